What follows belongs to an exercise in optimizing a design on an open flow for a short achievable clock period and few clock cycles; a production flow would make more cautious choices.
Only simulation tests tie the RTL to the original design; equivalence was not proved.
The runs stand in the order in which they began. Some may have run side by side, so a run need not build on the results above it, and the first need not be the original design.
Some runs may be left out. An edit can pass the tests and still lose a function that they never use.
No activity file was given, so power comes from the tool's default toggle rates.

`run.sh`:
```
#!/bin/bash
# synth_recipe.tcl (not shown) runs the flow's synth.tcl, then flattens the netlist and writes it again
# the make line also repeats each setting of config.mk as NAME=value (left out here)
make -C /OpenROAD-flow-scripts/flow DESIGN_CONFIG=/design/flow/config.mk WORK_HOME=/design/flow/orfs CLKGATE_MAP_FILE= SYNTH_SCRIPT=/design/flow/synth_recipe.tcl finish
```
`config.mk`:
```
export PLATFORM = sky130hd
export DESIGN_NAME = mipsCpuBus
export DESIGN_NICKNAME = mipsCpuBus
export VERILOG_FILES = /design/flow/design.v
export SDC_FILE = /design/flow/constraint.sdc
export NUM_CORES = 4
export LEC_CHECK = 0
export CAP_MARGIN = 20
export CORE_MARGIN = 2
export CORE_UTILIZATION = 40
export SLEW_MARGIN = 20
```
`constraint.sdc`:
```
create_clock -name core_clock -period 10.0 [get_ports {clk}]
set_input_delay 2.0000 -clock core_clock [delete_from_list [all_inputs] [get_ports {clk}]]
set_output_delay 2.0000 -clock core_clock [all_outputs]
set_load 0.01 [all_outputs]
```
`design.v`:
```
`default_nettype none
package cpuPkg;
    typedef logic [31:0] cpuWord;
    typedef logic [4:0] regIndex;
    localparam cpuWord resetVector = 32'hBFC0_0000;
    localparam cpuWord haltAddress = 32'h0000_0000;    
    localparam regIndex linkRegister = 5'd31;
    typedef enum logic [5:0] {
        opSpecial = 6'b000000,
        opRegimm  = 6'b000001,
        opJ       = 6'b000010,
        opJal     = 6'b000011,
        opBeq     = 6'b000100,
        opBne     = 6'b000101,
        opBlez    = 6'b000110,
        opBgtz    = 6'b000111,
        opAddiu   = 6'b001001,
        opSlti    = 6'b001010,
        opSltiu   = 6'b001011,
        opAndi    = 6'b001100,
        opOri     = 6'b001101,
        opXori    = 6'b001110,
        opLui     = 6'b001111,
        opLw      = 6'b100011,
        opSw      = 6'b101011
    } opCode;
    typedef enum logic [5:0] {
        fnSll  = 6'b000000,
        fnSrl  = 6'b000010,
        fnSra  = 6'b000011,
        fnSllv = 6'b000100,
        fnSrlv = 6'b000110,
        fnSrav = 6'b000111,
        fnJr   = 6'b001000,
        fnJalr = 6'b001001,
        fnAddu = 6'b100001,
        fnSubu = 6'b100011,
        fnAnd  = 6'b100100,
        fnOr   = 6'b100101,
        fnXor  = 6'b100110,
        fnSlt  = 6'b101010,
        fnSltu = 6'b101011
    } fnCode;
    typedef enum logic [4:0] {
        brBltz   = 5'b00000,
        brBgez   = 5'b00001,
        brBltzal = 5'b10000,
        brBgezal = 5'b10001
    } branchCode;
    typedef enum logic [3:0] {
        aluAnd, aluOr, aluXor, aluLui,
        aluAdd, aluSub, aluSlt, aluSltu,
        aluPassA, aluSll, aluSrl, aluSra,
        aluSllv, aluSrlv, aluSrav
    } aluOp;
    typedef enum logic [2:0] {
        stFetch     = 3'b000,
        stDecode    = 3'b001,
        stExecute   = 3'b010,
        stMemory    = 3'b011,
        stWriteback = 3'b100,
        stHalted    = 3'b111
    } cpuState;
endpackage
`default_nettype wire
`default_nettype none
module alu (
    input cpuPkg::aluOp operation,
    input cpuPkg::cpuWord a,
    input cpuPkg::cpuWord b,
    input logic [4:0] shiftAmount,
    output cpuPkg::cpuWord result,
    output logic zero
);
    always_comb begin
        case (operation)
            cpuPkg::aluAnd: result = a & b;
            cpuPkg::aluOr: result = a | b;
            cpuPkg::aluXor: result = a ^ b;
            cpuPkg::aluLui: result = {b[15:0], 16'b0};
            cpuPkg::aluAdd: result = a + b;
            cpuPkg::aluSub: result = a - b;
            cpuPkg::aluSlt: result = {31'b0, $signed(a) < $signed(b)};
            cpuPkg::aluSltu: result = {31'b0, a < b};
            cpuPkg::aluPassA: result = a;
            cpuPkg::aluSll: result = b << shiftAmount;
            cpuPkg::aluSrl: result = b >> shiftAmount;
            cpuPkg::aluSra: result = $signed(b) >>> shiftAmount;
            cpuPkg::aluSllv: result = b << a[4:0];
            cpuPkg::aluSrlv: result = b >> a[4:0];
            cpuPkg::aluSrav: result = $signed(b) >>> a[4:0];
            default: result = '0;
        endcase
    end
    assign zero = result == '0;    
endmodule
`default_nettype wire
`default_nettype none
module registerFile (
    input logic clk,
    input logic reset,
    input logic writeEnable,
    input cpuPkg::regIndex writeIndex,
    input cpuPkg::cpuWord writeData,
    input cpuPkg::regIndex readA,
    input cpuPkg::regIndex readB,
    output cpuPkg::cpuWord dataA,
    output cpuPkg::cpuWord dataB,
    output cpuPkg::cpuWord registerV0
);
    cpuPkg::cpuWord regs [32];
    always_ff @(posedge clk) begin
        if (reset) begin
            for (int i = 0; i < 32; i++) begin
                regs[i] <= '0;
            end
        end else if (writeEnable && writeIndex != '0) begin
            regs[writeIndex] <= writeData;    
        end
    end
    assign dataA = (readA == '0) ? '0 : regs[readA];
    assign dataB = (readB == '0) ? '0 : regs[readB];
    assign registerV0 = regs[2];
endmodule
`default_nettype wire
`default_nettype none
module programCounter (
    input logic clk,
    input logic reset,
    input cpuPkg::cpuState state,
    input logic branchTaken,
    input logic jumpTaken,
    input cpuPkg::cpuWord jumpTarget,
    input cpuPkg::cpuWord branchOffset,
    output cpuPkg::cpuWord pc
);
    cpuPkg::cpuWord target;      
    cpuPkg::cpuWord pcNext;
    logic recorded;      
    logic inDelaySlot;   
    assign pcNext = pc + 32'd4;
    always_ff @(posedge clk) begin
        if (state == cpuPkg::stExecute && jumpTaken) begin
            target <= jumpTarget;
        end else if (state == cpuPkg::stMemory && branchTaken) begin
            target <= pcNext + {branchOffset[29:0], 2'b00};
        end
    end
    always_ff @(posedge clk) begin
        if (reset) begin
            pc <= cpuPkg::resetVector;
            recorded <= 1'b0;
            inDelaySlot <= 1'b0;
        end else if (state == cpuPkg::stWriteback) begin
            pc <= inDelaySlot ? target : pcNext;
            inDelaySlot <= recorded;
            recorded <= 1'b0;
        end else if ((state == cpuPkg::stExecute && jumpTaken) || (state == cpuPkg::stMemory && branchTaken)) begin
            recorded <= 1'b1;
        end
    end
endmodule
`default_nettype wire
`default_nettype none
module instrDecoder (
    input logic clk,
    input logic reset,
    input cpuPkg::cpuState state,
    input cpuPkg::cpuWord pc,
    input cpuPkg::cpuWord readdata,
    input cpuPkg::cpuWord aluResult,
    input logic aluZero,
    output cpuPkg::regIndex readA,
    output cpuPkg::regIndex readB,
    output cpuPkg::aluOp operation,
    output cpuPkg::cpuWord immediate,
    output logic [4:0] shiftAmount,
    output logic useImmediate,
    output logic memRead,
    output logic memWrite,
    output logic branchTaken,
    output logic jumpTaken,
    output cpuPkg::cpuWord jumpTarget,
    output logic regWrite,
    output cpuPkg::regIndex writeIndex,
    output logic [1:0] writeSelect
);
    cpuPkg::cpuWord instruction;
    cpuPkg::cpuWord delaySlotPc;
    cpuPkg::opCode op;
    cpuPkg::fnCode fn;
    cpuPkg::branchCode rtCode;
    logic registerJump;
    logic regimmLink;
    logic linking;
    logic writesRegister;
    logic condition;
    always_ff @(posedge clk) begin
        if (reset) begin
            instruction <= '0;    
        end else if (state == cpuPkg::stDecode) begin
            instruction <= readdata;
        end
    end
    assign op = cpuPkg::opCode'(instruction[31:26]);
    assign fn = cpuPkg::fnCode'(instruction[5:0]);
    assign rtCode = cpuPkg::branchCode'(instruction[20:16]);
    assign readA = instruction[25:21];
    assign readB = instruction[20:16];
    assign shiftAmount = instruction[10:6];
    assign immediate = (op == cpuPkg::opAndi || op == cpuPkg::opOri || op == cpuPkg::opXori)
                     ? {16'b0, instruction[15:0]}
                     : {{16{instruction[15]}}, instruction[15:0]};
    always_comb begin
        operation = cpuPkg::aluAdd;
        useImmediate = 1'b0;
        writesRegister = 1'b0;
        case (op)
            cpuPkg::opSpecial: begin
                writesRegister = 1'b1;
                case (fn)
                    cpuPkg::fnSll: operation = cpuPkg::aluSll;
                    cpuPkg::fnSrl: operation = cpuPkg::aluSrl;
                    cpuPkg::fnSra: operation = cpuPkg::aluSra;
                    cpuPkg::fnSllv: operation = cpuPkg::aluSllv;
                    cpuPkg::fnSrlv: operation = cpuPkg::aluSrlv;
                    cpuPkg::fnSrav: operation = cpuPkg::aluSrav;
                    cpuPkg::fnAddu: operation = cpuPkg::aluAdd;
                    cpuPkg::fnSubu: operation = cpuPkg::aluSub;
                    cpuPkg::fnAnd: operation = cpuPkg::aluAnd;
                    cpuPkg::fnOr: operation = cpuPkg::aluOr;
                    cpuPkg::fnXor: operation = cpuPkg::aluXor;
                    cpuPkg::fnSlt: operation = cpuPkg::aluSlt;
                    cpuPkg::fnSltu: operation = cpuPkg::aluSltu;
                    cpuPkg::fnJalr: operation = cpuPkg::aluPassA;    
                    cpuPkg::fnJr: begin
                        operation = cpuPkg::aluPassA;
                        writesRegister = 1'b0;
                    end
                    default: writesRegister = 1'b0;
                endcase
            end
            cpuPkg::opRegimm, cpuPkg::opBlez, cpuPkg::opBgtz: operation = cpuPkg::aluPassA;    
            cpuPkg::opBeq, cpuPkg::opBne: operation = cpuPkg::aluSub;
            cpuPkg::opSw: useImmediate = 1'b1;
            default: begin
                useImmediate = 1'b1;
                writesRegister = op != cpuPkg::opJ && op != cpuPkg::opJal;
                case (op)
                    cpuPkg::opSlti: operation = cpuPkg::aluSlt;
                    cpuPkg::opSltiu: operation = cpuPkg::aluSltu;
                    cpuPkg::opAndi: operation = cpuPkg::aluAnd;
                    cpuPkg::opOri: operation = cpuPkg::aluOr;
                    cpuPkg::opXori: operation = cpuPkg::aluXor;
                    cpuPkg::opLui: operation = cpuPkg::aluLui;
                    default: operation = cpuPkg::aluAdd;    
                endcase
            end
        endcase
    end
    always_comb begin
        case (op)
            cpuPkg::opBeq: condition = aluZero;
            cpuPkg::opBne: condition = !aluZero;
            cpuPkg::opBlez: condition = aluResult[31] || aluZero;
            cpuPkg::opBgtz: condition = !aluResult[31] && !aluZero;
            cpuPkg::opRegimm: begin
                case (rtCode)
                    cpuPkg::brBltz, cpuPkg::brBltzal: condition = aluResult[31];
                    cpuPkg::brBgez, cpuPkg::brBgezal: condition = !aluResult[31];
                    default: condition = 1'b0;
                endcase
            end
            default: condition = 1'b0;
        endcase
    end
    assign registerJump = op == cpuPkg::opSpecial && (fn == cpuPkg::fnJr || fn == cpuPkg::fnJalr);
    assign regimmLink = op == cpuPkg::opRegimm && (rtCode == cpuPkg::brBltzal || rtCode == cpuPkg::brBgezal);
    assign linking = op == cpuPkg::opJal || regimmLink || (op == cpuPkg::opSpecial && fn == cpuPkg::fnJalr);
    assign branchTaken = state == cpuPkg::stMemory && condition;
    assign jumpTaken = state == cpuPkg::stExecute && (op == cpuPkg::opJ || op == cpuPkg::opJal || registerJump);
    assign delaySlotPc = pc + 32'd4;
    assign jumpTarget = registerJump ? aluResult
                                     : {delaySlotPc[31:28], instruction[25:0], 2'b00};
    assign memRead = op == cpuPkg::opLw;
    assign memWrite = op == cpuPkg::opSw;
    assign regWrite = state == cpuPkg::stWriteback && (writesRegister || linking);
    assign writeIndex = (op == cpuPkg::opJal || regimmLink) ? cpuPkg::linkRegister :
                        (op == cpuPkg::opSpecial) ? instruction[15:11] :
                        instruction[20:16];
    assign writeSelect = {linking, op == cpuPkg::opLw};
endmodule
`default_nettype wire
`default_nettype none
module cpuControl (
    input logic clk,
    input logic reset,
    input logic waitrequest,
    input logic memRead,
    input logic memWrite,
    input cpuPkg::cpuWord pcAddress,
    output cpuPkg::cpuState state,
    output logic active,
    output logic read,
    output logic write
);
    logic dataAccess;
    logic haltFetch;
    assign dataAccess = memRead || memWrite;
    assign haltFetch = pcAddress == cpuPkg::haltAddress;
    always_ff @(posedge clk) begin
        if (reset) begin
            state <= cpuPkg::stFetch;
        end else begin
            case (state)
                cpuPkg::stFetch: begin
                    if (haltFetch) begin
                        state <= cpuPkg::stHalted;
                    end else if (!waitrequest) begin
                        state <= cpuPkg::stDecode;    
                    end
                end
                cpuPkg::stDecode: state <= cpuPkg::stExecute;
                cpuPkg::stExecute: state <= cpuPkg::stMemory;
                cpuPkg::stMemory: begin
                    if (!(dataAccess && waitrequest)) begin
                        state <= cpuPkg::stWriteback;
                    end
                end
                cpuPkg::stWriteback: state <= cpuPkg::stFetch;
                default: state <= cpuPkg::stHalted;    
            endcase
        end
    end
    assign active = state != cpuPkg::stHalted;
    assign read = (state == cpuPkg::stFetch && !haltFetch) || (state == cpuPkg::stMemory && memRead);
    assign write = state == cpuPkg::stMemory && memWrite;
endmodule
`default_nettype wire
`default_nettype none
module mipsCpuBus (
    input logic clk,
    input logic reset,
    output logic active,
    output cpuPkg::cpuWord registerV0,
    output cpuPkg::cpuWord address,
    output logic read,
    output logic write,
    output cpuPkg::cpuWord writedata,
    input cpuPkg::cpuWord readdata,
    input logic waitrequest
);
    function automatic logic [31:0] byteSwap(input logic [31:0] value);
        byteSwap = {value[7:0], value[15:8], value[23:16], value[31:24]};
    endfunction
    cpuPkg::cpuState state;
    cpuPkg::cpuWord pc;
    cpuPkg::regIndex readA;
    cpuPkg::regIndex readB;
    cpuPkg::regIndex writeIndex;
    cpuPkg::aluOp operation;
    cpuPkg::cpuWord immediate;
    cpuPkg::cpuWord dataA;
    cpuPkg::cpuWord dataB;
    cpuPkg::cpuWord aluB;
    cpuPkg::cpuWord aluResult;
    cpuPkg::cpuWord jumpTarget;
    cpuPkg::cpuWord writeData;
    cpuPkg::cpuWord busAddress;
    logic [4:0] shiftAmount;
    logic [1:0] writeSelect;    
    logic useImmediate;
    logic memRead;
    logic memWrite;
    logic branchTaken;
    logic jumpTaken;
    logic regWrite;
    logic aluZero;
    assign busAddress = (state == cpuPkg::stFetch) ? pc : aluResult;
    assign address = {busAddress[31:2], 2'b00};    
    assign writedata = byteSwap(dataB);
    assign aluB = useImmediate ? immediate : dataB;
    assign writeData = writeSelect[1] ? pc + 32'd8 :         
                       writeSelect[0] ? byteSwap(readdata) :
                       aluResult;
    cpuControl control (
        .clk(clk),
        .reset(reset),
        .waitrequest(waitrequest),
        .memRead(memRead),
        .memWrite(memWrite),
        .pcAddress(pc),
        .state(state),
        .active(active),
        .read(read),
        .write(write)
    );
    instrDecoder decoder (
        .clk(clk),
        .reset(reset),
        .state(state),
        .pc(pc),
        .readdata(readdata),
        .aluResult(aluResult),
        .aluZero(aluZero),
        .readA(readA),
        .readB(readB),
        .operation(operation),
        .immediate(immediate),
        .shiftAmount(shiftAmount),
        .useImmediate(useImmediate),
        .memRead(memRead),
        .memWrite(memWrite),
        .branchTaken(branchTaken),
        .jumpTaken(jumpTaken),
        .jumpTarget(jumpTarget),
        .regWrite(regWrite),
        .writeIndex(writeIndex),
        .writeSelect(writeSelect)
    );
    programCounter programCount (
        .clk(clk),
        .reset(reset),
        .state(state),
        .branchTaken(branchTaken),
        .jumpTaken(jumpTaken),
        .jumpTarget(jumpTarget),
        .branchOffset(immediate),
        .pc(pc)
    );
    registerFile registers (
        .clk(clk),
        .reset(reset),
        .writeEnable(regWrite),
        .writeIndex(writeIndex),
        .writeData(writeData),
        .readA(readA),
        .readB(readB),
        .dataA(dataA),
        .dataB(dataB),
        .registerV0(registerV0)
    );
    alu arith (
        .operation(operation),
        .a(dataA),
        .b(aluB),
        .shiftAmount(shiftAmount),
        .result(aluResult),
        .zero(aluZero)
    );
endmodule
`default_nettype wire
```
==> flow_summary_export.csv, run 1 <==
group,metric,value,unit
detailed_routing,wirelength,368,mm
die,core_area,0.183,mm2
sta,setup_violations,0,
critical_path,path_max_fanout,20,
place,place.gp.congestion,1.04,
sta,worst_pin_slew,1.24,ns
synthesis,synth_edf_count,1056,
cells_and_area,multiInputGateArea,0.0375,mm2
sta,rsz0062_at_grt,"false",
critical_path,criticalPathCategory,"reg2out",
synthesis,yosysSeqAreaShare,45.5,%
power_and_ir_drop,sw_frac_of_total,46.3,%
outcome,outcome,"finished clean",
die,start_util,40.2,%
synthesis,synth-async-reset-ratio,0,%
die,io_pins,134,
detailed_routing,first_iter_violations,10423,
detailed_routing,firstDrtPassIters,7,
synthesis,avgSynthCellArea,11.0,um2
grt,gr-total-overflow,0,
job,cap_violations,0,
synthesis,ys_warn_count,6,
grt,grt_max_degree,133,
cells_and_area,fin_nets,6983,
sta,max_freq,0.101,GHz
hold_path,hold_class,"reg2reg",
power_and_ir_drop,p_leak,28.8,nW
synthesis,syn_inst,6679,
detailed_routing,vias,64277,
hold_path,hp-start,"programCount.target[7]",
grt,grt_usage,38.6,%
sta,relSlewSlack,17.1,%
detailed_routing,ant_nets,0,
cells_and_area,seqCellArea,0.0334,mm2
power_and_ir_drop,pwr-share-clk,23.8,%
power_and_ir_drop,seq_power_share,27.1,%
place,hpwl,253,mm
grt,antenna_found_initial,15,
synthesis,synth_top_flop_cell,"edfxtp_1",
power_and_ir_drop,ir_drop,0.000279,V
power_and_ir_drop,combPwrFrac,49.1,%
sta,finalCritPeriodShare,99.2,%
critical_path,r2r_cells,29,
sta,skew,0.0475,ns
critical_path,crit_arrival,7.92,ns
cells_and_area,final_util,45.8,%
grt,grt_pass1_wl,500,mm
sta,drv_slew,0,
cts,cts_root_buffer,"clkbuf_16",
place,io_buffer_count,131,
cts,numCtsBuffers,130,
cells_and_area,area_growth,14.0,%
detailed_routing,drc_errors,0,
power_and_ir_drop,switchingPower,0.00954,W
hold_path,holdPathStages,2,
grt,first_global_vias,60762,
power_and_ir_drop,power.internal,0.0111,W
sta,fin_crit,9.92,ns
sta,finalHoldViolCount,0,
die,fp.dieW,433,um
die,die_y,433,um
sta,setup_slack,0.0831,ns
critical_path,worstPathRequired,8.00,ns
detailed_routing,vias_per_cell,6.91,
critical_path,cp_slowest_cell,"dfxtp_4",
cts,clock_sinks,1140,
cts,cts_htree_levels,4,
synthesis,synth.distinct_cells,124,
detailed_routing,avgRoutedWirePerCell,39.6,um
cells_and_area,n_fill_cell,16843,
synthesis,synth_area,0.0735,mm2
die,dieArea,0.187,mm2
place,pre_cts_ws,0.280,ns
power_and_ir_drop,power_density,246,mW/mm2
cts,cts_tree,"done",
critical_path,critPathCaptureType,"output port",
cts,clk_latency,0.83,ns
cts,clk_pin_slew,0.06,ns
critical_path,cp_slowest_stage_delay,0.59,ns
cts,ctsLongestPathBuffers,3,
critical_path,startpoint_type,"register",
synthesis,synth_seq_cells,1140,
critical_path,worstPathCellList,"buf_6 > mux2i_1 > a22oi_1 > nand3_1 > nand4_4 > and2_0 > ha_1 > o311a_1 > o41ai_1 > buf_4 > o21ai_0 > o31a_1 > a2111oi_0 > buf_4 > o41ai_4 > o211ai_1 > a21oi_1 > o32a_1 > a21oi_1 > buf_4 > a211o_2 > nor2_1 > a21oi_1 > clkdlybuf4s50_1",
die,row_count,157,
cells_and_area,final_layout_size_suffix_gt1_share,20.0,%
==> through the flow <==
step	power (W)	hold slack, ns	cells	instance area [um2]	TNS, ns
floorplan	0.0106	0.432	6712	73600	0
global placement	0.0153	0.472	9033	79000	-0.148
detailed placement	0.0153	0.481	9033	79000	0
CTS	0.0202	0.500	9271	83400	0
global route	0.0210	0.521	9299	83700	0
finish	0.0206	0.498	9300	83800	0
==> per-layer routing <==
metal	routed length (um)	track usage (%)	up-vias	share of wire [%]
li1	-	-	25583	-
met1	131000	48.4	32170	36
met2	161000	58.1	5310	44
met3	45600	10.6	1196	12
met4	30700	26.1	18	8.3
met5	166	0	-	0.045
==> final timing paths <==
path	end	slack, ns
setup / recovery	address[27]	0.08
hold / removal	programCount.pc[7]	0.50
setup reg to reg	programCount.target[25]	1.41
hold reg to reg	programCount.pc[7]	0.50
==> power groups by stage <==
stage	clock (W)	combinational [W]	sequential, W
final	0.00490	0.0101	0.00559
after global routing	0.00507	0.0103	0.00560
after CTS	0.00491	0.00969	0.00558
after detailed placement	0	0.00962	0.00569
after global placement	0	0.00965	0.00568
after floorplan	0	0.00500	0.00556
==> cell usage after synthesis (28+ instances only) <==
cell type | instances | area [um2]
xnor2_1 | 53 | 464
o211ai_1 | 38 | 285
buf_4 | 41 | 308
inv_1 | 131 | 492
dfxtp_1 | 84 | 1680
a31oi_1 | 50 | 313
nor2_1 | 1407 | 5280
mux2_2 | 29 | 327
a21oi_1 | 334 | 1670
mux4_2 | 449 | 10100
edfxtp_1 | 1056 | 31700
o21ai_0 | 154 | 771
a221oi_1 | 54 | 473
nand4_1 | 37 | 231
nand2_1 | 354 | 1330
nor3_1 | 135 | 676
nor4_1 | 34 | 213
o22ai_1 | 62 | 388
buf_6 | 34 | 383
a21o_1 | 30 | 225
o221ai_1 | 28 | 245
and2_1 | 31 | 194
buf_2 | 114 | 571
mux2i_1 | 402 | 4020
xor2_1 | 34 | 298
ha_1 | 133 | 1660
a22oi_1 | 141 | 1060
nand3_1 | 127 | 636
a211oi_1 | 90 | 676
clkbuf_1 | 392 | 1470
nand2b_1 | 61 | 382
==> layout by cell type (no fill, tap or decap), drive strengths merged, types with 139 or more instances in the layout <==
| cell | count |
|---|---|
| clkbuf | 163 |
| nor2 | 1414 |
| nor3 | 139 |
| nand2 | 355 |
| inv | 142 |
| buf | 452 |
| a21oi | 345 |
| mux2i | 404 |
| edfxtp | 1056 |
| mux4 | 456 |
| a22oi | 145 |
| o21ai | 163 |
==> state kept, by name, indices dropped and copies added (netlist names), named ones only <==
register,cells
registers.regs,1024
decoder.instruction,32
programCount.pc,32
programCount.target,32
control.state,3
programCount.inDelaySlot,1
programCount.recorded,1
==> area by class of cell <==
class	count	share of cell area, %
multi-input combinational	4821	44.8
sequential	1140	39.9
timing repair buffer	583	6.05
clock buffer	162	4.07
tap	2385	3.56
clock inverter	72	1.02
inverter	136	0.613
antenna	1	0.00299
==> critical path: cells and delay by family, from the launching register on <==
| family | cells | cell delay, ns |
|---|---|---|
| AO/OA/AOI/OAI | 13 | 3.33 |
| adder cells (fa/ha/maj) | 1 | 0.32 |
| buffers and inverters | 5 | 1.46 |
| flip-flops | 1 | 0.59 |
| multiplexers | 1 | 0.54 |
| AND/OR/NAND/NOR | 4 | 0.80 |
==> cell families after synthesis <==
logic type | synth area share, %
other | 0.00511
XOR/XNOR | 1.04
multiplexers | 20.0
adder cells (fa/ha/maj) | 2.36
flip-flops | 45.5
AO/OA/AOI/OAI | 12.4
buffers and inverters | 4.70
AND/OR/NAND/NOR | 14.0
==> timing repair <==
item / 4_1_cts / 5_1_grt
pin swaps: 1 / 3
gates resized for setup: 7 / 28
hold buffers: 0 / 0
cloned: 0 / 1
setup buffers: 4 / 26
setup endpoints to repair: 4 / 11
Testbench counts, summed over its fixed seeds: cycles 260,509.
==> run 2, diff against run 1 <==
==> design.v (replaced) <==
`default_nettype none
package cpuPkg;
    typedef logic [31:0] cpuWord;
    typedef logic [4:0] regIndex;
    localparam cpuWord resetVector = 32'hBFC0_0000;
    localparam cpuWord haltAddress = 32'h0000_0000;    
    localparam regIndex linkRegister = 5'd31;
    typedef enum logic [5:0] {
        opSpecial = 6'b000000,
        opRegimm  = 6'b000001,
        opJ       = 6'b000010,
        opJal     = 6'b000011,
        opBeq     = 6'b000100,
        opBne     = 6'b000101,
        opBlez    = 6'b000110,
        opBgtz    = 6'b000111,
        opAddiu   = 6'b001001,
        opSlti    = 6'b001010,
        opSltiu   = 6'b001011,
        opAndi    = 6'b001100,
        opOri     = 6'b001101,
        opXori    = 6'b001110,
        opLui     = 6'b001111,
        opLw      = 6'b100011,
        opSw      = 6'b101011
    } opCode;
    typedef enum logic [5:0] {
        fnSll  = 6'b000000,
        fnSrl  = 6'b000010,
        fnSra  = 6'b000011,
        fnSllv = 6'b000100,
        fnSrlv = 6'b000110,
        fnSrav = 6'b000111,
        fnJr   = 6'b001000,
        fnJalr = 6'b001001,
        fnAddu = 6'b100001,
        fnSubu = 6'b100011,
        fnAnd  = 6'b100100,
        fnOr   = 6'b100101,
        fnXor  = 6'b100110,
        fnSlt  = 6'b101010,
        fnSltu = 6'b101011
    } fnCode;
    typedef enum logic [4:0] {
        brBltz   = 5'b00000,
        brBgez   = 5'b00001,
        brBltzal = 5'b10000,
        brBgezal = 5'b10001
    } branchCode;
    typedef enum logic [3:0] {
        aluAnd, aluOr, aluXor, aluLui,
        aluAdd, aluSub, aluSlt, aluSltu,
        aluPassA, aluSll, aluSrl, aluSra,
        aluSllv, aluSrlv, aluSrav
    } aluOp;
    typedef enum logic [2:0] {
        stFetch     = 3'b000,
        stDecode    = 3'b001,
        stExecute   = 3'b010,
        stMemory    = 3'b011,
        stWriteback = 3'b100,
        stHalted    = 3'b111
    } cpuState;
endpackage
`default_nettype wire
`default_nettype none
module alu (
    input logic [3:0] operation,
    input logic [31:0] a,
    input logic [31:0] b,
    input logic [4:0] shiftAmount,
    output logic [31:0] result
);
    localparam logic [3:0] opAdd = 4'd0, opSub = 4'd1, opSlt = 4'd2, opSltu = 4'd3,
                           opAnd = 4'd4, opOr = 4'd5, opXor = 4'd6, opLui = 4'd7,
                           opSll = 4'd8, opSrl = 4'd9, opSra = 4'd10;
    logic [32:0] diff;
    logic lessSigned;
    logic lessUnsigned;
    assign diff = {1'b0, a} - {1'b0, b};
    assign lessUnsigned = diff[32];
    assign lessSigned = (a[31] ^ b[31]) ? a[31] : diff[31];
    always_comb begin
        case (operation)
            opAdd: result = a + b;
            opSub: result = diff[31:0];
            opSlt: result = {31'b0, lessSigned};
            opSltu: result = {31'b0, lessUnsigned};
            opAnd: result = a & b;
            opOr: result = a | b;
            opXor: result = a ^ b;
            opLui: result = {b[15:0], 16'b0};
            opSll: result = b << shiftAmount;
            opSrl: result = b >> shiftAmount;
            opSra: result = $signed(b) >>> shiftAmount;
            default: result = '0;
        endcase
    end
endmodule
`default_nettype wire
`default_nettype none
module registerFile (
    input logic clk,
    input logic writeEnable,
    input logic [4:0] writeIndex,
    input logic [31:0] writeData,
    input logic [4:0] readA,
    input logic [4:0] readB,
    output logic [31:0] dataA,
    output logic [31:0] dataB,
    output logic [31:0] registerV0
);
    logic [31:0] regs [1:31];
    always_ff @(posedge clk) begin
        for (int i = 1; i < 32; i++) begin
            if (writeEnable && writeIndex == 5'(i)) regs[i] <= writeData;
        end
    end
    always_comb begin
        dataA = '0;
        dataB = '0;
        for (int i = 1; i < 32; i++) begin
            if (readA == 5'(i)) dataA = regs[i];
            if (readB == 5'(i)) dataB = regs[i];
        end
    end
    assign registerV0 = regs[2];
endmodule
`default_nettype wire
`default_nettype none
module mipsCpuBus (
    input logic clk,
    input logic reset,
    output logic active,
    output logic [31:0] registerV0,
    output logic [31:0] address,
    output logic read,
    output logic write,
    output logic [31:0] writedata,
    input logic [31:0] readdata,
    input logic waitrequest
);
    function automatic logic [31:0] byteSwap(input logic [31:0] value);
        byteSwap = {value[7:0], value[15:8], value[23:16], value[31:24]};
    endfunction
    localparam logic [31:2] resetVector = 30'h2FF0_0000;    
    localparam logic [3:0] opAdd = 4'd0, opSub = 4'd1, opSlt = 4'd2, opSltu = 4'd3,
                           opAnd = 4'd4, opOr = 4'd5, opXor = 4'd6, opLui = 4'd7,
                           opSll = 4'd8, opSrl = 4'd9, opSra = 4'd10;
    logic halted;
    logic [31:2] brAddr;
    logic brRead;
    logic brWrite;
    logic [31:0] brWdata;
    logic brFetch;
    logic brEpoch;
    assign address = {brAddr, 2'b00};
    assign read = brRead;
    assign write = brWrite;
    assign writedata = brWdata;
    assign active = !halted;
    logic freeze;
    logic step;
    assign freeze = (brRead || brWrite) && waitrequest;
    assign step = !freeze;
    logic arrValid;
    logic arrFetch;
    logic arrEpoch;
    logic [31:2] arrPc;
    logic skidValid;
    logic [31:0] skid;
    logic [31:0] rdata;
    assign rdata = skidValid ? skid : readdata;
    always_ff @(posedge clk) begin
        if (reset) begin
            skidValid <= 1'b0;
        end else begin
            if (freeze && !skidValid) skid <= readdata;
            skidValid <= freeze;
        end
    end
    logic fEpoch;
    logic [31:2] lastF;
    logic pendValid;
    logic pendWaitDS;
    logic [31:2] pendTarget;
    logic [31:0] iqInstr [4];
    logic [31:2] iqPc [4];
    logic iqPred [4];
    logic [1:0] iqHead;
    logic [2:0] iqCount;
    logic exValid;
    logic [31:2] exPc;
    logic [31:0] exA;
    logic [31:0] exB;
    logic [4:0] exSrcA;
    logic [4:0] exSrcB;
    logic [31:0] exImm;
    logic exUseImm;
    logic [3:0] exAluOp;
    logic exShiftVar;
    logic [4:0] exSa;
    logic [4:0] exDest;
    logic exWrite;
    logic exLoad;
    logic exStore;
    logic exLink;
    logic exCti;
    logic exJump;       
    logic exJr;         
    logic [2:0] exCond;    
    logic exPred;
    logic [31:2] exTarget;
    logic mValid;
    logic mLoad;
    logic mWrite;
    logic [4:0] mDest;
    logic [31:0] mResult;
    logic wValid;
    logic wLoad;
    logic wWrite;
    logic [4:0] wDest;
    logic [31:0] wResult;
    logic aValid;
    logic aKeep;
    logic [5:0] aOp;
    logic aIsJ;
    logic aIsBr;
    logic aAlways;
    logic aPred;
    logic [31:2] aPcNext;
    logic [31:2] aTarget;
    logic redirE;
    logic [31:2] eTarget;
    assign aValid = arrValid && arrFetch && arrEpoch == fEpoch;
    assign aKeep = aValid && !redirE;
    assign aOp = rdata[31:26];
    assign aIsJ = aOp[5:1] == 5'b00001;
    assign aIsBr = aOp == 6'd1 || aOp[5:2] == 4'b0001;
    assign aAlways = (aOp == 6'd4 && rdata[25:21] == rdata[20:16]) ||
                     (aOp == 6'd1 && rdata[25:21] == 5'd0 && rdata[16]) ||
                     (aOp == 6'd6 && rdata[25:21] == 5'd0);
    assign aPred = aKeep && (aIsJ || (aIsBr && (rdata[15] || aAlways)));
    assign aPcNext = arrPc + 30'd1;
    assign aTarget = aIsJ ? {aPcNext[31:28], rdata[25:0]}
                          : aPcNext + {{14{rdata[15]}}, rdata[15:0]};
    logic [31:0] hInstr;
    logic [31:2] hPc;
    logic hPred;
    logic hValid;
    assign hInstr = iqInstr[iqHead];
    assign hPc = iqPc[iqHead];
    assign hPred = iqPred[iqHead];
    assign hValid = iqCount != 3'd0;
    logic [5:0] dOp;
    logic [5:0] dFn;
    logic [4:0] dRs;
    logic [4:0] dRt;
    logic [4:0] dRd;
    assign dOp = hInstr[31:26];
    assign dFn = hInstr[5:0];
    assign dRs = hInstr[25:21];
    assign dRt = hInstr[20:16];
    assign dRd = hInstr[15:11];
    logic dSpecial, dRegimm, dJ, dJal, dBranch2, dBlezBgtz, dAlui, dLui, dLw, dSw;
    logic dJr, dJalr, dShiftImm, dShiftVar, dCti, dLink, dUsesRs, dUsesRt, dWrites;
    logic [4:0] dDest;
    logic [3:0] dAluOp;
    logic [2:0] dCond;
    logic [31:0] dImm;
    logic [31:2] dPcNext;
    logic [31:2] dTarget;
    assign dSpecial = dOp == 6'd0;
    assign dRegimm = dOp == 6'd1;
    assign dJ = dOp == 6'd2;
    assign dJal = dOp == 6'd3;
    assign dBranch2 = dOp[5:1] == 5'b00010;     
    assign dBlezBgtz = dOp[5:1] == 5'b00011;    
    assign dAlui = dOp[5:3] == 3'b001;
    assign dLui = dOp == 6'd15;
    assign dLw = dOp == 6'h23;
    assign dSw = dOp == 6'h2B;
    assign dJr = dSpecial && dFn == 6'h08;
    assign dJalr = dSpecial && dFn == 6'h09;
    assign dShiftImm = dSpecial && dFn[5:2] == 4'b0000;
    assign dShiftVar = dSpecial && dFn[5:2] == 4'b0001;
    assign dCti = dRegimm || dJ || dJal || dBranch2 || dBlezBgtz || dJr || dJalr;
    assign dLink = dJal || dJalr || (dRegimm && dRt[4]);
    assign dUsesRs = (dSpecial && !dShiftImm) || dRegimm || dBranch2 || dBlezBgtz ||
                     (dAlui && !dLui) || dLw || dSw;
    assign dUsesRt = (dSpecial && !dJr && !dJalr) || dBranch2 || dSw;
    always_comb begin
        if (dSpecial) dDest = dRd;
        else if (dJal || dRegimm) dDest = 5'd31;
        else dDest = dRt;
    end
    assign dWrites = dDest != 5'd0 &&
                     ((dSpecial && !dJr) || dAlui || dLw || dJal || (dRegimm && dRt[4]));
    always_comb begin
        dAluOp = opAdd;
        if (dSpecial) begin
            case (dFn)
                6'h00, 6'h04: dAluOp = opSll;
                6'h02, 6'h06: dAluOp = opSrl;
                6'h03, 6'h07: dAluOp = opSra;
                6'h23: dAluOp = opSub;
                6'h24: dAluOp = opAnd;
                6'h25: dAluOp = opOr;
                6'h26: dAluOp = opXor;
                6'h2A: dAluOp = opSlt;
                6'h2B: dAluOp = opSltu;
                default: dAluOp = opAdd;
            endcase
        end else if (dAlui) begin
            case (dOp[2:0])
                3'd2: dAluOp = opSlt;
                3'd3: dAluOp = opSltu;
                3'd4: dAluOp = opAnd;
                3'd5: dAluOp = opOr;
                3'd6: dAluOp = opXor;
                3'd7: dAluOp = opLui;
                default: dAluOp = opAdd;
            endcase
        end
    end
    always_comb begin
        if (dRegimm) dCond = dRt[0] ? 3'd5 : 3'd4;
        else dCond = {1'b0, dOp[1:0]};
    end
    assign dImm = (dAlui && dOp[2] && dOp[1:0] != 2'b11)
                ? {16'b0, hInstr[15:0]} : {{16{hInstr[15]}}, hInstr[15:0]};
    assign dPcNext = hPc + 30'd1;
    assign dTarget = (dJ || dJal) ? {dPcNext[31:28], hInstr[25:0]}
                                  : dPcNext + {{14{hInstr[15]}}, hInstr[15:0]};
    logic [31:0] rfA;
    logic [31:0] rfB;
    logic [31:0] wData;
    logic [31:0] dA;
    logic [31:0] dB;
    assign wData = wLoad ? byteSwap(rdata) : wResult;
    registerFile registers (
        .clk(clk),
        .writeEnable(wValid && wWrite),
        .writeIndex(wDest),
        .writeData(wData),
        .readA(dRs),
        .readB(dRt),
        .dataA(rfA),
        .dataB(rfB),
        .registerV0(registerV0)
    );
    always_comb begin
        if (mValid && mWrite && mDest == dRs) dA = mResult;
        else if (wValid && wWrite && wDest == dRs) dA = wData;
        else dA = rfA;
        if (mValid && mWrite && mDest == dRt) dB = mResult;
        else if (wValid && wWrite && wDest == dRt) dB = wData;
        else dB = rfB;
    end
    logic loadHazard;
    logic dsMissing;
    logic haltHead;
    logic issue;
    logic haltNow;
    assign loadHazard =
        (exValid && exLoad && exWrite &&
         ((dUsesRs && dRs == exDest) || (dUsesRt && dRt == exDest))) ||
        (mValid && mLoad && mWrite &&
         ((dUsesRs && dRs == mDest) || (dUsesRt && dRt == mDest)));
    assign dsMissing = dCti && iqCount < 3'd2 && !aKeep;
    assign haltHead = hPc == 30'd0;
    assign issue = hValid && !loadHazard && !dsMissing && !haltHead;
    assign haltNow = hValid && haltHead && !exValid && !mValid;
    logic [31:0] fA;
    logic [31:0] fB;
    logic [31:0] aluB;
    logic [31:0] aluResult;
    logic [31:0] eResult;
    logic [31:2] exPcLink;
    logic [31:0] eAddr;
    logic eEq;
    logic eAZero;
    logic eCond;
    logic eTaken;
    logic dataReq;
    assign fA = (mValid && mWrite && mDest == exSrcA) ? mResult : exA;
    assign fB = (mValid && mWrite && mDest == exSrcB) ? mResult : exB;
    assign aluB = exUseImm ? exImm : fB;
    alu arith (
        .operation(exAluOp),
        .a(fA),
        .b(aluB),
        .shiftAmount(exShiftVar ? fA[4:0] : exSa),
        .result(aluResult)
    );
    assign exPcLink = exPc + 30'd2;
    assign eResult = exLink ? {exPcLink, 2'b00} : aluResult;
    assign eAddr = fA + exImm;
    assign eEq = fA == fB;
    assign eAZero = fA == 32'd0;
    always_comb begin
        case (exCond)
            3'd0: eCond = eEq;
            3'd1: eCond = !eEq;
            3'd2: eCond = fA[31] || eAZero;
            3'd3: eCond = !fA[31] && !eAZero;
            3'd4: eCond = fA[31];
            default: eCond = !fA[31];
        endcase
    end
    assign eTaken = exJump || eCond;
    assign redirE = exValid && exCti && (eTaken != exPred);
    assign eTarget = !eTaken ? exPcLink : exJr ? fA[31:2] : exTarget;
    assign dataReq = exValid && (exLoad || exStore);
    logic tValid;
    logic tWait;
    logic [31:2] tTarget;
    logic [2:0] occupancy;
    logic fetchIssue;
    logic [31:2] nextFetch;
    always_comb begin
        if (redirE) begin
            tValid = 1'b1;
            tWait = 1'b0;
            tTarget = eTarget;
        end else if (aPred) begin
            tValid = 1'b1;
            tWait = !(brRead && brFetch);    
            tTarget = aTarget;
        end else begin
            tValid = pendValid;
            tWait = pendWaitDS;
            tTarget = pendTarget;
        end
    end
    assign occupancy = iqCount + {2'b0, arrValid && arrFetch} + {2'b0, brRead && brFetch};
    assign fetchIssue = !dataReq && (redirE || occupancy < 3'd4);
    assign nextFetch = (tValid && !tWait) ? tTarget : lastF + 30'd1;
    logic [1:0] iqTail;
    assign iqTail = iqHead + iqCount[1:0];
    always_ff @(posedge clk) begin
        if (reset) begin
            halted <= 1'b0;
            brAddr <= resetVector;
            brRead <= 1'b1;
            brWrite <= 1'b0;
            brFetch <= 1'b1;
            brEpoch <= 1'b0;
            arrValid <= 1'b0;
            fEpoch <= 1'b0;
            lastF <= resetVector;
            pendValid <= 1'b0;
            pendWaitDS <= 1'b0;
            iqHead <= 2'd0;
            iqCount <= 3'd0;
            exValid <= 1'b0;
            mValid <= 1'b0;
            wValid <= 1'b0;
        end else if (step && !halted) begin
            halted <= haltNow;
            arrValid <= brRead;
            arrFetch <= brFetch;
            arrEpoch <= brEpoch;
            arrPc <= brAddr;
            if (haltNow) begin
                brRead <= 1'b0;
                brWrite <= 1'b0;
            end else if (dataReq) begin
                brAddr <= eAddr[31:2];
                brRead <= exLoad;
                brWrite <= exStore;
                brWdata <= byteSwap(fB);
                brFetch <= 1'b0;
            end else if (fetchIssue) begin
                brAddr <= nextFetch;
                brRead <= 1'b1;
                brWrite <= 1'b0;
                brFetch <= 1'b1;
                brEpoch <= fEpoch ^ redirE;
            end else begin
                brRead <= 1'b0;
                brWrite <= 1'b0;
            end
            fEpoch <= fEpoch ^ redirE;
            if (fetchIssue) begin
                lastF <= nextFetch;
                pendValid <= tValid && tWait;
                pendWaitDS <= 1'b0;
            end else begin
                pendValid <= tValid;
                pendWaitDS <= tWait;
            end
            pendTarget <= tTarget;
            if (redirE) begin
                iqCount <= (iqCount != 3'd0 && !issue) ? 3'd1 : 3'd0;
            end else begin
                iqCount <= iqCount + {2'b0, aKeep} - {2'b0, issue};
            end
            if (issue) iqHead <= iqHead + 2'd1;
            if (aKeep) begin
                iqInstr[iqTail] <= rdata;
                iqPc[iqTail] <= arrPc;
                iqPred[iqTail] <= aPred;
            end
            exValid <= issue;
            exPc <= hPc;
            exA <= dA;
            exB <= dB;
            exSrcA <= dRs;
            exSrcB <= dRt;
            exImm <= dImm;
            exUseImm <= dAlui || dLw || dSw;
            exAluOp <= dAluOp;
            exShiftVar <= dShiftVar;
            exSa <= hInstr[10:6];
            exDest <= dDest;
            exWrite <= dWrites;
            exLoad <= dLw;
            exStore <= dSw;
            exLink <= dLink;
            exCti <= dCti;
            exJump <= dJ || dJal || dJr || dJalr;
            exJr <= dJr || dJalr;
            exCond <= dCond;
            exPred <= hPred;
            exTarget <= dTarget;
            mValid <= exValid;
            mLoad <= exLoad;
            mWrite <= exWrite;
            mDest <= exDest;
            mResult <= eResult;
            wValid <= mValid;
            wLoad <= mLoad;
            wWrite <= mWrite;
            wDest <= mDest;
            wResult <= mResult;
        end
    end
endmodule
`default_nettype wire
==> run 2 against run 1 <==
  * Still clean
  * Core utilization decreased by 0.40 points
  * Design area is 22% higher
  * Die area grew 22%
  * Worst setup slack improved by 2.7 ns
  * Critical path type is now reg2reg
  * Largest power group unchanged
  * Highest routed layer unchanged
==> flow_summary_export.csv, run 2 <==
group,metric,value,unit
job,cap_violations,0,
sta,relSlewSlack,11.9,%
synthesis,syn_inst,8010,
die,start_util,40.2,%
die,dieArea,0.229,mm2
cts,cts_tree,"done",
cells_and_area,area_growth,13.2,%
place,hpwl,292,mm
detailed_routing,vias_per_cell,6.78,
detailed_routing,vias,76250,
critical_path,crit_arrival,7.95,ns
detailed_routing,drc_errors,0,
detailed_routing,ant_nets,0,
cts,hold_buffers,0,
sta,rsz0062_at_grt,"false",
cells_and_area,fin_nets,8319,
cells_and_area,mostFrequentLayoutCell,"edfxtp_1",
cts,cts_setup_buffers,0,
die,fp.dieW,478,um
cells_and_area,final_cell_mix,"1621 x edfxtp_1, 678 x nor2_1, 635 x nand2_1",
critical_path,worstPathRequired,10.69,ns
die,io_pins,134,
detailed_routing,wirelength,407,mm
sta,worst_pin_slew,1.32,ns
critical_path,startpoint_type,"register",
power_and_ir_drop,ir_drop,0.000203,V
place,pre_cts_ws,2.96,ns
sta,drv_slew,0,
die,die_y,478,um
power_and_ir_drop,p_leak,34.5,nW
critical_path,path_max_fanout,21,
critical_path,critPathCaptureType,"register",
grt,grt_max_degree,167,
sta,finalCritPeriodShare,72.6,%
cts,clk_pin_slew,0.07,ns
cts,cts_htree_levels,4,
cts,cts_root_buffer,"clkbuf_16",
cts,ctsResizeCount,0,
grt,grt_usage,34.3,%
cells_and_area,regMostFlops,"registers.regs",
synthesis,synth_area_leader_cell,"edfxtp_1",
cts,ctsLongestPathBuffers,3,
detailed_routing,firstDrtPassIters,11,
sta,finalHoldViolCount,0,
cells_and_area,final_layout_size_suffix_gt1_share,10.6,%
sta,setup_violations,0,
grt,grt_pass1_wl,562,mm
cts,clock_sinks,1701,
cells_and_area,final_util,45.4,%
grt,first_global_vias,70657,
critical_path,criticalPathCategory,"reg2reg",
power_and_ir_drop,totalPowerFinal,0.0270,W
sta,fin_crit,7.26,ns
detailed_routing,avgRoutedWirePerCell,36.2,um
die,core_area,0.224,mm2
place,io_buffer_count,131,
hold_path,hold_class,"reg2reg",
cts,numCtsBuffers,182,
power_and_ir_drop,power_density,265,mW/mm2
detailed_routing,first_iter_violations,12815,
synthesis,synth.distinct_cells,112,
synthesis,ys_warn_count,4,
synthesis,avgSynthCellArea,11.2,um2
sta,skew,0.0939,ns
synthesis,synthTopCellsByArea,"edfxtp_1 54%, a21oi_1 3.3%, nor2_1 3.0%",
synthesis,synth_area,0.0901,mm2
synthesis,synth_edf_count,1621,
cells_and_area,largest_reg_flops,992,
sta,fin_tns_setup,0,ns
place,place.gp.congestion,1.03,
synthesis,synth.most_common_cell,"edfxtp_1",
sta,hold_slack,0.440,ns
synthesis,yosysSeqAreaShare,55.8,%
synthesis,ys_top_cells_by_count,"1621 x edfxtp_1, 719 x nor2_1, 638 x nand2_1, 591 x a21oi_1, 436 x o21ai_0",
cts,clk_latency,0.89,ns
synthesis,synth_seq_cells,1701,
outcome,outcome,"finished clean",
sta,max_freq,0.138,GHz
grt,antenna_found_initial,40,
synthesis,synth-async-reset-ratio,0,%
sta,setup_slack,2.74,ns
die,row_count,174,
synthesis,synth_top_flop_cell,"edfxtp_1",
synthesis,synth_top_area_share,54.1,%
grt,gr-total-overflow,0,
-- run 2: cell count changes in the layout (fill, tap and decap cells not counted), moves of 159 or more --
cell / before / now
nand2_1: 322 / 635
edfxtp_1: 1056 / 1621
a21oi_1: 310 / 566
mux4_2: 449 / 79
mux2i_1: 398 / 239
nor2_1: 1397 / 678
o21ai_0: 140 / 434
-- run 2: area by class of cell --
class / count / area (um2)
fill: 20614 / 122000
sequential: 1701 / 50300
multi-input combinational: 5578 / 37500
clock buffer: 227 / 4800
tap: 2992 / 3740
timing repair buffer: 417 / 3620
clock inverter: 115 / 1200
inverter: 204 / 771
antenna: 13 / 32.5
-- run 2: final timing paths --
check,start,end,slack [ns],depth (start not counted)
max,mValid,mResult[0],2.74,22
min,brEpoch,arrEpoch,0.44,0
max reg2reg,mValid,mResult[0],2.74,22
min reg2reg,brEpoch,arrEpoch,0.44,0
-- run 2: worst max-delay path, stage by stage (launching register included) --
cell,delay (ns)
dfxtp_1,0.37
and2_1,0.45
and2_1,0.82
buf_4,0.36
nand3_1,0.12
a31oi_1,0.25
buf_4,0.26
inv_1,0.09
ha_1,0.38
inv_1,0.08
a21oi_1,0.26
o21bai_1,0.14
a2111oi_0,0.60
o21ai_0,0.38
o22ai_1,0.54
o31ai_1,0.16
buf_4,0.19
a2111oi_0,0.62
nor4b_1,0.14
a2111o_1,0.42
a21oi_1,0.21
o21ai_0,0.12
a21oi_1,0.15
-- run 2: routing by layer --
layer	global-route usage [%]	vias up	part of all wire, %
met5	0	-	0.042
met4	20.4	22	7.2
met3	7.45	1200	12
met2	52.3	5914	44
met1	44.9	37810	37
li1	-	31304	-
-- run 2: power breakdown --
group          internal [W]  switching [W]
clock network       0.00378        0.00305
logic               0.00339        0.00753
registers           0.00863       0.000667
-- run 2: stage by stage --
step                      instance area [um2]  std cells
after floorplan                         90100       8011
after global placement                  95700      10884
after detailed placement                95800      10887
after CTS                              102000      11229
after global routing                   102000      11238
final                                  102000      11247
-- run 2: logic make-up after synthesis --
family,synth area share [%]
xor gates and xnor gates,2.69
buffers and inverters,3.37
adders and majority gates,2.83
AOI/OAI and AO/OA,18.7
muxes,5.49
DFF,55.8
other,0.00416
and+or+nand+nor,11.1
Testbench counts for the RTL of run 2, summed over its fixed seeds: cycles 70,787.
==> run 3, diff against run 2 <==
--- a/design.v
+++ b/design.v
@@ -66,4 +66,33 @@
 `default_nettype none
+module fastAdd #(
+    parameter int W = 32,
+    parameter int L = 5     
+) (
+    input logic [W-1:0] a,
+    input logic [W-1:0] b,
+    input logic cin,
+    output logic [W-1:0] sum,
+    output logic cout
+);
+    logic [W-1:0] g [L+1];
+    logic [W-1:0] p [L+1];
+    logic [W-1:0] half;
+    assign half = a ^ b;
+    assign g[0] = (a & b) | {{(W-1){1'b0}}, half[0] & cin};
+    assign p[0] = half;
+    for (genvar l = 0; l < L; l++) begin : level
+        for (genvar i = 0; i < W; i++) begin : bit_
+            if (i >= (1 << l)) begin : span
+                assign g[l+1][i] = g[l][i] | (p[l][i] & g[l][i-(1<<l)]);
+                assign p[l+1][i] = p[l][i] & p[l][i-(1<<l)];
+            end else begin : pass
+                assign g[l+1][i] = g[l][i];
+                assign p[l+1][i] = p[l][i];
+            end
+        end
+    end
+    assign sum = half ^ {g[L][W-2:0], cin};
+    assign cout = g[L][W-1];
+endmodule
 module alu (
-    input logic [3:0] operation,
     input logic [31:0] a,
@@ -71,29 +100,40 @@
     input logic [4:0] shiftAmount,
+    input logic subtract,       
+    input logic selSum,
+    input logic selSlt,
+    input logic selSltu,
+    input logic selAnd,
+    input logic selOr,
+    input logic selXor,
+    input logic selLui,
+    input logic selSll,
+    input logic selSrl,         
+    input logic arith,          
+    output logic [31:0] sum,
     output logic [31:0] result
 );
-    localparam logic [3:0] opAdd = 4'd0, opSub = 4'd1, opSlt = 4'd2, opSltu = 4'd3,
-                           opAnd = 4'd4, opOr = 4'd5, opXor = 4'd6, opLui = 4'd7,
-                           opSll = 4'd8, opSrl = 4'd9, opSra = 4'd10;
-    logic [32:0] diff;
+    logic carry;
     logic lessSigned;
     logic lessUnsigned;
-    assign diff = {1'b0, a} - {1'b0, b};
-    assign lessUnsigned = diff[32];
-    assign lessSigned = (a[31] ^ b[31]) ? a[31] : diff[31];
-    always_comb begin
-        case (operation)
-            opAdd: result = a + b;
-            opSub: result = diff[31:0];
-            opSlt: result = {31'b0, lessSigned};
-            opSltu: result = {31'b0, lessUnsigned};
-            opAnd: result = a & b;
-            opOr: result = a | b;
-            opXor: result = a ^ b;
-            opLui: result = {b[15:0], 16'b0};
-            opSll: result = b << shiftAmount;
-            opSrl: result = b >> shiftAmount;
-            opSra: result = $signed(b) >>> shiftAmount;
-            default: result = '0;
-        endcase
-    end
+    logic [31:0] left;
+    logic [31:0] right;
+    fastAdd #(.W(32)) adder (
+        .a(a),
+        .b(b ^ {32{subtract}}),
+        .cin(subtract),
+        .sum(sum),
+        .cout(carry)
+    );
+    assign lessUnsigned = !carry;
+    assign lessSigned = (a[31] ^ b[31]) ? a[31] : sum[31];
+    assign left = b << shiftAmount;
+    assign right = $signed({arith && b[31], b}) >>> shiftAmount;
+    assign result = ({32{selSum}} & sum) |
+                    {31'b0, (selSlt && lessSigned) || (selSltu && lessUnsigned)} |
+                    ({32{selAnd}} & (a & b)) |
+                    ({32{selOr}} & (a | b)) |
+                    ({32{selXor}} & (a ^ b)) |
+                    ({32{selLui}} & {b[15:0], 16'b0}) |
+                    ({32{selSll}} & left) |
+                    ({32{selSrl}} & right);
 endmodule
@@ -173,2 +213,19 @@
     assign rdata = skidValid ? skid : readdata;
+    localparam int IB = 4;    
+    logic [31:0] icData [2**IB];
+    logic [31:IB+2] icTag [2**IB];
+    logic [2**IB-1:0] icValid;
+    logic cpValid;
+    logic cpWasTarget;
+    logic cpEpoch;
+    logic [31:2] cpAddr;
+    logic [31:2] cpPrevLastF;
+    logic cpHit;
+    logic arrCache;
+    logic [31:0] cData;
+    logic [31:0] iData;
+    assign cpHit = cpValid && icValid[cpAddr[IB+1:2]] && icTag[cpAddr[IB+1:2]] == cpAddr[31:IB+2];
+    assign iData = ({32{!arrCache && !skidValid}} & readdata) |
+                   ({32{!arrCache && skidValid}} & skid) |
+                   ({32{arrCache}} & cData);
     always_ff @(posedge clk) begin
@@ -189,2 +246,3 @@
     logic iqPred [4];
+    logic [31:2] iqPredTgt [4];
     logic [1:0] iqHead;
@@ -192,10 +250,11 @@
     logic exValid;
-    logic [31:2] exPc;
+    logic [31:2] exPcLink;    
     logic [31:0] exA;
     logic [31:0] exB;
-    logic [4:0] exSrcA;
-    logic [4:0] exSrcB;
-    logic [31:0] exImm;
-    logic exUseImm;
-    logic [3:0] exAluOp;
+    logic exSub, exSelSum, exSelSlt, exSelSltu, exSelAnd, exSelOr, exSelXor, exSelLui;
+    logic exSelSll, exSelSrl, exArith;
+    logic exFwdA;
+    logic exFwdB;
+    logic exFwdAluB;
+    logic [31:0] exAluB;
     logic exShiftVar;
@@ -212,2 +271,3 @@
     logic exPred;
+    logic [31:2] exPredTgt;
     logic [31:2] exTarget;
@@ -234,14 +294,105 @@
     logic [31:2] eTarget;
-    assign aValid = arrValid && arrFetch && arrEpoch == fEpoch;
+    assign aValid = ((arrValid && arrFetch) || arrCache) && arrEpoch == fEpoch;
     assign aKeep = aValid && !redirE;
-    assign aOp = rdata[31:26];
+    assign aOp = iData[31:26];
     assign aIsJ = aOp[5:1] == 5'b00001;
     assign aIsBr = aOp == 6'd1 || aOp[5:2] == 4'b0001;
-    assign aAlways = (aOp == 6'd4 && rdata[25:21] == rdata[20:16]) ||
-                     (aOp == 6'd1 && rdata[25:21] == 5'd0 && rdata[16]) ||
-                     (aOp == 6'd6 && rdata[25:21] == 5'd0);
-    assign aPred = aKeep && (aIsJ || (aIsBr && (rdata[15] || aAlways)));
-    assign aPcNext = arrPc + 30'd1;
-    assign aTarget = aIsJ ? {aPcNext[31:28], rdata[25:0]}
-                          : aPcNext + {{14{rdata[15]}}, rdata[15:0]};
+    assign aAlways = (aOp == 6'd4 && iData[25:21] == iData[20:16]) ||
+                     (aOp == 6'd1 && iData[25:21] == 5'd0 && iData[16]) ||
+                     (aOp == 6'd6 && iData[25:21] == 5'd0);
+    logic aIsJr;
+    logic aJrLink;
+    logic aJrConst;
+    logic linkValid;
+    logic [31:2] linkAddr;
+    logic constValid;
+    logic [4:0] constReg;
+    logic [31:0] constVal;
+    assign aIsJr = aOp == 6'd0 && iData[5:1] == 5'b00100;
+    assign aJrLink = linkValid && iData[25:21] == 5'd31;
+    assign aJrConst = constValid && iData[25:21] == constReg;
+    logic kValid;
+    logic [4:0] kReg;
+    logic [31:0] kVal;
+    logic kZero;
+    logic aKUse;
+    logic aKTaken;
+    logic aBrTaken;
+    assign kZero = kVal == 32'd0;
+    assign aKUse = kValid && iData[25:21] == kReg &&
+                   (aOp[5:1] != 5'b00010 || iData[20:16] == 5'd0);
+    always_comb begin
+        case (aOp[2:0])
+            3'd4: aKTaken = kZero;
+            3'd5: aKTaken = !kZero;
+            3'd6: aKTaken = kVal[31] || kZero;
+            3'd7: aKTaken = !kVal[31] && !kZero;
+            default: aKTaken = iData[16] ? !kVal[31] : kVal[31];
+        endcase
+    end
+    assign aBrTaken = aKUse ? aKTaken : (iData[15] || aAlways);
+    assign aPred = aKeep && (aIsJ || (aIsBr && aBrTaken) ||
+                             (aIsJr && (aJrLink || aJrConst)));
+    logic [31:2] aBranchTarget;
+    logic [31:2] aLinkAddr;
+    fastAdd #(.W(30)) aIncAdd (.a(arrPc), .b(30'd0), .cin(1'b1), .sum(aPcNext), .cout());
+    fastAdd #(.W(30)) aBranchAdd (.a(arrPc), .b({{14{iData[15]}}, iData[15:0]}), .cin(1'b1),
+                                  .sum(aBranchTarget), .cout());
+    fastAdd #(.W(30)) aLinkAdd (.a(arrPc), .b(30'd1), .cin(1'b1), .sum(aLinkAddr), .cout());
+    assign aTarget = aIsJr ? (aJrLink ? linkAddr : constVal[31:2]) :
+                     aIsJ ? {aPcNext[31:28], iData[25:0]}
+                          : aBranchTarget;
+    logic aLink;
+    logic aLui;
+    logic aOri;
+    logic aAddiu;
+    logic [4:0] aDest;
+    assign aLink = aOp == 6'd3 || (aOp == 6'd1 && iData[20]) ||
+                   (aOp == 6'd0 && iData[5:0] == 6'h09 && iData[15:11] == 5'd31);
+    assign aLui = aOp == 6'h0F;
+    assign aOri = aOp == 6'h0D && iData[25:21] == iData[20:16];
+    assign aAddiu = aOp == 6'h09;
+    always_comb begin
+        if (aLink) aDest = 5'd31;
+        else if (aOp == 6'd0) aDest = iData[5:0] == 6'h08 ? 5'd0 : iData[15:11];
+        else if (aOp[5:3] == 3'b001 || aOp == 6'h23) aDest = iData[20:16];
+        else aDest = 5'd0;
+    end
+    logic [31:0] kNext;
+    fastAdd #(.W(32)) kAdd (.a(kVal), .b({{16{iData[15]}}, iData[15:0]}), .cin(1'b0),
+                            .sum(kNext), .cout());
+    always_ff @(posedge clk) begin
+        if (reset) begin
+            linkValid <= 1'b0;
+            constValid <= 1'b0;
+            kValid <= 1'b0;
+        end else if (step && redirE) begin
+            kValid <= 1'b0;    
+        end else if (step && aKeep) begin
+            if (aAddiu && iData[25:21] == 5'd0) begin
+                kValid <= iData[20:16] != 5'd0;
+                kReg <= iData[20:16];
+                kVal <= {{16{iData[15]}}, iData[15:0]};
+            end else if (aAddiu && iData[25:21] == iData[20:16] && iData[20:16] == kReg) begin
+                kVal <= kNext;
+            end else if (aDest == kReg) begin
+                kValid <= 1'b0;
+            end
+            if (aLink) begin
+                linkValid <= 1'b1;
+                linkAddr <= aLinkAddr;
+            end else if (aDest == 5'd31) begin
+                linkValid <= 1'b0;
+            end
+            if (aLui) begin
+                constValid <= iData[20:16] != 5'd0;
+                constReg <= iData[20:16];
+                constVal <= {iData[15:0], 16'b0};
+            end else if (aOri && iData[20:16] == constReg) begin
+                constVal[15:0] <= constVal[15:0] | iData[15:0];
+            end else if (aDest == constReg) begin
+                constValid <= 1'b0;
+            end
+        end
+    end
     logic [31:0] hInstr;
@@ -249,2 +400,3 @@
     logic hPred;
+    logic [31:2] hPredTgt;
     logic hValid;
@@ -253,2 +405,3 @@
     assign hPred = iqPred[iqHead];
+    assign hPredTgt = iqPredTgt[iqHead];
     assign hValid = iqCount != 3'd0;
@@ -331,5 +484,10 @@
                 ? {16'b0, hInstr[15:0]} : {{16{hInstr[15]}}, hInstr[15:0]};
-    assign dPcNext = hPc + 30'd1;
+    logic [31:2] dBranchTarget;
+    logic [31:2] dPcLink;
+    fastAdd #(.W(30)) dIncAdd (.a(hPc), .b(30'd0), .cin(1'b1), .sum(dPcNext), .cout());
+    fastAdd #(.W(30)) dBranchAdd (.a(hPc), .b({{14{hInstr[15]}}, hInstr[15:0]}), .cin(1'b1),
+                                  .sum(dBranchTarget), .cout());
+    fastAdd #(.W(30)) dLinkAdd (.a(hPc), .b(30'd1), .cin(1'b1), .sum(dPcLink), .cout());
     assign dTarget = (dJ || dJal) ? {dPcNext[31:28], hInstr[25:0]}
-                                  : dPcNext + {{14{hInstr[15]}}, hInstr[15:0]};
+                                  : dBranchTarget;
     logic [31:0] rfA;
@@ -378,3 +536,2 @@
     logic [31:0] eResult;
-    logic [31:2] exPcLink;
     logic [31:0] eAddr;
@@ -385,7 +542,6 @@
     logic dataReq;
-    assign fA = (mValid && mWrite && mDest == exSrcA) ? mResult : exA;
-    assign fB = (mValid && mWrite && mDest == exSrcB) ? mResult : exB;
-    assign aluB = exUseImm ? exImm : fB;
+    assign fA = exFwdA ? mResult : exA;
+    assign fB = exFwdB ? mResult : exB;
+    assign aluB = exFwdAluB ? mResult : exAluB;
     alu arith (
-        .operation(exAluOp),
         .a(fA),
@@ -393,7 +549,17 @@
         .shiftAmount(exShiftVar ? fA[4:0] : exSa),
+        .subtract(exSub),
+        .selSum(exSelSum),
+        .selSlt(exSelSlt),
+        .selSltu(exSelSltu),
+        .selAnd(exSelAnd),
+        .selOr(exSelOr),
+        .selXor(exSelXor),
+        .selLui(exSelLui),
+        .selSll(exSelSll),
+        .selSrl(exSelSrl),
+        .arith(exArith),
+        .sum(eAddr),
         .result(aluResult)
     );
-    assign exPcLink = exPc + 30'd2;
-    assign eResult = exLink ? {exPcLink, 2'b00} : aluResult;
-    assign eAddr = fA + exImm;
+    assign eResult = aluResult | ({32{exLink}} & {exPcLink, 2'b00});
     assign eEq = fA == fB;
@@ -411,3 +577,4 @@
     assign eTaken = exJump || eCond;
-    assign redirE = exValid && exCti && (eTaken != exPred);
+    assign redirE = exValid && exCti &&
+                    (exJr ? (!exPred || fA[31:2] != exPredTgt) : eTaken != exPred);
     assign eTarget = !eTaken ? exPcLink : exJr ? fA[31:2] : exTarget;
@@ -420,2 +587,21 @@
     logic [31:2] nextFetch;
+    logic missSeq;
+    logic missTgt;
+    logic [31:2] effLastF;
+    logic effPendValid;
+    logic effPendWait;
+    logic [31:2] effPendTarget;
+    logic [31:2] seqNext;
+    logic candTarget;
+    logic canFetch;
+    logic probe;
+    assign missSeq = cpValid && !cpHit && !cpWasTarget;
+    assign missTgt = cpValid && !cpHit && cpWasTarget;
+    assign effLastF = missSeq ? cpPrevLastF : lastF;
+    assign effPendValid = missTgt || pendValid;
+    assign effPendWait = missSeq ? pendValid : (!missTgt && pendWaitDS);
+    assign effPendTarget = missTgt ? cpAddr : pendTarget;
+    logic [31:2] lastFNext;
+    fastAdd #(.W(30)) seqAdd (.a(lastF), .b(30'd0), .cin(1'b1), .sum(lastFNext), .cout());
+    assign seqNext = missSeq ? cpAddr : lastFNext;
     always_comb begin
@@ -427,13 +613,17 @@
             tValid = 1'b1;
-            tWait = !(brRead && brFetch);    
+            tWait = effLastF == arrPc;    
             tTarget = aTarget;
         end else begin
-            tValid = pendValid;
-            tWait = pendWaitDS;
-            tTarget = pendTarget;
+            tValid = effPendValid;
+            tWait = effPendWait;
+            tTarget = effPendTarget;
         end
     end
-    assign occupancy = iqCount + {2'b0, arrValid && arrFetch} + {2'b0, brRead && brFetch};
-    assign fetchIssue = !dataReq && (redirE || occupancy < 3'd4);
-    assign nextFetch = (tValid && !tWait) ? tTarget : lastF + 30'd1;
+    assign occupancy = iqCount + {2'b0, (arrValid && arrFetch) || arrCache} +
+                       {2'b0, (brRead && brFetch) || cpValid};
+    assign canFetch = redirE || occupancy < 3'd4;
+    assign fetchIssue = !dataReq && canFetch;
+    assign probe = dataReq && canFetch;
+    assign candTarget = tValid && !tWait;
+    assign nextFetch = candTarget ? tTarget : seqNext;
     logic [1:0] iqTail;
@@ -449,2 +639,4 @@
             arrValid <= 1'b0;
+            arrCache <= 1'b0;
+            cpValid <= 1'b0;
             fEpoch <= 1'b0;
@@ -462,4 +654,5 @@
             arrFetch <= brFetch;
-            arrEpoch <= brEpoch;
-            arrPc <= brAddr;
+            arrEpoch <= cpHit ? cpEpoch : brEpoch;
+            arrPc <= cpHit ? cpAddr : brAddr;
+            arrCache <= cpHit;
             if (haltNow) begin
@@ -484,3 +677,3 @@
             fEpoch <= fEpoch ^ redirE;
-            if (fetchIssue) begin
+            if (fetchIssue || probe) begin
                 lastF <= nextFetch;
@@ -489,2 +682,3 @@
             end else begin
+                lastF <= effLastF;
                 pendValid <= tValid;
@@ -493,2 +687,7 @@
             pendTarget <= tTarget;
+            cpValid <= probe;
+            cpAddr <= nextFetch;
+            cpWasTarget <= candTarget;
+            cpPrevLastF <= effLastF;
+            cpEpoch <= fEpoch ^ redirE;
             if (redirE) begin
@@ -499,16 +698,21 @@
             if (issue) iqHead <= iqHead + 2'd1;
-            if (aKeep) begin
-                iqInstr[iqTail] <= rdata;
-                iqPc[iqTail] <= arrPc;
-                iqPred[iqTail] <= aPred;
-            end
             exValid <= issue;
-            exPc <= hPc;
+            exPcLink <= dPcLink;
             exA <= dA;
             exB <= dB;
-            exSrcA <= dRs;
-            exSrcB <= dRt;
-            exImm <= dImm;
-            exUseImm <= dAlui || dLw || dSw;
-            exAluOp <= dAluOp;
+            exAluB <= (dAlui || dLw || dSw) ? dImm : dB;
+            exFwdA <= exValid && exWrite && exDest == dRs;
+            exFwdB <= exValid && exWrite && exDest == dRt;
+            exFwdAluB <= exValid && exWrite && exDest == dRt && !(dAlui || dLw || dSw);
+            exSub <= dAluOp == opSub || dAluOp == opSlt || dAluOp == opSltu;
+            exSelSum <= !dLink && (dAluOp == opAdd || dAluOp == opSub);
+            exSelSlt <= !dLink && dAluOp == opSlt;
+            exSelSltu <= !dLink && dAluOp == opSltu;
+            exSelAnd <= !dLink && dAluOp == opAnd;
+            exSelOr <= !dLink && dAluOp == opOr;
+            exSelXor <= !dLink && dAluOp == opXor;
+            exSelLui <= !dLink && dAluOp == opLui;
+            exSelSll <= !dLink && dAluOp == opSll;
+            exSelSrl <= !dLink && (dAluOp == opSrl || dAluOp == opSra);
+            exArith <= dAluOp == opSra;
             exShiftVar <= dShiftVar;
@@ -525,2 +729,3 @@
             exPred <= hPred;
+            exPredTgt <= hPredTgt;
             exTarget <= dTarget;
@@ -537,2 +742,24 @@
         end
+    end
+    always_ff @(posedge clk) begin
+        if (step) cData <= icData[cpAddr[IB+1:2]];
+        if (arrValid && arrFetch) begin
+            icData[arrPc[IB+1:2]] <= rdata;
+            icTag[arrPc[IB+1:2]] <= arrPc[31:IB+2];
+        end
+        if (aKeep) begin
+            iqInstr[iqTail] <= iData;
+            iqPc[iqTail] <= arrPc;
+            iqPred[iqTail] <= aPred;
+            iqPredTgt[iqTail] <= aTarget;
+        end
+    end
+    always_ff @(posedge clk) begin
+        if (reset) begin
+            icValid <= '0;
+        end else if (brWrite && icTag[brAddr[IB+1:2]] == brAddr[31:IB+2]) begin
+            icValid[brAddr[IB+1:2]] <= 1'b0;
+        end else if (arrValid && arrFetch && !halted) begin
+            icValid[arrPc[IB+1:2]] <= 1'b1;
+        end
     end
==> flow/run.sh (new file) <==
#!/bin/bash
set -euo pipefail
bash standard.sh SETUP_SLACK_MARGIN=6.5 TNS_END_PERCENT=10 ABC_CLOCK_PERIOD_IN_PS=3000 finish > standard_flow.log 2>&1
==> standard.sh (new file) <==
#!/bin/bash
# synth_recipe.tcl (not shown) runs the flow's synth.tcl, then flattens the netlist and writes it again
# the make line also repeats each setting of config.mk as NAME=value (left out here)
make -C /OpenROAD-flow-scripts/flow DESIGN_CONFIG=/design/flow/config.mk WORK_HOME=/design/flow/orfs CLKGATE_MAP_FILE= SYNTH_SCRIPT=/design/flow/synth_recipe.tcl "${@:-finish}"
removed: run.sh
==> run 3 against run 2 <==
  * Die area rose by 61%
  * Non-clock buffer count rose by 1045
  * Area after synthesis rose by 61%
  * Still clean
  * Register-to-register slack improved by 2.1 ns
  * First-iteration DRC count rose by 58%
  * Via count rose by 50%
  * Routed wire length rose by 58%
  * Largest cell class unchanged
  * Core utilization rose by 5.3 points
==> flow_summary_export.csv, run 3 <==
group,metric,value,unit
place,place.gp.congestion,0.998,
die,io_pins,134,
cts,clk_latency,0.97,ns
critical_path,worstSetupPathDepth,19,
cts,numCtsBuffers,330,
detailed_routing,vias_per_cell,6.79,
power_and_ir_drop,combPwrFrac,46.2,%
synthesis,synth.most_common_cell,"edfxtp_1",
grt,grt_max_degree,144,
hold_path,hold_class,"reg2reg",
sta,fin_tns_setup,0,ns
cts,cts_tree,"done",
power_and_ir_drop,power_density,296,mW/mm2
synthesis,synth_seq_cells,3023,
place,hpwl,401,mm
critical_path,criticalPathCategory,"reg2reg",
die,fp.dieW,607,um
cts,cts_htree_levels,5,
grt,grtUsageMet3,8.58,%
die,row_count,221,
sta,hold_slack,0.438,ns
job,cap_violations,0,
place,io_buffer_count,131,
synthesis,synth_top_flop_cell,"edfxtp_1",
critical_path,cp_slowest_cell,"mux4_2",
power_and_ir_drop,power.internal,0.0325,W
cts,hold_buffers,0,
cells_and_area,area_growth,26.4,%
synthesis,yosysSeqAreaShare,61.7,%
die,core_area,0.362,mm2
cells_and_area,largest_reg_flops,992,
critical_path,worstPathCellList,"buf_12 > buf_12 > mux4_2 > buf_6 > buf_4 > nor3_4 > and2_4 > buf_12 > buf_4 > a22oi_1 > o211ai_1 > o21ai_0 > a211oi_4 > o21ai_1 > a31oi_1 > o22ai_1 > a21oi_1 > a221o_1 > mux2_2",
critical_path,crit_arrival,5.99,ns
critical_path,r2r_end,"exAluB[1]",
cells_and_area,final_cell_mix,"2914 x edfxtp_1, 931 x buf_4, 665 x nand2_1",
synthesis,syn_inst,10604,
cells_and_area,mostFrequentLayoutCell,"edfxtp_1",
die,start_util,40.2,%
sta,relSlewSlack,15.0,%
detailed_routing,first_iter_violations,20270,
synthesis,synth_edf_count,2914,
die,die_y,607,um
hold_path,holdPathStages,0,
synthesis,avgSynthCellArea,13.7,um2
grt,gr-total-overflow,0,
grt,use_met2,50.1,%
die,dieArea,0.368,mm2
detailed_routing,drc_errors,0,
critical_path,cp_slowest_stage_delay,0.56,ns
power_and_ir_drop,ir_drop,0.000173,V
detailed_routing,vias,114300,
synthesis,synth_area,0.145,mm2
cts,ctsLongestPathBuffers,4,
sta,worst_pin_slew,1.28,ns
synthesis,ys_warn_count,9,
outcome,outcome,"finished clean",
critical_path,worstPathRequired,10.78,ns
sta,rsz0062_at_grt,"true",
grt,antenna_found_initial,55,
cts,clk_pin_slew,0.06,ns
critical_path,worst-path-buf-inv,6,
grt,first_global_vias,105241,
critical_path,path_max_fanout,7,
detailed_routing,ant_nets,0,
hold_path,hp-start,"exWrite",
critical_path,critPathTopFamily,"compound AO/OA/AOI/OAI gates",
sta,fin_crit,5.20,ns
cts,cts_root_buffer,"clkbuf_16",
critical_path,critPathCaptureType,"register",
critical_path,startpoint_type,"register",
sta,max_freq,0.192,GHz
power_and_ir_drop,pwr-share-clk,23.2,%
detailed_routing,avgRoutedWirePerCell,38.3,um
hold_path,holdPathEnd,"mWrite",
critical_path,cpMostUsedCell,"buf_12",
grt,top_usage_layer,"met2",
power_and_ir_drop,p_leak,62.1,nW
sta,setup_violations,0,
power_and_ir_drop,sw_frac_of_total,40.2,%
cts,clock_sinks,3023,
cells_and_area,final_layout_size_suffix_gt1_share,30.1,%
sta,skew,0.0936,ns
detailed_routing,firstDrtPassIters,13,
synthesis,synth-async-reset-ratio,0,%
sta,finalCritPeriodShare,52.0,%
power_and_ir_drop,switchingPower,0.0219,W
synthesis,synth.distinct_cells,105,
critical_path,r2r_cells,19,
sta,finalHoldViolCount,0,
synthesis,ys_top_cells_by_count,"2914 x edfxtp_1, 709 x nand2_1, 701 x nor2_1, 590 x a21oi_1, 480 x mux4_2",
grt,gr-usage-met1,42.8,%
critical_path,rrSetupSlack,4.80,ns
sta,drv_slew,0,
power_and_ir_drop,seq_power_share,30.6,%
cells_and_area,fin_nets,11991,
grt,grt_pass1_wl,849,mm
synthesis,synthTopCellsByArea,"edfxtp_1 60%, mux4_2 7.4%, mux2i_1 2.8%",
detailed_routing,wirelength,645,mm
cells_and_area,regMostFlops,"registers.regs",
grt,grt_usage,32.9,%
synthesis,synth_top_area_share,60.2,%
synthesis,synth_area_leader_cell,"edfxtp_1",
power_and_ir_drop,totalPowerFinal,0.0544,W
-- run 3: logic make-up after synthesis --
logic type | after synthesis | share of synthesized area [%]
flip-flops | 3023 | 61.7
AO/OA/AOI/OAI | 2613 | 12.0
AND/OR/NAND/NOR | 2279 | 7.22
multiplexers | 1108 | 12.0
buffers and inverters | 914 | 2.51
XOR/XNOR | 459 | 2.77
adder cells (fa/ha/maj) | 207 | 1.81
other | 1 | 0.00258
-- run 3: layout make-up --
cell class,instances,area (um2)
inverters,252,1030
diodes,29,72.6
clock inverters,206,2360
multi-input cells,6679,60200
repair inverters,1,8.76
well taps,4794,6000
repair buffers,1462,15600
fillers,29754,178000
flip-flops and latches,3023,89700
clock buffers,397,8680
-- run 3: worst max path at each step --
| stage | slack, ns | from | to |
|---|---|---|---|
| 2_1_floorplan | 4.20 | readdata[15] | lastF[29] |
| 3_3_place_gp | 1.23 | readdata[28] | register |
| 3_5_place_dp | 1.09 | readdata[28] | register |
| 5_1_grt | 4.85 | exFwdB | iqPc[0][5] |
| 6_report | 4.80 | register | exAluB[1] |
| 4_1_cts | 4.94 | register | exA[6] |
-- run 3: through the flow --
step                      area [um2]  setup slack (ns)  util, %  cells
after global placement        154000              1.23     42.6  15301
after floorplan               146000              4.20        -  10605
after detailed placement      154000              1.09     42.6  15305
after global routing          184000              4.85     50.7  16818
after CTS                     174000              4.94     48.1  16332
final                         184000              4.80     50.8  16843
-- run 3: timing repair --
action,4_1_cts,5_1_grt
pin swaps,217,478
endpoints found under the setup margin,2105,1904
setup buffers,375,421
gates resized for setup,1041,1042
cloned,49,59
-- run 3: worst reg2reg max path, cell delays in order, from the launching register on --
cell,delay [ns]
dfxtp_4,0.37
buf_12,0.12
buf_12,0.11
mux4_2,0.57
buf_6,0.16
buf_4,0.13
nor3_4,0.22
and2_4,0.26
buf_12,0.18
buf_4,0.14
a22oi_1,0.08
o211ai_1,0.14
o21ai_0,0.27
a211oi_4,0.52
o21ai_1,0.28
a31oi_1,0.49
o22ai_1,0.19
a21oi_1,0.37
a221o_1,0.27
mux2_2,0.18
-- run 3: routing by layer --
metal / wire (um) / vias up
li1: - / 44622
met2: 281000 / 9658
met4: 48500 / 34
met3: 86100 / 2218
met1: 228000 / 57768
met5: 717 / -
-- run 3: power groups by stage --
stage | Combinational (W) | Sequential (W) | Clock [W]
after floorplan | 0.0105 | 0.0163 | 0
after global placement | 0.0180 | 0.0170 | 0
after detailed placement | 0.0181 | 0.0170 | 0
after CTS | 0.0207 | 0.0167 | 0.0127
after global routing | 0.0255 | 0.0167 | 0.0131
final | 0.0251 | 0.0166 | 0.0126
Testbench counts for the RTL of run 3, summed over its fixed seeds: cycles 61,325.
==> run 4, diff against run 3 <==
--- a/design.v
+++ b/design.v
@@ -111,2 +111,4 @@
     input logic arith,          
+    input logic selLink,
+    input logic [31:0] link,
     output logic [31:0] sum,
@@ -130,39 +132,12 @@
     assign right = $signed({arith && b[31], b}) >>> shiftAmount;
-    assign result = ({32{selSum}} & sum) |
-                    {31'b0, (selSlt && lessSigned) || (selSltu && lessUnsigned)} |
-                    ({32{selAnd}} & (a & b)) |
-                    ({32{selOr}} & (a | b)) |
-                    ({32{selXor}} & (a ^ b)) |
-                    ({32{selLui}} & {b[15:0], 16'b0}) |
-                    ({32{selSll}} & left) |
-                    ({32{selSrl}} & right);
-endmodule
-`default_nettype wire
-`default_nettype none
-module registerFile (
-    input logic clk,
-    input logic writeEnable,
-    input logic [4:0] writeIndex,
-    input logic [31:0] writeData,
-    input logic [4:0] readA,
-    input logic [4:0] readB,
-    output logic [31:0] dataA,
-    output logic [31:0] dataB,
-    output logic [31:0] registerV0
-);
-    logic [31:0] regs [1:31];
-    always_ff @(posedge clk) begin
-        for (int i = 1; i < 32; i++) begin
-            if (writeEnable && writeIndex == 5'(i)) regs[i] <= writeData;
-        end
-    end
-    always_comb begin
-        dataA = '0;
-        dataB = '0;
-        for (int i = 1; i < 32; i++) begin
-            if (readA == 5'(i)) dataA = regs[i];
-            if (readB == 5'(i)) dataB = regs[i];
-        end
-    end
-    assign registerV0 = regs[2];
+    logic [31:0] rest;
+    assign rest = ({32{selAnd}} & (a & b)) |
+                  ({32{selOr}} & (a | b)) |
+                  ({32{selXor}} & (a ^ b)) |
+                  ({32{selLui}} & {b[15:0], 16'b0}) |
+                  ({32{selSll}} & left) |
+                  ({32{selSrl}} & right) |
+                  ({32{selLink}} & link);
+    assign result = selSum ? sum
+                           : {rest[31:1], rest[0] || (selSlt && lessSigned) || (selSltu && lessUnsigned)};
 endmodule
@@ -227,5 +202,5 @@
     assign cpHit = cpValid && icValid[cpAddr[IB+1:2]] && icTag[cpAddr[IB+1:2]] == cpAddr[31:IB+2];
-    assign iData = ({32{!arrCache && !skidValid}} & readdata) |
-                   ({32{!arrCache && skidValid}} & skid) |
-                   ({32{arrCache}} & cData);
+    logic [31:0] regWord;
+    assign regWord = arrCache ? cData : skid;
+    assign iData = (arrCache || skidValid) ? regWord : readdata;
     always_ff @(posedge clk) begin
@@ -285,8 +260,3 @@
     logic aKeep;
-    logic [5:0] aOp;
-    logic aIsJ;
-    logic aIsBr;
-    logic aAlways;
     logic aPred;
-    logic [31:2] aPcNext;
     logic [31:2] aTarget;
@@ -296,11 +266,53 @@
     assign aKeep = aValid && !redirE;
-    assign aOp = iData[31:26];
-    assign aIsJ = aOp[5:1] == 5'b00001;
-    assign aIsBr = aOp == 6'd1 || aOp[5:2] == 4'b0001;
-    assign aAlways = (aOp == 6'd4 && iData[25:21] == iData[20:16]) ||
-                     (aOp == 6'd1 && iData[25:21] == 5'd0 && iData[16]) ||
-                     (aOp == 6'd6 && iData[25:21] == 5'd0);
-    logic aIsJr;
-    logic aJrLink;
-    logic aJrConst;
+    localparam int BB = 3;    
+    logic [31:2] btbTarget [2**BB];
+    logic [31:BB+2] btbTag [2**BB];
+    logic [2**BB-1:0] btbValid;
+    logic arrBtbHit;
+    logic [31:2] arrBtbTarget;
+    logic btbHitBus;
+    logic btbHitProbe;
+    assign btbHitBus = btbValid[brAddr[BB+1:2]] && btbTag[brAddr[BB+1:2]] == brAddr[31:BB+2];
+    assign btbHitProbe = btbValid[cpAddr[BB+1:2]] && btbTag[cpAddr[BB+1:2]] == cpAddr[31:BB+2];
+    assign aPred = aKeep && arrBtbHit;
+    assign aTarget = arrBtbTarget;
+    logic laValid;
+    logic [31:0] laInstr;
+    logic [31:2] laPc;
+    logic [1:0] laSlot;
+    logic laPredA;             
+    logic [31:2] laTargetA;
+    logic [1:0] laIssued;      
+    logic [5:0] laOp;
+    logic [4:0] laRs;
+    logic [4:0] laRt;
+    logic laIsJ;
+    logic laIsBr;
+    logic laIsJr;
+    logic laAlways;
+    logic laLink;
+    logic laLui;
+    logic laOri;
+    logic laAddiu;
+    logic [4:0] laDest;
+    assign laOp = laInstr[31:26];
+    assign laRs = laInstr[25:21];
+    assign laRt = laInstr[20:16];
+    assign laIsJ = laOp[5:1] == 5'b00001;
+    assign laIsBr = laOp == 6'd1 || laOp[5:2] == 4'b0001;
+    assign laIsJr = laOp == 6'd0 && laInstr[5:1] == 5'b00100;
+    assign laAlways = (laOp == 6'd4 && laRs == laRt) ||
+                      (laOp == 6'd1 && laRs == 5'd0 && laRt[0]) ||
+                      (laOp == 6'd6 && laRs == 5'd0);
+    assign laLink = laOp == 6'd3 || (laOp == 6'd1 && laRt[4]) ||
+                    (laOp == 6'd0 && laInstr[5:0] == 6'h09 && laInstr[15:11] == 5'd31);
+    assign laLui = laOp == 6'h0F;
+    assign laOri = laOp == 6'h0D && laRs == laRt;
+    assign laAddiu = laOp == 6'h09;
+    always_comb begin
+        if (laLink) laDest = 5'd31;
+        else if (laOp == 6'd0) laDest = laInstr[5:0] == 6'h08 ? 5'd0 : laInstr[15:11];
+        else if (laOp[5:3] == 3'b001 || laOp == 6'h23) laDest = laRt;
+        else laDest = 5'd0;
+    end
     logic linkValid;
@@ -310,5 +322,2 @@
     logic [31:0] constVal;
-    assign aIsJr = aOp == 6'd0 && iData[5:1] == 5'b00100;
-    assign aJrLink = linkValid && iData[25:21] == 5'd31;
-    assign aJrConst = constValid && iData[25:21] == constReg;
     logic kValid;
@@ -317,48 +326,60 @@
     logic kZero;
-    logic aKUse;
-    logic aKTaken;
-    logic aBrTaken;
     assign kZero = kVal == 32'd0;
-    assign aKUse = kValid && iData[25:21] == kReg &&
-                   (aOp[5:1] != 5'b00010 || iData[20:16] == 5'd0);
+    logic kUse;
+    logic kTaken;
+    logic brDir;
+    logic jrLink;
+    logic jrConst;
+    logic realPred;
+    logic [31:2] jTarget;
+    logic [31:2] jrTarget;
+    logic [31:2] brTarget;
+    logic [31:2] realTarget;
+    logic [31:2] laPcNext;
+    logic [31:2] laPcAfterDs;
+    logic [31:2] laLinkAddr;
+    fastAdd #(.W(30)) laIncAdd (.a(laPc), .b(30'd0), .cin(1'b1), .sum(laPcNext), .cout());
+    fastAdd #(.W(30)) laSeqAdd (.a(laPc), .b(30'd1), .cin(1'b1), .sum(laPcAfterDs), .cout());
+    assign laLinkAddr = laPcAfterDs;
+    fastAdd #(.W(30)) laBrAdd (.a(laPc), .b({{14{laInstr[15]}}, laInstr[15:0]}), .cin(1'b1),
+                               .sum(brTarget), .cout());
+    assign kUse = kValid && laRs == kReg && (laOp[5:1] != 5'b00010 || laRt == 5'd0);
     always_comb begin
-        case (aOp[2:0])
-            3'd4: aKTaken = kZero;
-            3'd5: aKTaken = !kZero;
-            3'd6: aKTaken = kVal[31] || kZero;
-            3'd7: aKTaken = !kVal[31] && !kZero;
-            default: aKTaken = iData[16] ? !kVal[31] : kVal[31];
+        case (laOp[2:0])
+            3'd4: kTaken = kZero;
+            3'd5: kTaken = !kZero;
+            3'd6: kTaken = kVal[31] || kZero;
+            3'd7: kTaken = !kVal[31] && !kZero;
+            default: kTaken = laRt[0] ? !kVal[31] : kVal[31];
         endcase
     end
-    assign aBrTaken = aKUse ? aKTaken : (iData[15] || aAlways);
-    assign aPred = aKeep && (aIsJ || (aIsBr && aBrTaken) ||
-                             (aIsJr && (aJrLink || aJrConst)));
-    logic [31:2] aBranchTarget;
-    logic [31:2] aLinkAddr;
-    fastAdd #(.W(30)) aIncAdd (.a(arrPc), .b(30'd0), .cin(1'b1), .sum(aPcNext), .cout());
-    fastAdd #(.W(30)) aBranchAdd (.a(arrPc), .b({{14{iData[15]}}, iData[15:0]}), .cin(1'b1),
-                                  .sum(aBranchTarget), .cout());
-    fastAdd #(.W(30)) aLinkAdd (.a(arrPc), .b(30'd1), .cin(1'b1), .sum(aLinkAddr), .cout());
-    assign aTarget = aIsJr ? (aJrLink ? linkAddr : constVal[31:2]) :
-                     aIsJ ? {aPcNext[31:28], iData[25:0]}
-                          : aBranchTarget;
-    logic aLink;
-    logic aLui;
-    logic aOri;
-    logic aAddiu;
-    logic [4:0] aDest;
-    assign aLink = aOp == 6'd3 || (aOp == 6'd1 && iData[20]) ||
-                   (aOp == 6'd0 && iData[5:0] == 6'h09 && iData[15:11] == 5'd31);
-    assign aLui = aOp == 6'h0F;
-    assign aOri = aOp == 6'h0D && iData[25:21] == iData[20:16];
-    assign aAddiu = aOp == 6'h09;
-    always_comb begin
-        if (aLink) aDest = 5'd31;
-        else if (aOp == 6'd0) aDest = iData[5:0] == 6'h08 ? 5'd0 : iData[15:11];
-        else if (aOp[5:3] == 3'b001 || aOp == 6'h23) aDest = iData[20:16];
-        else aDest = 5'd0;
-    end
+    assign brDir = kUse ? kTaken : (laInstr[15] || laAlways);
+    assign jrLink = linkValid && laRs == 5'd31;
+    assign jrConst = constValid && laRs == constReg;
+    assign realPred = laIsJ || (laIsBr && brDir) || (laIsJr && (jrLink || jrConst));
+    assign jTarget = {laPcNext[31:28], laInstr[25:0]};
+    assign jrTarget = jrLink ? linkAddr : constVal[31:2];
+    assign realTarget = laIsJr ? jrTarget : laIsJ ? jTarget : brTarget;
+    logic kEffValid;
+    logic [4:0] kEffReg;
+    logic [31:0] kEffVal;
     logic [31:0] kNext;
-    fastAdd #(.W(32)) kAdd (.a(kVal), .b({{16{iData[15]}}, iData[15:0]}), .cin(1'b0),
+    fastAdd #(.W(32)) kAdd (.a(kVal), .b({{16{laInstr[15]}}, laInstr[15:0]}), .cin(1'b0),
                             .sum(kNext), .cout());
+    always_comb begin
+        kEffValid = kValid;
+        kEffReg = kReg;
+        kEffVal = kVal;
+        if (laValid) begin
+            if (laAddiu && laRs == 5'd0) begin
+                kEffValid = laRt != 5'd0;
+                kEffReg = laRt;
+                kEffVal = {{16{laInstr[15]}}, laInstr[15:0]};
+            end else if (laAddiu && laRs == laRt && laRt == kReg) begin
+                kEffVal = kNext;
+            end else if (laDest == kReg) begin
+                kEffValid = 1'b0;
+            end
+        end
+    end
     always_ff @(posedge clk) begin
@@ -368,29 +389,34 @@
             kValid <= 1'b0;
+            laValid <= 1'b0;
         end else if (step && redirE) begin
             kValid <= 1'b0;    
-        end else if (step && aKeep) begin
-            if (aAddiu && iData[25:21] == 5'd0) begin
-                kValid <= iData[20:16] != 5'd0;
-                kReg <= iData[20:16];
-                kVal <= {{16{iData[15]}}, iData[15:0]};
-            end else if (aAddiu && iData[25:21] == iData[20:16] && iData[20:16] == kReg) begin
-                kVal <= kNext;
-            end else if (aDest == kReg) begin
-                kValid <= 1'b0;
-            end
-            if (aLink) begin
-                linkValid <= 1'b1;
-                linkAddr <= aLinkAddr;
-            end else if (aDest == 5'd31) begin
-                linkValid <= 1'b0;
-            end
-            if (aLui) begin
-                constValid <= iData[20:16] != 5'd0;
-                constReg <= iData[20:16];
-                constVal <= {iData[15:0], 16'b0};
-            end else if (aOri && iData[20:16] == constReg) begin
-                constVal[15:0] <= constVal[15:0] | iData[15:0];
-            end else if (aDest == constReg) begin
-                constValid <= 1'b0;
+            laValid <= 1'b0;
+        end else if (step) begin
+            kValid <= kEffValid;
+            kReg <= kEffReg;
+            kVal <= kEffVal;
+            if (laValid) begin
+                if (laLink) begin
+                    linkValid <= 1'b1;
+                    linkAddr <= laLinkAddr;
+                end else if (laDest == 5'd31) begin
+                    linkValid <= 1'b0;
+                end
+                if (laLui) begin
+                    constValid <= laRt != 5'd0;
+                    constReg <= laRt;
+                    constVal <= {laInstr[15:0], 16'b0};
+                end else if (laOri && laRt == constReg) begin
+                    constVal[15:0] <= constVal[15:0] | laInstr[15:0];
+                end else if (laDest == constReg) begin
+                    constValid <= 1'b0;
+                end
             end
+            laValid <= aKeep;
+            laInstr <= iData;
+            laPc <= arrPc;
+            laSlot <= iqTail;
+            laPredA <= aPred;
+            laTargetA <= aTarget;
+            laIssued <= {1'b0, effLastF != arrPc} + {1'b0, fetchIssue || probe};
         end
@@ -401,7 +427,5 @@
     logic [31:2] hPredTgt;
+    logic [31:1] hRsHot;
+    logic [31:1] hRtHot;
     logic hValid;
-    assign hInstr = iqInstr[iqHead];
-    assign hPc = iqPc[iqHead];
-    assign hPred = iqPred[iqHead];
-    assign hPredTgt = iqPredTgt[iqHead];
     assign hValid = iqCount != 3'd0;
@@ -498,13 +522,17 @@
     assign wData = wLoad ? byteSwap(rdata) : wResult;
-    registerFile registers (
-        .clk(clk),
-        .writeEnable(wValid && wWrite),
-        .writeIndex(wDest),
-        .writeData(wData),
-        .readA(dRs),
-        .readB(dRt),
-        .dataA(rfA),
-        .dataB(rfB),
-        .registerV0(registerV0)
-    );
+    logic [31:0] regs [1:31];
+    always_ff @(posedge clk) begin
+        for (int i = 1; i < 32; i++) begin
+            if (wValid && wWrite && wDest == 5'(i)) regs[i] <= wData;
+        end
+    end
+    always_comb begin
+        rfA = '0;
+        rfB = '0;
+        for (int i = 1; i < 32; i++) begin
+            rfA = rfA | ({32{hRsHot[i]}} & regs[i]);
+            rfB = rfB | ({32{hRtHot[i]}} & regs[i]);
+        end
+    end
+    assign registerV0 = regs[2];
     always_comb begin
@@ -527,3 +555,3 @@
          ((dUsesRs && dRs == mDest) || (dUsesRt && dRt == mDest)));
-    assign dsMissing = dCti && iqCount < 3'd2 && !aKeep;
+    assign dsMissing = dCti && iqCount < 3'd2 && !aValid;
     assign haltHead = hPc == 30'd0;
@@ -560,2 +588,4 @@
         .arith(exArith),
+        .selLink(exLink),
+        .link({exPcLink, 2'b00}),
         .sum(eAddr),
@@ -563,3 +593,3 @@
     );
-    assign eResult = aluResult | ({32{exLink}} & {exPcLink, 2'b00});
+    assign eResult = aluResult;
     assign eEq = fA == fB;
@@ -578,3 +608,4 @@
     assign redirE = exValid && exCti &&
-                    (exJr ? (!exPred || fA[31:2] != exPredTgt) : eTaken != exPred);
+                    (exJr ? (!exPred || fA[31:2] != exPredTgt)
+                          : (eTaken != exPred || (exPred && exPredTgt != exTarget)));
     assign eTarget = !eTaken ? exPcLink : exJr ? fA[31:2] : exTarget;
@@ -587,2 +618,9 @@
     logic [31:2] nextFetch;
+    logic a2Fix;
+    logic [31:2] a2Dest;
+    logic [1:0] a2Issued;
+    assign a2Fix = laValid && !redirE &&
+                   (realPred != laPredA || (laIsJr && realPred && jrTarget != laTargetA));
+    assign a2Dest = realPred ? realTarget : laPcAfterDs;
+    assign a2Issued = laIssued - {1'b0, cpValid && !cpHit};
     logic missSeq;
@@ -606,3 +644,5 @@
     assign seqNext = missSeq ? cpAddr : lastFNext;
+    logic a2Flip;    
     always_comb begin
+        a2Flip = 1'b0;
         if (redirE) begin
@@ -611,2 +651,7 @@
             tTarget = eTarget;
+        end else if (a2Fix) begin
+            tValid = 1'b1;
+            tWait = a2Issued == 2'd0;
+            tTarget = a2Dest;
+            a2Flip = a2Issued == 2'd2;
         end else if (aPred) begin
@@ -628,2 +673,48 @@
     assign nextFetch = candTarget ? tTarget : seqNext;
+    logic [1:0] iqSecond;
+    logic takeSecond;
+    logic takeArrival;
+    logic [31:0] nhInstr;
+    logic [31:2] nhPc;
+    logic nhPred;
+    logic [31:2] nhPredTgt;
+    assign iqSecond = iqHead + 2'd1;
+    logic headIsLa;
+    logic hPredNow;
+    logic [31:2] hPredTgtNow;
+    assign hPredNow = (headIsLa && a2Fix) ? realPred : hPred;
+    assign hPredTgtNow = (headIsLa && a2Fix) ? realTarget : hPredTgt;
+    assign takeSecond = issue && iqCount >= 3'd2;
+    assign takeArrival = (issue && iqCount == 3'd1) || iqCount == 3'd0;
+    always_comb begin
+        if (takeSecond) begin
+            nhInstr = iqInstr[iqSecond];
+            nhPc = iqPc[iqSecond];
+            nhPred = (a2Fix && laSlot == iqSecond) ? realPred : iqPred[iqSecond];
+            nhPredTgt = (a2Fix && laSlot == iqSecond) ? realTarget : iqPredTgt[iqSecond];
+        end else if (takeArrival) begin
+            nhInstr = iData;
+            nhPc = arrPc;
+            nhPred = aPred;
+            nhPredTgt = aTarget;
+        end else begin
+            nhInstr = hInstr;
+            nhPc = hPc;
+            nhPred = hPredNow;
+            nhPredTgt = hPredTgtNow;
+        end
+    end
+    always_ff @(posedge clk) begin
+        if (step) begin
+            hInstr <= nhInstr;
+            hPc <= nhPc;
+            hPred <= nhPred;
+            hPredTgt <= nhPredTgt;
+            headIsLa <= takeArrival && aKeep;
+            for (int i = 1; i < 32; i++) begin
+                hRsHot[i] <= nhInstr[25:21] == 5'(i);
+                hRtHot[i] <= nhInstr[20:16] == 5'(i);
+            end
+        end
+    end
     logic [1:0] iqTail;
@@ -657,2 +748,4 @@
             arrCache <= cpHit;
+            arrBtbHit <= cpHit ? btbHitProbe : btbHitBus;
+            arrBtbTarget <= cpHit ? btbTarget[cpAddr[BB+1:2]] : btbTarget[brAddr[BB+1:2]];
             if (haltNow) begin
@@ -671,3 +764,3 @@
                 brFetch <= 1'b1;
-                brEpoch <= fEpoch ^ redirE;
+                brEpoch <= fEpoch ^ (redirE || a2Flip);
             end else begin
@@ -676,3 +769,3 @@
             end
-            fEpoch <= fEpoch ^ redirE;
+            fEpoch <= fEpoch ^ (redirE || a2Flip);
             if (fetchIssue || probe) begin
@@ -691,3 +784,3 @@
             cpPrevLastF <= effLastF;
-            cpEpoch <= fEpoch ^ redirE;
+            cpEpoch <= fEpoch ^ (redirE || a2Flip);
             if (redirE) begin
@@ -728,4 +821,4 @@
             exCond <= dCond;
-            exPred <= hPred;
-            exPredTgt <= hPredTgt;
+            exPred <= hPredNow;
+            exPredTgt <= hPredTgtNow;
             exTarget <= dTarget;
@@ -745,11 +838,20 @@
         if (step) cData <= icData[cpAddr[IB+1:2]];
-        if (arrValid && arrFetch) begin
-            icData[arrPc[IB+1:2]] <= rdata;
-            icTag[arrPc[IB+1:2]] <= arrPc[31:IB+2];
-        end
-        if (aKeep) begin
-            iqInstr[iqTail] <= iData;
-            iqPc[iqTail] <= arrPc;
-            iqPred[iqTail] <= aPred;
-            iqPredTgt[iqTail] <= aTarget;
+        for (int i = 0; i < 2**IB; i++) begin
+            if (arrValid && arrFetch && arrPc[IB+1:2] == IB'(i)) begin
+                icData[i] <= rdata;
+                icTag[i] <= arrPc[31:IB+2];
+            end
+        end
+        for (int i = 0; i < 4; i++) begin
+            if (aValid && iqTail == 2'(i)) begin
+                iqInstr[i] <= iData;
+                iqPc[i] <= arrPc;
+            end
+            if (a2Fix && laSlot == 2'(i)) begin
+                iqPred[i] <= realPred;
+                iqPredTgt[i] <= realTarget;
+            end else if (aValid && iqTail == 2'(i)) begin
+                iqPred[i] <= aPred;
+                iqPredTgt[i] <= aTarget;
+            end
         end
@@ -757,8 +859,28 @@
     always_ff @(posedge clk) begin
-        if (reset) begin
-            icValid <= '0;
-        end else if (brWrite && icTag[brAddr[IB+1:2]] == brAddr[31:IB+2]) begin
-            icValid[brAddr[IB+1:2]] <= 1'b0;
-        end else if (arrValid && arrFetch && !halted) begin
-            icValid[arrPc[IB+1:2]] <= 1'b1;
+        for (int i = 0; i < 2**BB; i++) begin
+            if (reset) begin
+                btbValid[i] <= 1'b0;
+            end else if (step && laValid && !redirE && laPc[BB+1:2] == BB'(i)) begin
+                if (realPred) begin
+                    btbValid[i] <= 1'b1;
+                    btbTag[i] <= laPc[31:BB+2];
+                    btbTarget[i] <= realTarget;
+                end else if (laPredA && !laIsBr) begin
+                    btbValid[i] <= 1'b0;
+                end
+            end
+        end
+    end
+    logic storeHitsCache;
+    assign storeHitsCache = brWrite && icTag[brAddr[IB+1:2]] == brAddr[31:IB+2];
+    always_ff @(posedge clk) begin
+        for (int i = 0; i < 2**IB; i++) begin
+            if (reset) begin
+                icValid[i] <= 1'b0;
+            end else if (storeHitsCache && brAddr[IB+1:2] == IB'(i)) begin
+                icValid[i] <= 1'b0;
+            end else if (!storeHitsCache && arrValid && arrFetch && !halted &&
+                         arrPc[IB+1:2] == IB'(i)) begin
+                icValid[i] <= 1'b1;
+            end
         end
==> flow/run.sh (replaced) <==
#!/bin/bash
set -euo pipefail
bash standard.sh SETUP_SLACK_MARGIN=6 finish > standard_flow.log 2>&1
--- a/config.mk
+++ b/config.mk
@@ -7,2 +7,3 @@
 export LEC_CHECK = 0
+export ABC_CLOCK_PERIOD_IN_PS = 1000
 export CAP_MARGIN = 20
@@ -11 +12,2 @@
 export SLEW_MARGIN = 20
+export TNS_END_PERCENT = 100
==> run 4 against run 3 <==
  * Synthesized cell count is 27% higher
  * Hold slack gained 0.012 ns
  * Critical path depth rose by 1
  * Die area rose by 21%
  * Combinational power is 8.4% higher
  * Highest routed layer unchanged
==> flow_summary_export.csv, run 4 <==
group,metric,value,unit
die,start_util,40.2,%
critical_path,r2r_cells,20,
critical_path,worstPathCellList,"buf_12 > clkbuf_16 > clkinv_4 > o21ai_0 > a21o_1 > o2111ai_2 > mux2i_2 > nor4b_4 > nand4_4 > buf_6 > o22ai_1 > nor4bb_4 > o211ai_1 > buf_4 > nor4bb_4 > buf_6 > buf_12 > nor3_4 > or2_1 > o211a_1",
die,fp.dieW,667,um
sta,rsz0062_at_grt,"true",
hold_path,holdPathEnd,"laPc[23]",
cts,numCtsBuffers,396,
hold_path,hp-start,"arrPc[23]",
outcome,outcome,"finished clean",
place,hpwl,496,mm
critical_path,startpoint_type,"register",
synthesis,synth_edf_count,3654,
cells_and_area,final_layout_size_suffix_gt1_share,24.0,%
cts,cts_htree_levels,5,
grt,grt_pass1_wl,1140,mm
detailed_routing,vias_per_cell,7.13,
sta,drv_slew,0,
power_and_ir_drop,combPwrFrac,42.5,%
critical_path,worstPathRequired,10.93,ns
detailed_routing,first_iter_violations,32825,
power_and_ir_drop,ir_drop,0.000225,V
cts,clk_pin_slew,0.07,ns
critical_path,rr_startpoint,"cpAddr[4]",
synthesis,synth_seq_cells,3762,
cts,ctsLongestPathBuffers,4,
critical_path,r2r_end,"brAddr[31]",
die,dieArea,0.446,mm2
sta,fin_tns_setup,0,ns
critical_path,worst-path-buf-inv,7,
cts,clock_sinks,3762,
critical_path,path_max_fanout,19,
critical_path,criticalPathCategory,"reg2reg",
place,io_buffer_count,131,
power_and_ir_drop,power_density,290,mW/mm2
critical_path,critPathCaptureType,"register",
critical_path,cp_slowest_cell,"o21ai_0",
power_and_ir_drop,p_leak,74.7,nW
hold_path,hold_class,"reg2reg",
grt,antenna_found_initial,77,
synthesis,synth_area_leader_cell,"edfxtp_1",
grt,grt_max_degree,91,
die,die_y,667,um
sta,finalHoldViolCount,0,
synthesis,syn_inst,13461,
critical_path,critPathTopFamily,"simple AND/OR/NAND/NOR gates",
detailed_routing,ant_nets,0,
cells_and_area,area_growth,25.3,%
cts,cts_tree,"done",
sta,worst_pin_slew,1.34,ns
sta,finalCritPeriodShare,52.5,%
place,place.gp.congestion,1.01,
place,placed_area,0.186,mm2
power_and_ir_drop,seq_power_share,33.7,%
power_and_ir_drop,sw_frac_of_total,41.5,%
synthesis,synth-async-reset-ratio,0,%
die,row_count,243,
synthesis,yosysSeqAreaShare,63.5,%
hold_path,holdPathStages,0,
cells_and_area,finalInstanceArea,0.221,mm2
cts,cts_root_buffer,"clkbuf_16",
cells_and_area,regMostFlops,"regs",
synthesis,synth_top_flop_cell,"edfxtp_1",
sta,setup_violations,0,
sta,skew,0.110,ns
die,core_area,0.438,mm2
synthesis,ys_top_cells_by_count,"3654 x edfxtp_1, 827 x a22oi_1, 801 x nand2_1, 779 x nor2_1, 728 x clkbuf_1",
critical_path,rrSetupSlack,4.75,ns
cells_and_area,fin_nets,14914,
critical_path,cp_slowest_stage_delay,0.44,ns
synthesis,avgSynthCellArea,13.1,um2
cts,clk_latency,1.06,ns
detailed_routing,vias,149301,
cts,hold_buffers,0,
grt,first_global_vias,134742,
grt,grt_usage,37.0,%
cells_and_area,final_cell_mix,"3654 x edfxtp_1, 893 x buf_4, 816 x a22oi_1",
die,io_pins,134,
synthesis,synth.distinct_cells,113,
sta,max_freq,0.190,GHz
detailed_routing,wirelength,875,mm
sta,fin_crit,5.25,ns
sta,relSlewSlack,10.3,%
synthesis,ys_warn_count,16,
synthesis,synth.most_common_cell,"edfxtp_1",
power_and_ir_drop,switchingPower,0.0266,W
grt,gr-total-overflow,0,
critical_path,crit_arrival,6.18,ns
detailed_routing,avgRoutedWirePerCell,41.8,um
detailed_routing,drc_errors,0,
power_and_ir_drop,pwr-share-clk,23.8,%
job,cap_violations,0,
cells_and_area,largest_reg_flops,992,
synthesis,synth_area,0.176,mm2
power_and_ir_drop,power.internal,0.0374,W
cells_and_area,mostFrequentLayoutCell,"edfxtp_1",
detailed_routing,firstDrtPassIters,14,
synthesis,synth_top_area_share,62.3,%
synthesis,synthTopCellsByArea,"edfxtp_1 62%, a22oi_1 3.5%, mux2i_1 2.4%",
## run 4: cell types whose count changed in the layout (fill, tap and decap cells not counted), moves of 200 or more
cell and delta:
a221oi_1 +216, a22o_1 +258, a22oi_1 +562, edfxtp_1 +740, mux4_2 -433, nand3_1 +200
## run 4: worst max-delay path by stage
stage	startpoint	end	slack, ns	depth (start not counted)
floorplan	arrPc[3]	icData[1][0]	4.43	3
global placement	exFwdA	iqPredTgt[3][14]	2.43	14
detailed placement	exFwdA	iqPredTgt[3][31]	2.72	15
CTS	cpAddr[3]	brAddr[13]	5.03	19
global route	cpAddr[3]	brAddr[23]	4.70	22
finish	cpAddr[4]	brAddr[31]	4.75	20
## run 4: per-layer routing
metal / vias up / GRT usage (%) / wire length, um
met4: 71 / 25.9 / 83600
met1: 73149 / 46.5 / 296000
met3: 4361 / 15.8 / 149000
met5: - / 0.293 / 1500
met2: 15346 / 51.0 / 345000
li1: 56374 / - / -
## run 4: final cells by class
type / instances / area [um2]
multi-input combinational: 8455 / 65500
antenna: 54 / 135
timing repair buffer: 1743 / 21400
inverter: 314 / 1280
tap: 5880 / 7360
fill: 36807 / 217000
clock inverter: 255 / 2690
timing repair inverter: 3 / 41.3
sequential: 3762 / 112000
clock buffer: 471 / 10300
## run 4: kinds of logic (layout without fill, tap and decap cells)
group                      after synthesis  after routing  synth area share (%)
muxes                                  860            861                  5.53
other                                    1             56               0.00213
buffers and inverters                 1263           2786                  2.86
and+or+nand+nor                       2874           2887                  7.92
adders and majority gates              205            205                  1.48
DFF                                   3762           3762                  63.5
AOI/OAI and AO/OA                     3958           3962                  16.0
xor gates and xnor gates               538            538                  2.68
## run 4: stage by stage
step / power [W] / hold slack [ns] / cells / utilization, % / worst slack (ns)
finish: 0.0640 / 0.450 / 20937 / 50.4 / 4.75
global route: 0.0643 / 0.473 / 20893 / 50.4 / 4.70
CTS: 0.0600 / 0.454 / 20502 / 48.7 / 5.03
detailed placement: 0.0421 / 0.440 / 19058 / 42.6 / 2.72
global placement: 0.0420 / 0.445 / 19054 / 42.5 / 2.43
floorplan: 0.0321 / 0.421 / 13462 / - / 4.43
## run 4: power by group through the flow
stage / Combinational, W / Sequential (W) / Clock (W)
finish: 0.0272 / 0.0215 / 0.0152
global route: 0.0271 / 0.0215 / 0.0157
CTS: 0.0235 / 0.0214 / 0.0151
detailed placement: 0.0202 / 0.0219 / 0
global placement: 0.0202 / 0.0219 / 0
floorplan: 0.0114 / 0.0208 / 0
## run 4: repair_timing
action	4_1_cts	5_1_grt
pin swaps	218	336
endpoints found under the setup margin	2169	1629
setup buffers	554	327
cloned	164	53
hold endpoints to repair	0	0
resized for setup	1168	834
## run 4: worst register-to-register path, cell delays in order (launching register included)
cell	delay, ns
edfxtp_1	0.42
buf_12	0.19
clkbuf_16	0.27
clkinv_4	0.33
o21ai_0	0.45
a21o_1	0.19
o2111ai_2	0.20
mux2i_2	0.26
nor4b_4	0.36
nand4_4	0.21
buf_6	0.18
o22ai_1	0.21
nor4bb_4	0.35
o211ai_1	0.20
buf_4	0.19
nor4bb_4	0.27
buf_6	0.17
buf_12	0.16
nor3_4	0.07
or2_1	0.25
o211a_1	0.22
Testbench counts for the RTL of run 4, summed over its fixed seeds: cycles 64,442.
==> run 5, diff against run 4 <==
--- a/design.v
+++ b/design.v
@@ -111,4 +111,2 @@
     input logic arith,          
-    input logic selLink,
-    input logic [31:0] link,
     output logic [31:0] sum,
@@ -132,12 +130,39 @@
     assign right = $signed({arith && b[31], b}) >>> shiftAmount;
-    logic [31:0] rest;
-    assign rest = ({32{selAnd}} & (a & b)) |
-                  ({32{selOr}} & (a | b)) |
-                  ({32{selXor}} & (a ^ b)) |
-                  ({32{selLui}} & {b[15:0], 16'b0}) |
-                  ({32{selSll}} & left) |
-                  ({32{selSrl}} & right) |
-                  ({32{selLink}} & link);
-    assign result = selSum ? sum
-                           : {rest[31:1], rest[0] || (selSlt && lessSigned) || (selSltu && lessUnsigned)};
+    assign result = ({32{selSum}} & sum) |
+                    {31'b0, (selSlt && lessSigned) || (selSltu && lessUnsigned)} |
+                    ({32{selAnd}} & (a & b)) |
+                    ({32{selOr}} & (a | b)) |
+                    ({32{selXor}} & (a ^ b)) |
+                    ({32{selLui}} & {b[15:0], 16'b0}) |
+                    ({32{selSll}} & left) |
+                    ({32{selSrl}} & right);
+endmodule
+`default_nettype wire
+`default_nettype none
+module registerFile (
+    input logic clk,
+    input logic writeEnable,
+    input logic [4:0] writeIndex,
+    input logic [31:0] writeData,
+    input logic [31:1] readA,    
+    input logic [31:1] readB,
+    output logic [31:0] dataA,
+    output logic [31:0] dataB,
+    output logic [31:0] registerV0
+);
+    logic [31:0] regs [1:31];
+    always_ff @(posedge clk) begin
+        for (int i = 1; i < 32; i++) begin
+            if (writeEnable && writeIndex == 5'(i)) regs[i] <= writeData;
+        end
+    end
+    always_comb begin
+        dataA = '0;
+        dataB = '0;
+        for (int i = 1; i < 32; i++) begin
+            dataA = dataA | ({32{readA[i]}} & regs[i]);
+            dataB = dataB | ({32{readB[i]}} & regs[i]);
+        end
+    end
+    assign registerV0 = regs[2];
 endmodule
@@ -260,3 +285,8 @@
     logic aKeep;
+    logic [5:0] aOp;
+    logic aIsJ;
+    logic aIsBr;
+    logic aAlways;
     logic aPred;
+    logic [31:2] aPcNext;
     logic [31:2] aTarget;
@@ -266,3 +296,44 @@
     assign aKeep = aValid && !redirE;
-    localparam int BB = 3;    
+    assign aOp = iData[31:26];
+    assign aIsJ = aOp[5:1] == 5'b00001;
+    assign aIsBr = aOp == 6'd1 || aOp[5:2] == 4'b0001;
+    assign aAlways = (aOp == 6'd4 && iData[25:21] == iData[20:16]) ||
+                     (aOp == 6'd1 && iData[25:21] == 5'd0 && iData[16]) ||
+                     (aOp == 6'd6 && iData[25:21] == 5'd0);
+    logic aIsJr;
+    logic aJrLink;
+    logic aJrConst;
+    logic linkValid;
+    logic [31:2] linkAddr;
+    logic constValid;
+    logic [4:0] constReg;
+    logic [31:0] constVal;
+    assign aIsJr = aOp == 6'd0 && iData[5:1] == 5'b00100;
+    assign aJrLink = linkValid && iData[25:21] == 5'd31;
+    assign aJrConst = constValid && iData[25:21] == constReg;
+    logic kValid;
+    logic [4:0] kReg;
+    logic [31:0] kVal;
+    logic kEffValid;
+    logic [4:0] kEffReg;
+    logic [31:0] kEffVal;
+    logic kZero;
+    logic laTouchK;
+    logic aKUse;
+    logic aKTaken;
+    logic aBrTaken;
+    assign kZero = kVal == 32'd0;
+    assign aKUse = kValid && !laTouchK && iData[25:21] == kReg &&
+                   (aOp[5:1] != 5'b00010 || iData[20:16] == 5'd0);
+    always_comb begin
+        case (aOp[2:0])
+            3'd4: aKTaken = kZero;
+            3'd5: aKTaken = !kZero;
+            3'd6: aKTaken = kVal[31] || kZero;
+            3'd7: aKTaken = !kVal[31] && !kZero;
+            default: aKTaken = iData[16] ? !kVal[31] : kVal[31];
+        endcase
+    end
+    assign aBrTaken = aKUse ? aKTaken : (iData[15] || aAlways);
+    localparam int BB = 2;    
     logic [31:2] btbTarget [2**BB];
@@ -270,3 +341,3 @@
     logic [2**BB-1:0] btbValid;
-    logic arrBtbHit;
+    logic aBtbHit;
     logic [31:2] arrBtbTarget;
@@ -276,4 +347,26 @@
     assign btbHitProbe = btbValid[cpAddr[BB+1:2]] && btbTag[cpAddr[BB+1:2]] == cpAddr[31:BB+2];
-    assign aPred = aKeep && arrBtbHit;
-    assign aTarget = arrBtbTarget;
+    assign aPred = aKeep && (aIsJ || (aIsBr && aBrTaken && aBtbHit) ||
+                             (aIsJr && (aJrLink || aJrConst)));
+    logic [31:2] aLinkAddr;
+    fastAdd #(.W(30)) aIncAdd (.a(arrPc), .b(30'd0), .cin(1'b1), .sum(aPcNext), .cout());
+    fastAdd #(.W(30)) aLinkAdd (.a(arrPc), .b(30'd1), .cin(1'b1), .sum(aLinkAddr), .cout());
+    assign aTarget = aIsJr ? (aJrLink ? linkAddr : constVal[31:2]) :
+                     aIsJ ? {aPcNext[31:28], iData[25:0]}
+                          : arrBtbTarget;
+    logic aLink;
+    logic aLui;
+    logic aOri;
+    logic aAddiu;
+    logic [4:0] aDest;
+    assign aLink = aOp == 6'd3 || (aOp == 6'd1 && iData[20]) ||
+                   (aOp == 6'd0 && iData[5:0] == 6'h09 && iData[15:11] == 5'd31);
+    assign aLui = aOp == 6'h0F;
+    assign aOri = aOp == 6'h0D && iData[25:21] == iData[20:16];
+    assign aAddiu = aOp == 6'h09;
+    always_comb begin
+        if (aLink) aDest = 5'd31;
+        else if (aOp == 6'd0) aDest = iData[5:0] == 6'h08 ? 5'd0 : iData[15:11];
+        else if (aOp[5:3] == 3'b001 || aOp == 6'h23) aDest = iData[20:16];
+        else aDest = 5'd0;
+    end
     logic laValid;
@@ -282,86 +375,12 @@
     logic [1:0] laSlot;
-    logic laPredA;             
-    logic [31:2] laTargetA;
-    logic [1:0] laIssued;      
-    logic [5:0] laOp;
-    logic [4:0] laRs;
-    logic [4:0] laRt;
-    logic laIsJ;
     logic laIsBr;
-    logic laIsJr;
+    logic laPredA;      
     logic laAlways;
-    logic laLink;
-    logic laLui;
-    logic laOri;
     logic laAddiu;
+    logic laInitsK;
     logic [4:0] laDest;
-    assign laOp = laInstr[31:26];
-    assign laRs = laInstr[25:21];
-    assign laRt = laInstr[20:16];
-    assign laIsJ = laOp[5:1] == 5'b00001;
-    assign laIsBr = laOp == 6'd1 || laOp[5:2] == 4'b0001;
-    assign laIsJr = laOp == 6'd0 && laInstr[5:1] == 5'b00100;
-    assign laAlways = (laOp == 6'd4 && laRs == laRt) ||
-                      (laOp == 6'd1 && laRs == 5'd0 && laRt[0]) ||
-                      (laOp == 6'd6 && laRs == 5'd0);
-    assign laLink = laOp == 6'd3 || (laOp == 6'd1 && laRt[4]) ||
-                    (laOp == 6'd0 && laInstr[5:0] == 6'h09 && laInstr[15:11] == 5'd31);
-    assign laLui = laOp == 6'h0F;
-    assign laOri = laOp == 6'h0D && laRs == laRt;
-    assign laAddiu = laOp == 6'h09;
-    always_comb begin
-        if (laLink) laDest = 5'd31;
-        else if (laOp == 6'd0) laDest = laInstr[5:0] == 6'h08 ? 5'd0 : laInstr[15:11];
-        else if (laOp[5:3] == 3'b001 || laOp == 6'h23) laDest = laRt;
-        else laDest = 5'd0;
-    end
-    logic linkValid;
-    logic [31:2] linkAddr;
-    logic constValid;
-    logic [4:0] constReg;
-    logic [31:0] constVal;
-    logic kValid;
-    logic [4:0] kReg;
-    logic [31:0] kVal;
-    logic kZero;
-    assign kZero = kVal == 32'd0;
-    logic kUse;
-    logic kTaken;
-    logic brDir;
-    logic jrLink;
-    logic jrConst;
-    logic realPred;
-    logic [31:2] jTarget;
-    logic [31:2] jrTarget;
-    logic [31:2] brTarget;
-    logic [31:2] realTarget;
-    logic [31:2] laPcNext;
-    logic [31:2] laPcAfterDs;
-    logic [31:2] laLinkAddr;
-    fastAdd #(.W(30)) laIncAdd (.a(laPc), .b(30'd0), .cin(1'b1), .sum(laPcNext), .cout());
-    fastAdd #(.W(30)) laSeqAdd (.a(laPc), .b(30'd1), .cin(1'b1), .sum(laPcAfterDs), .cout());
-    assign laLinkAddr = laPcAfterDs;
-    fastAdd #(.W(30)) laBrAdd (.a(laPc), .b({{14{laInstr[15]}}, laInstr[15:0]}), .cin(1'b1),
-                               .sum(brTarget), .cout());
-    assign kUse = kValid && laRs == kReg && (laOp[5:1] != 5'b00010 || laRt == 5'd0);
-    always_comb begin
-        case (laOp[2:0])
-            3'd4: kTaken = kZero;
-            3'd5: kTaken = !kZero;
-            3'd6: kTaken = kVal[31] || kZero;
-            3'd7: kTaken = !kVal[31] && !kZero;
-            default: kTaken = laRt[0] ? !kVal[31] : kVal[31];
-        endcase
-    end
-    assign brDir = kUse ? kTaken : (laInstr[15] || laAlways);
-    assign jrLink = linkValid && laRs == 5'd31;
-    assign jrConst = constValid && laRs == constReg;
-    assign realPred = laIsJ || (laIsBr && brDir) || (laIsJr && (jrLink || jrConst));
-    assign jTarget = {laPcNext[31:28], laInstr[25:0]};
-    assign jrTarget = jrLink ? linkAddr : constVal[31:2];
-    assign realTarget = laIsJr ? jrTarget : laIsJ ? jTarget : brTarget;
-    logic kEffValid;
-    logic [4:0] kEffReg;
-    logic [31:0] kEffVal;
+    logic [1:0] laIssued;    
     logic [31:0] kNext;
+    assign laAddiu = laInstr[31:26] == 6'h09;
+    assign laTouchK = laValid && (laInitsK || laDest == kReg);
     fastAdd #(.W(32)) kAdd (.a(kVal), .b({{16{laInstr[15]}}, laInstr[15:0]}), .cin(1'b0),
@@ -373,7 +392,7 @@
         if (laValid) begin
-            if (laAddiu && laRs == 5'd0) begin
-                kEffValid = laRt != 5'd0;
-                kEffReg = laRt;
+            if (laAddiu && laInstr[25:21] == 5'd0) begin
+                kEffValid = laInstr[20:16] != 5'd0;
+                kEffReg = laInstr[20:16];
                 kEffVal = {{16{laInstr[15]}}, laInstr[15:0]};
-            end else if (laAddiu && laRs == laRt && laRt == kReg) begin
+            end else if (laAddiu && laInstr[25:21] == laInstr[20:16] && laInstr[20:16] == kReg) begin
                 kEffVal = kNext;
@@ -397,19 +416,2 @@
             kVal <= kEffVal;
-            if (laValid) begin
-                if (laLink) begin
-                    linkValid <= 1'b1;
-                    linkAddr <= laLinkAddr;
-                end else if (laDest == 5'd31) begin
-                    linkValid <= 1'b0;
-                end
-                if (laLui) begin
-                    constValid <= laRt != 5'd0;
-                    constReg <= laRt;
-                    constVal <= {laInstr[15:0], 16'b0};
-                end else if (laOri && laRt == constReg) begin
-                    constVal[15:0] <= constVal[15:0] | laInstr[15:0];
-                end else if (laDest == constReg) begin
-                    constValid <= 1'b0;
-                end
-            end
             laValid <= aKeep;
@@ -418,6 +420,27 @@
             laSlot <= iqTail;
+            laIsBr <= aIsBr;
             laPredA <= aPred;
-            laTargetA <= aTarget;
+            laAlways <= aAlways;
+            laInitsK <= aAddiu && iData[25:21] == 5'd0;
+            laDest <= aDest;
             laIssued <= {1'b0, effLastF != arrPc} + {1'b0, fetchIssue || probe};
         end
+        if (reset) begin
+        end else if (step && aKeep) begin
+            if (aLink) begin
+                linkValid <= 1'b1;
+                linkAddr <= aLinkAddr;
+            end else if (aDest == 5'd31) begin
+                linkValid <= 1'b0;
+            end
+            if (aLui) begin
+                constValid <= iData[20:16] != 5'd0;
+                constReg <= iData[20:16];
+                constVal <= {iData[15:0], 16'b0};
+            end else if (aOri && iData[20:16] == constReg) begin
+                constVal[15:0] <= constVal[15:0] | iData[15:0];
+            end else if (aDest == constReg) begin
+                constValid <= 1'b0;
+            end
+        end
     end
@@ -522,17 +545,13 @@
     assign wData = wLoad ? byteSwap(rdata) : wResult;
-    logic [31:0] regs [1:31];
-    always_ff @(posedge clk) begin
-        for (int i = 1; i < 32; i++) begin
-            if (wValid && wWrite && wDest == 5'(i)) regs[i] <= wData;
-        end
-    end
-    always_comb begin
-        rfA = '0;
-        rfB = '0;
-        for (int i = 1; i < 32; i++) begin
-            rfA = rfA | ({32{hRsHot[i]}} & regs[i]);
-            rfB = rfB | ({32{hRtHot[i]}} & regs[i]);
-        end
-    end
-    assign registerV0 = regs[2];
+    registerFile registers (
+        .clk(clk),
+        .writeEnable(wValid && wWrite),
+        .writeIndex(wDest),
+        .writeData(wData),
+        .readA(hRsHot),
+        .readB(hRtHot),
+        .dataA(rfA),
+        .dataB(rfB),
+        .registerV0(registerV0)
+    );
     always_comb begin
@@ -588,4 +607,2 @@
         .arith(exArith),
-        .selLink(exLink),
-        .link({exPcLink, 2'b00}),
         .sum(eAddr),
@@ -593,3 +610,3 @@
     );
-    assign eResult = aluResult;
+    assign eResult = aluResult | ({32{exLink}} & {exPcLink, 2'b00});
     assign eEq = fA == fB;
@@ -619,7 +636,26 @@
     logic a2Fix;
+    logic [31:2] a2Target;
+    fastAdd #(.W(30)) a2Add (.a(laPc), .b({{14{laInstr[15]}}, laInstr[15:0]}), .cin(1'b1),
+                             .sum(a2Target), .cout());
+    logic a2KUse;
+    logic a2KTaken;
+    logic a2Dir;
     logic [31:2] a2Dest;
     logic [1:0] a2Issued;
-    assign a2Fix = laValid && !redirE &&
-                   (realPred != laPredA || (laIsJr && realPred && jrTarget != laTargetA));
-    assign a2Dest = realPred ? realTarget : laPcAfterDs;
+    assign a2KUse = kValid && laInstr[25:21] == kReg &&
+                    (laInstr[31:27] != 5'b00010 || laInstr[20:16] == 5'd0);
+    always_comb begin
+        case (laInstr[28:26])
+            3'd4: a2KTaken = kZero;
+            3'd5: a2KTaken = !kZero;
+            3'd6: a2KTaken = kVal[31] || kZero;
+            3'd7: a2KTaken = !kVal[31] && !kZero;
+            default: a2KTaken = laInstr[16] ? !kVal[31] : kVal[31];
+        endcase
+    end
+    assign a2Dir = a2KUse ? a2KTaken : (laInstr[15] || laAlways);
+    assign a2Fix = laValid && laIsBr && a2Dir != laPredA && !redirE;
+    logic [31:2] laPcAfterDs;
+    fastAdd #(.W(30)) a2SeqAdd (.a(laPc), .b(30'd1), .cin(1'b1), .sum(laPcAfterDs), .cout());
+    assign a2Dest = a2Dir ? a2Target : laPcAfterDs;
     assign a2Issued = laIssued - {1'b0, cpValid && !cpHit};
@@ -684,4 +720,4 @@
     logic [31:2] hPredTgtNow;
-    assign hPredNow = (headIsLa && a2Fix) ? realPred : hPred;
-    assign hPredTgtNow = (headIsLa && a2Fix) ? realTarget : hPredTgt;
+    assign hPredNow = (headIsLa && a2Fix) ? a2Dir : hPred;
+    assign hPredTgtNow = (headIsLa && a2Fix) ? a2Target : hPredTgt;
     assign takeSecond = issue && iqCount >= 3'd2;
@@ -692,4 +728,4 @@
             nhPc = iqPc[iqSecond];
-            nhPred = (a2Fix && laSlot == iqSecond) ? realPred : iqPred[iqSecond];
-            nhPredTgt = (a2Fix && laSlot == iqSecond) ? realTarget : iqPredTgt[iqSecond];
+            nhPred = (a2Fix && laSlot == iqSecond) ? a2Dir : iqPred[iqSecond];
+            nhPredTgt = (a2Fix && laSlot == iqSecond) ? a2Target : iqPredTgt[iqSecond];
         end else if (takeArrival) begin
@@ -748,3 +784,3 @@
             arrCache <= cpHit;
-            arrBtbHit <= cpHit ? btbHitProbe : btbHitBus;
+            aBtbHit <= cpHit ? btbHitProbe : btbHitBus;
             arrBtbTarget <= cpHit ? btbTarget[cpAddr[BB+1:2]] : btbTarget[brAddr[BB+1:2]];
@@ -838,20 +874,15 @@
         if (step) cData <= icData[cpAddr[IB+1:2]];
-        for (int i = 0; i < 2**IB; i++) begin
-            if (arrValid && arrFetch && arrPc[IB+1:2] == IB'(i)) begin
-                icData[i] <= rdata;
-                icTag[i] <= arrPc[31:IB+2];
-            end
-        end
-        for (int i = 0; i < 4; i++) begin
-            if (aValid && iqTail == 2'(i)) begin
-                iqInstr[i] <= iData;
-                iqPc[i] <= arrPc;
-            end
-            if (a2Fix && laSlot == 2'(i)) begin
-                iqPred[i] <= realPred;
-                iqPredTgt[i] <= realTarget;
-            end else if (aValid && iqTail == 2'(i)) begin
-                iqPred[i] <= aPred;
-                iqPredTgt[i] <= aTarget;
-            end
+        if (arrValid && arrFetch) begin
+            icData[arrPc[IB+1:2]] <= rdata;
+            icTag[arrPc[IB+1:2]] <= arrPc[31:IB+2];
+        end
+        if (aValid) begin    
+            iqInstr[iqTail] <= iData;
+            iqPc[iqTail] <= arrPc;
+            iqPred[iqTail] <= aPred;
+            iqPredTgt[iqTail] <= aTarget;
+        end
+        if (a2Fix) begin
+            iqPred[laSlot] <= a2Dir;
+            iqPredTgt[laSlot] <= a2Target;
         end
@@ -859,28 +890,17 @@
     always_ff @(posedge clk) begin
-        for (int i = 0; i < 2**BB; i++) begin
-            if (reset) begin
-                btbValid[i] <= 1'b0;
-            end else if (step && laValid && !redirE && laPc[BB+1:2] == BB'(i)) begin
-                if (realPred) begin
-                    btbValid[i] <= 1'b1;
-                    btbTag[i] <= laPc[31:BB+2];
-                    btbTarget[i] <= realTarget;
-                end else if (laPredA && !laIsBr) begin
-                    btbValid[i] <= 1'b0;
-                end
-            end
+        if (reset) begin
+            btbValid <= '0;
+        end else if (step && laValid && laIsBr && a2Dir && !redirE) begin
+            btbValid[laPc[BB+1:2]] <= 1'b1;
+            btbTag[laPc[BB+1:2]] <= laPc[31:BB+2];
+            btbTarget[laPc[BB+1:2]] <= a2Target;
         end
     end
-    logic storeHitsCache;
-    assign storeHitsCache = brWrite && icTag[brAddr[IB+1:2]] == brAddr[31:IB+2];
     always_ff @(posedge clk) begin
-        for (int i = 0; i < 2**IB; i++) begin
-            if (reset) begin
-                icValid[i] <= 1'b0;
-            end else if (storeHitsCache && brAddr[IB+1:2] == IB'(i)) begin
-                icValid[i] <= 1'b0;
-            end else if (!storeHitsCache && arrValid && arrFetch && !halted &&
-                         arrPc[IB+1:2] == IB'(i)) begin
-                icValid[i] <= 1'b1;
-            end
+        if (reset) begin
+            icValid <= '0;
+        end else if (brWrite && icTag[brAddr[IB+1:2]] == brAddr[31:IB+2]) begin
+            icValid[brAddr[IB+1:2]] <= 1'b0;
+        end else if (arrValid && arrFetch && !halted) begin
+            icValid[arrPc[IB+1:2]] <= 1'b1;
         end
==> run 5 against run 4 <==
  * Register-to-register slack better by 0.06 ns
  * Highest routed layer unchanged
  * Global-route usage fell by 1.8 points
  * Clock skew grew 0.032 ns
  * Flip-flop and latch count down 242
  * Count of clock-buffer cells in the layout is 19 lower
  * Core utilization decreased by 0.70 points
  * Routed wire length shrank 13%
  * Still clean
  * First-iteration DRC count down 22%
==> flow_summary_export.csv, run 5 <==
group,metric,value,unit
detailed_routing,wirelength,765,mm
outcome,outcome,"finished clean",
synthesis,ys_top_cells_by_count,"3408 x edfxtp_1, 947 x nand2_1, 601 x mux4_2, 599 x nor2_1, 584 x clkbuf_1",
detailed_routing,vias_per_cell,6.88,
sta,fin_crit,5.19,ns
synthesis,synth_top_area_share,61.7,%
detailed_routing,firstDrtPassIters,12,
grt,gr-total-overflow,0,
cts,hold_buffers,0,
cells_and_area,mostFrequentLayoutCell,"edfxtp_1",
power_and_ir_drop,pwr-share-clk,25.6,%
place,place_inst,16950,
sta,finalHoldViolCount,0,
synthesis,synth_area,0.166,mm2
sta,skew,0.142,ns
critical_path,rrSetupSlack,4.81,ns
power_and_ir_drop,sw_frac_of_total,39.1,%
cts,cts_tree,"done",
power_and_ir_drop,combPwrFrac,39.3,%
detailed_routing,ant_nets,0,
grt,grt_usage,35.2,%
power_and_ir_drop,switchingPower,0.0223,W
cts,cts_htree_levels,5,
cells_and_area,final_cell_mix,"3408 x edfxtp_1, 848 x nand2_1, 778 x buf_4",
die,dieArea,0.420,mm2
cts,clk_pin_slew,0.06,ns
critical_path,r2r_end,"lastF[3]",
cells_and_area,fin_nets,13003,
grt,grt_pass1_wl,1020,mm
cells_and_area,final_cells,18589,
cells_and_area,area_growth,23.7,%
grt,grt_max_degree,159,
power_and_ir_drop,p_leak,69.2,nW
synthesis,syn_inst,11686,
place,hpwl,457,mm
synthesis,synth_seq_cells,3520,
hold_path,hold_class,"reg2reg",
cells_and_area,regMostFlops,"registers.regs",
cts,clock_sinks,3520,
critical_path,r2r_cells,21,
critical_path,critPathCaptureType,"register",
cts,clk_latency,1.10,ns
sta,fin_tns_setup,0,ns
cts,ctsLongestPathBuffers,4,
synthesis,synthTopCellsByArea,"edfxtp_1 62%, mux4_2 8.2%, a22oi_1 2.3%",
die,core_area,0.413,mm2
detailed_routing,avgRoutedWirePerCell,41.2,um
job,cap_violations,0,
die,row_count,236,
critical_path,endpoint,"lastF[3]",
sta,max_freq,0.193,GHz
place,io_buffer_count,131,
sta,relSlewSlack,15.3,%
detailed_routing,drc_errors,0,
grt,antenna_found_initial,109,
place,place.gp.congestion,0.995,
die,start_util,40.2,%
cells_and_area,n_fill_cell,34456,
grt,first_global_vias,120191,
critical_path,crit_arrival,6.09,ns
power_and_ir_drop,power.internal,0.0347,W
synthesis,synth-async-reset-ratio,0,%
critical_path,worstPathRequired,10.90,ns
power_and_ir_drop,power_density,278,mW/mm2
synthesis,ys_warn_count,9,
sta,setup_violations,0,
synthesis,synth.most_common_cell,"edfxtp_1",
die,io_pins,134,
synthesis,synth.distinct_cells,90,
die,die_y,648,um
sta,finalCritPeriodShare,51.9,%
synthesis,synth_top_flop_cell,"edfxtp_1",
die,fp.dieW,648,um
detailed_routing,first_iter_violations,25737,
sta,rsz0062_at_grt,"true",
cells_and_area,largest_reg_flops,992,
power_and_ir_drop,ir_drop,0.000213,V
critical_path,startpoint_type,"register",
critical_path,criticalPathCategory,"reg2reg",
sta,worst_pin_slew,1.26,ns
critical_path,path_max_fanout,8,
cts,cts_root_buffer,"clkbuf_16",
synthesis,synth_area_leader_cell,"edfxtp_1",
sta,drv_slew,0,
synthesis,synth_edf_count,3408,
cts,numCtsBuffers,377,
cells_and_area,final_layout_size_suffix_gt1_share,27.2,%
detailed_routing,vias,127965,
synthesis,yosysSeqAreaShare,63.1,%
power_and_ir_drop,seq_power_share,35.0,%
synthesis,avgSynthCellArea,14.2,um2
-- run 5: changes by cell type after synthesis, sizes merged, moves of 159 or more --
| cell | previous run | this run |
|---|---|---|
| mux2 | 377 | 177 |
| mux4 | 49 | 601 |
| a21oi | 707 | 410 |
| nor2 | 780 | 600 |
| a22oi | 827 | 508 |
| edfxtp | 3654 | 3408 |
| a222oi | 224 | 65 |
-- run 5: cells by family after synthesis --
kind of cell,after synthesis,synth area share [%]
and+or+nand+nor,2542,7.04
AOI/OAI and AO/OA,2633,11.2
buffers and inverters,1065,2.53
muxes,1144,11.6
other,1,0.00226
xor gates and xnor gates,571,3.02
adders and majority gates,210,1.61
DFF,3520,63.1
-- run 5: cell type report --
class                      instances  area, um2  share of cell area (%)
antenna                           41        103                  0.0500
clock buffer                     452       9830                    4.79
clock inverter                   243       2800                    1.36
inverter                         308       1280                   0.623
multi-input combinational       7118      63000                    30.7
sequential                      3520     105000                    51.0
tap                             5474       6850                    3.34
timing repair buffer            1425      16600                    8.08
timing repair inverter             8        113                  0.0549
-- run 5: power groups by stage --
stage          combinational (W)  clock (W)  sequential [W]
6_report                  0.0224     0.0146          0.0200
5_1_grt                   0.0227     0.0152          0.0199
4_1_cts                   0.0202     0.0146          0.0199
3_5_place_dp              0.0173          0          0.0203
3_3_place_gp              0.0172          0          0.0203
2_1_floorplan             0.0102          0          0.0192
-- run 5: critical path, stage by stage (launching register included) --
cell and delay, ns:
dfxtp_4 0.47, buf_12 0.19, buf_8 0.15, buf_4 0.14, mux4_2 0.48, mux2i_1 0.19
mux2i_2 0.15, xnor2_1 0.26, nor4bb_4 0.28, nand4_1 0.19, o311ai_4 0.36, buf_12 0.20
buf_4 0.16, mux2i_4 0.27, nand2_2 0.11, a41oi_4 0.26, o21a_4 0.25, nor2_8 0.08
buf_12 0.15, buf_6 0.12, mux2i_4 0.20, a221o_1 0.37
-- run 5: worst min path at each step --
stage,from,to,slack (ns),depth (start not counted)
finish,mLoad,wLoad,0.44,0
detailed placement,arrPc[31],laPc[31],0.44,0
global placement,arrPc[31],laPc[31],0.44,0
floorplan,mResult[0],wResult[0],0.42,0
global route,mLoad,wLoad,0.45,0
CTS,mLoad,wLoad,0.44,0
-- run 5: what timing repair did --
action | CTS | global route
endpoints found under the setup margin | 1960 | 1422
pin swaps | 243 | 175
resized for setup | 1362 | 541
gates cloned | 116 | 21
setup buffers | 569 | 194
-- run 5: metrics by stage --
stage / worst slack [ns] / hold WS (ns) / utilization (%) / instance area [um2] / power [W]
3_5_place_dp: 1.87 / 0.440 / 42.5 / 175000 / 0.0377
4_1_cts: 5.01 / 0.440 / 48.6 / 201000 / 0.0546
5_1_grt: 4.70 / 0.446 / 49.7 / 205000 / 0.0578
3_3_place_gp: 1.80 / 0.437 / 42.5 / 175000 / 0.0375
6_report: 4.81 / 0.441 / 49.7 / 205000 / 0.0570
2_1_floorplan: 3.04 / 0.424 / - / 167000 / 0.0294
-- run 5: routing by layer --
metal / track usage [%] / part of all wire, %
met3: 13.1 / 16
met2: 49.6 / 41
met4: 21.8 / 7.8
met5: 0.116 / 0.081
met1: 45.9 / 35
Testbench counts for the RTL of run 5, summed over its fixed seeds: cycles 62,621.

==> separate check: timing with driven ports <==
In the flow no input, the clock included, has a driving cell. The finished layouts below were timed again as built, in two steps.
Step 1: set_driving_cell puts a clkbuf_16 on clk and a buf_2 on each other input, an assumption about the parent block.
Step 2, shift: input delay + t, output delay - t, t = (earliest + latest rising clock arrival at the registers) / 2. This alone moves slack from input paths to output paths.
a / b / c = ideal ports / drivers / drivers and shift; a / b = the first two.
run | t (ns) | setup slack, ns | clock arrival spread, ns | pins driven straight from the clock port
run 1 | 0.897 | 0.083 / -0.007 / 0.890 | 0.047 / 0.047 | 1
run 2 | 0.944 | 2.742 / 2.742 / 2.742 | 0.096 / 0.096 | 1
run 3 | 1.034 | 4.796 / 4.796 / 3.943 | 0.099 / 0.098 | 1
run 4 | 1.128 | 4.750 / 4.750 / 4.443 | 0.114 / 0.115 | 1
run 5 | 1.124 | 4.811 / 4.811 / 3.816 | 0.145 / 0.144 | 1
After both steps every run listed still meets setup and hold. The setup slack of run 5, which loses most, moves by 0.000 ns with the drivers and by -0.995 ns with both steps.
